From an optimization exercise on the open Yosys and OpenROAD flow, aimed at small area; shortcuts taken in it are not production practice. In this exercise RTL edits were held to simulation tests only and were not proved equivalent to the original. The runs stand in the order in which they began. Some may have run side by side, so a run need not build on the results above it, and the first need not be the original design. Not every run is shown, and edits may drop behaviour that the tests do not exercise. Power is estimated from default activity; no workload was simulated.

File: design/flow/design.v
`default_nettype none
module vreg_writeback #(
    parameter int LANES = 16,
    parameter int W     = 32
) (
    input  wire logic               clk,
    input  wire logic               rst,
    input  wire logic               alu_valid,
    output      logic               alu_ready,
    input  wire logic [3:0]         alu_rd,
    input  wire logic               alu_vec,
    input  wire logic [LANES*W-1:0] alu_data,
    input  wire logic               mem_valid,
    output      logic               mem_ready,
    input  wire logic [3:0]         mem_rd,
    input  wire logic               mem_vec,
    input  wire logic [W-1:0]       mem_data,
    output      logic               we3,
    output      logic [3:0]         ra3,
    output      logic [LANES*W-1:0] wd3,
    output      logic               selec_v_s_w,
    output      logic               pend_valid,
    output      logic [3:0]         pend_rd,
    output      logic               pend_vec,
    output      logic               pc_drop
);
    typedef enum logic [1:0] {
        M_IDLE    = 2'd0,
        M_COLLECT = 2'd1,
        M_PEND    = 2'd2
    } mstate_e;
    localparam logic [3:0] PC_REG    = 4'd15;
    localparam logic [3:0] LAST_LANE = 4'(LANES - 1);
    mstate_e                 state_q, state_d;
    logic [3:0]              cnt_q, cnt_d;
    logic [3:0]              rd_q, rd_d;
    logic                    vec_q, vec_d;
    logic [LANES-1:0][W-1:0] buf_q, buf_d;
    logic                    pend_q, pend_d;
    logic                    we3_q, we3_d;
    logic [3:0]              ra3_q, ra3_d;
    logic [LANES-1:0][W-1:0] wd3_q, wd3_d;
    logic                    sel_q, sel_d;
    logic                    drop_q, drop_d;
    logic                    ready_w;
    logic                    mem_acc_w;
    logic                    alu_acc_w;
    logic                    mem_grant_w;
    logic                    g_valid_w;
    logic                    g_vec_w;
    logic                    g_drop_w;
    logic [3:0]              g_rd_w;
    logic [LANES-1:0][W-1:0] g_data_w;
    assign mem_grant_w = (state_q == M_PEND);
    assign ready_w     = !rst && !mem_grant_w;
    assign mem_acc_w   = mem_valid && ready_w;
    assign alu_acc_w   = alu_valid && ready_w;
    assign alu_ready   = ready_w;
    assign mem_ready   = ready_w;
    assign we3         = we3_q;
    assign ra3         = ra3_q;
    assign wd3         = wd3_q;
    assign selec_v_s_w = sel_q;
    assign pc_drop     = drop_q;
    assign pend_valid  = pend_q;
    assign pend_rd     = pend_q ? rd_q : 4'd0;
    assign pend_vec    = pend_q && vec_q;
    always_comb begin
        state_d = state_q;
        cnt_d   = cnt_q;
        rd_d    = rd_q;
        vec_d   = vec_q;
        buf_d   = buf_q;
        case (state_q)
            M_IDLE: begin
                if (mem_acc_w) begin
                    rd_d  = mem_rd;
                    vec_d = mem_vec;
                    if (mem_vec) begin
                        buf_d[0] = mem_data;
                        cnt_d    = 4'd1;
                        state_d  = M_COLLECT;
                    end else begin
                        buf_d[LAST_LANE] = mem_data;
                        state_d          = M_PEND;
                    end
                end
            end
            M_COLLECT: begin
                if (mem_acc_w) begin
                    buf_d[cnt_q] = mem_data;
                    if (cnt_q == LAST_LANE) begin
                        cnt_d   = 4'd0;
                        state_d = M_PEND;
                    end else begin
                        cnt_d = cnt_q + 4'd1;
                    end
                end
            end
            M_PEND: begin
                buf_d   = '0;
                state_d = M_IDLE;
            end
            default: begin
                buf_d   = '0;
                cnt_d   = 4'd0;
                state_d = M_IDLE;
            end
        endcase
    end
    assign pend_d = (state_d != M_IDLE) || (state_q == M_PEND);
    always_comb begin
        g_valid_w = mem_grant_w || alu_acc_w;
        g_rd_w    = mem_grant_w ? rd_q  : alu_rd;
        g_vec_w   = mem_grant_w ? vec_q : alu_vec;
        g_data_w  = mem_grant_w ? buf_q : alu_data;
        g_drop_w  = g_valid_w && !g_vec_w && (g_rd_w == PC_REG);
        we3_d  = g_valid_w && !g_drop_w;
        drop_d = g_drop_w;
        ra3_d  = ra3_q;
        sel_d  = sel_q;
        wd3_d  = wd3_q;
        if (we3_d) begin
            ra3_d = g_rd_w;
            sel_d = g_vec_w;
            if (g_vec_w) begin
                wd3_d = g_data_w;
            end else begin
                wd3_d            = '0;
                wd3_d[LAST_LANE] = g_data_w[LAST_LANE];
            end
        end
    end
    always_ff @(posedge clk) begin
        if (rst) begin
            state_q <= M_IDLE;
            cnt_q   <= 4'd0;
            rd_q    <= 4'd0;
            vec_q   <= 1'b0;
            buf_q   <= '0;
            pend_q  <= 1'b0;
            we3_q   <= 1'b0;
            ra3_q   <= 4'd0;
            wd3_q   <= '0;
            sel_q   <= 1'b0;
            drop_q  <= 1'b0;
        end else begin
            state_q <= state_d;
            cnt_q   <= cnt_d;
            rd_q    <= rd_d;
            vec_q   <= vec_d;
            buf_q   <= buf_d;
            pend_q  <= pend_d;
            we3_q   <= we3_d;
            ra3_q   <= ra3_d;
            wd3_q   <= wd3_d;
            sel_q   <= sel_d;
            drop_q  <= drop_d;
        end
    end
endmodule
`default_nettype wire
File: design/flow/run.sh
#!/bin/bash
# synth_recipe.tcl (not shown) runs the flow's synth.tcl, then flattens the netlist and writes it again
# the make line also repeats each setting of config.mk as NAME=value (left out here)
make -C /OpenROAD-flow-scripts/flow DESIGN_CONFIG=/design/flow/config.mk WORK_HOME=/design/flow/orfs CLKGATE_MAP_FILE= SYNTH_SCRIPT=/design/flow/synth_recipe.tcl finish
File: design/flow/config.mk
export PLATFORM = sky130hd
export DESIGN_NAME = vreg_writeback
export DESIGN_NICKNAME = vreg_writeback
export VERILOG_FILES = /design/flow/design.v
export SDC_FILE = /design/flow/constraint.sdc
export NUM_CORES = 4
export LEC_CHECK = 0
export CAP_MARGIN = 20
export CORE_AREA = 4 4 376 376
export DIE_AREA = 0 0 380 380
export SLEW_MARGIN = 20
File: design/flow/constraint.sdc
create_clock -name core_clock -period 4.0 [get_ports {clk}]
set_input_delay 0.8000 -clock core_clock [delete_from_list [all_inputs] [get_ports {clk}]]
set_output_delay 0.8000 -clock core_clock [all_outputs]
set_load 0.01 [all_outputs]
==> notes.md, run 1 <==
final setup vio count 0; clk buf depth 3; Reg clk slew, reported paths ~0.06 ns; fraction of layout instances using a drive strength above 1 9.43%; post-synth cell types between 70 and 80; Post-synth EDFFs 0; drt first pass iters 6; Final TNS setup 0 ns; WL per Instance 33.1 um; Setup crit start kind flop; HPWL after DPL 156000 um; Crit. End Element output port; Starting DRT DRC Count ~3700; CTS Buf Count approximately 120; nets@finish between 5000 and 6000; Yosys warning count 1; period utilisation layout between 90% and 100%; PwrDens ~430 nW/um2; first-pass GRT wire length slightly above 300000 um; cts repair resizes 0; Die W ~380 um; RSZ-0062 raised after global routing no; ys async rst share 0%; CTS hold repair buffers 0; Post-DP Area 56300 um2; sequential fraction of the synthesis area approximately half; max-slew violation count 0; All-Layer GR Usage between 20% and 30%; Core ar. approximately 140000 um2; cells after synthesis 3997; CP max stage delay 0.77 ns; status timing/DRC/antenna clean; Hold/Removal Path Class reg -> reg; Placement Rows between 100 and 150; clock skew a little over 0.05 ns; remaining antenna violation count after routing 0; CP required 3.20 ns; max_cap viols 0; gr ovfl total 0; dominant synthesized flop cell dfxtp_1; GP Congestion about 0.88; Post-Syn Area around 43000 um2; initial antenna violation count 60; CTS tree built; maximum vdd drop roughly 0.33 mV; H-tree levels 3; Yosys reg bits about 1000; crit path buf inv count 1; pin count of the biggest net entering global routing around 200; CP max stage cell dfxtp_1; Critical Path Fanout Max 15; largest delay contributor family on the critical path simple AND/OR/NAND/NOR gates; FMAX between 200 and 300 MHz; clock latency (worst-skew pair) roughly 0.74 ns; Final Critical Period about 3.7 ns; worst-margin pin slew roughly 1.3 ns; input/output buffers 1084; fillers roughly 13000; critical path arrival between 2 and 3 ns; Die Ht around 380 um; Post-Route WL 225000 um; vias in the first global route 38300; Layout area overhead 40.5%; worst path cell trace nor2b_4 -> nor2_1 -> clkdlybuf4s50_1; clk root buf clkbuf_16; Post-CTS Repair Setup Buffers 0; Design Area, Final 60500 um2; die area approximately 140000 um2; Final Hold Fails 0; Rel. slew slack between 10 and 15%; Via Count between 30000 and 40000; Mean Syn Cell Area ~11 um2; Starting Density a little under a third; Crit Path Category reg -> out; syn_nets 4558; Via density approximately 5.8; Post-route DRC 0; Leak about 24 nW; # IOs between 1000 and 1500; number of clock sinks around 1000
[cells by family after synthesis]
| group | Yosys count | synth area share [%] |
|---|---|---|
| adder cells (fa/ha/maj) | 3 | 0.0872 |
| flip-flops | 1043 | 48.5 |
| AO/OA/AOI/OAI | 1118 | 21.1 |
| multiplexers | 485 | 11.3 |
| buffers and inverters | 527 | 5.15 |
| AND/OR/NAND/NOR | 819 | 13.8 |
| XOR/XNOR | 2 | 0.0843 |
[metal layers]
metal | wire length [um] | up-vias | GRT usage, %
met1 | 93400 | 19900 | 37.6
li1 | - | 17300 | -
met2 | 104000 | 1858 | 47.3
met5 | 107 | - | 0
met3 | 18400 | 339 | 7.44
met4 | 9110 | 16 | 11.5
[synthesized netlist by cell type (17+ instances only)]
master / n / share of area [%]
clkbuf_1: 330 / 2.9
nand4b_1: 483 / 9.8
buf_1: 25 / 0.22
mux2i_1: 485 / 11
a311oi_1: 35 / 0.71
a22o_1: 338 / 6.9
o31ai_1: 481 / 8.4
nor2b_1: 23 / 0.33
a32oi_1: 30 / 0.61
a211oi_1: 17 / 0.30
inv_1: 20 / 0.17
buf_2: 140 / 1.6
nor3_1: 45 / 0.52
dfxtp_1: 1043 / 49
nand2b_1: 20 / 0.29
nand3_1: 25 / 0.29
nor2_1: 59 / 0.51
o2bb2ai_1: 95 / 1.9
nand2_1: 124 / 1.1
a21oi_1: 47 / 0.55
[cell usage in the layout, fill, tap and decap left out, types with 4 or more instances in the layout]
master / count
a2111oi_4: 6
a211oi_4: 15
a21oi_1: 41
a21oi_4: 9
a22o_1: 338
a22o_2: 4
a311oi_1: 35
a32o_1: 12
a32oi_1: 30
and2_1: 5
buf_12: 32
buf_4: 142
bufinv_16: 14
clkbuf_1: 16
clkbuf_16: 118
clkbuf_8: 29
clkdlybuf4s50_1: 1082
clkinv_2: 21
clkinvlp_4: 5
dfxtp_1: 1043
diode_2: 33
inv_1: 20
mux2i_1: 485
nand2_1: 124
nand2b_1: 19
nand3_1: 25
nand4b_1: 483
nor2_1: 54
nor2b_1: 7
nor2b_4: 16
nor3_1: 43
nor3_2: 4
nor3b_1: 4
nor4_4: 5
o211ai_1: 16
o21a_1: 4
o21ai_0: 6
o2bb2ai_1: 95
o31ai_1: 481
[cell type report]
class | count | area (um2) | area share [%]
Multi-Input combinational cell | 2427 | 20500 | 33.9
Clock inverter | 51 | 718 | 1.19
Tap cell | 1794 | 2240 | 3.71
Sequential cell | 1043 | 20900 | 34.5
Inverter | 22 | 82.6 | 0.137
Timing Repair Buffer | 1258 | 12600 | 20.8
Clock buffer | 163 | 3410 | 5.64
Antenna cell | 33 | 82.6 | 0.137
[power breakdown]
part / total (W) / leakage (nW) / switching, W / internal (W)
Clock: 0.0116 / 2.03 / 0.00475 / 0.00686
Combinational: 0.00328 / 13.3 / 0.00182 / 0.00146
Sequential: 0.0108 / 8.44 / 0.000170 / 0.0106
[path summary, 6_finish.rpt]
check | startpoint | end | slack (ns) | cells past startpoint
worst max-delay path | state_q[1] | mem_ready | 0.33 | 3
worst max register to register | cnt_q[1] | buf_q[399] | 0.65 | 7
worst min-delay path | buf_q[79] | buf_q[79] | 0.46 | 1
worst min register to register | buf_q[79] | buf_q[79] | 0.46 | 1
[through the flow]
step	hold WS (ns)	setup WS [ns]	total power, W	utilization [%]	instances
CTS	0.460	0.295	0.0258	43.9	6758
global route	0.481	0.239	0.0264	44.0	6775
detailed placement	0.446	0.584	0.0143	40.9	6544
global placement	0.444	0.599	0.0143	40.9	6543
finish	0.460	0.328	0.0257	44.0	6791
floorplan	0.432	0.929	0.0124	-	3997
[registers in the layout, summed over array words and instances (netlist names), 2 cells and up]
name / count
wd3_q: 512
buf_q: 512
ra3_q: 4
rd_q: 4
cnt_q: 4
state_q: 2
==> run 2, diff against run 1 <==
==> design/flow/design.v (replaced) <==
`default_nettype none
module vreg_writeback #(
    parameter int LANES = 16,
    parameter int W     = 32
) (
    input  wire logic               clk,
    input  wire logic               rst,
    input  wire logic               alu_valid,
    output      logic               alu_ready,
    input  wire logic [3:0]         alu_rd,
    input  wire logic               alu_vec,
    input  wire logic [LANES*W-1:0] alu_data,
    input  wire logic               mem_valid,
    output      logic               mem_ready,
    input  wire logic [3:0]         mem_rd,
    input  wire logic               mem_vec,
    input  wire logic [W-1:0]       mem_data,
    output      logic               we3,
    output      logic [3:0]         ra3,
    output      logic [LANES*W-1:0] wd3,
    output      logic               selec_v_s_w,
    output      logic               pend_valid,
    output      logic [3:0]         pend_rd,
    output      logic               pend_vec,
    output      logic               pc_drop
);
    localparam logic [3:0] PC_REG = 4'd15;
    logic [3:0]              cnt_q;
    logic                    pwr_q;
    logic                    mwr_q;
    logic [3:0]              rd_q;
    logic                    vec_q;
    logic [LANES*W-1:0]      buf_q;      
    logic [LANES*W-1:0]      alu_q;
    logic [3:0]              ard_q;
    logic                    avec_q;
    logic                    we3_q;
    logic                    drop_q;
    logic                    ready_w;
    logic                    mem_acc_w;
    logic                    first_w;
    logic                    last_w;
    logic                    g_valid_w;
    logic                    g_vec_w;
    logic [3:0]              g_rd_w;
    logic                    g_drop_w;
    logic                    vsel_m_w;
    logic                    vsel_a_w;
    assign ready_w   = !rst && !pwr_q;
    assign mem_acc_w = mem_valid && ready_w;
    assign first_w   = (cnt_q == 4'd0);
    assign last_w    = first_w ? !mem_vec : (cnt_q == 4'd15);
    assign alu_ready = ready_w;
    assign mem_ready = ready_w;
    assign g_valid_w = pwr_q || (alu_valid && ready_w);
    assign g_vec_w   = pwr_q ? vec_q : alu_vec;
    assign g_rd_w    = pwr_q ? rd_q  : alu_rd;
    assign g_drop_w  = !g_vec_w && (g_rd_w == PC_REG);
    always_ff @(posedge clk) begin
        if (rst) begin
            cnt_q  <= 4'd0;
            pwr_q  <= 1'b0;
            mwr_q  <= 1'b0;
            we3_q  <= 1'b0;
            drop_q <= 1'b0;
        end else begin
            if (mem_acc_w && (!first_w || mem_vec))
                cnt_q <= cnt_q + 4'd1;
            pwr_q  <= mem_acc_w && last_w;
            mwr_q  <= pwr_q;
            we3_q  <= g_valid_w && !g_drop_w;
            drop_q <= g_valid_w && g_drop_w;
        end
    end
    always_ff @(posedge clk) begin
        if (mem_acc_w && first_w) begin
            rd_q  <= mem_rd;
            vec_q <= mem_vec;
        end
        if (mem_valid && !pwr_q)
            buf_q <= {mem_data, buf_q[LANES*W-1:W]};
        alu_q  <= alu_data;
        ard_q  <= alu_rd;
        avec_q <= alu_vec;
    end
    assign pend_valid  = pwr_q || mwr_q || !first_w;
    assign pend_rd     = pend_valid ? rd_q : 4'd0;
    assign pend_vec    = pend_valid && vec_q;
    assign we3         = we3_q;
    assign pc_drop     = drop_q;
    assign ra3         = mwr_q ? rd_q  : ard_q;
    assign selec_v_s_w = mwr_q ? vec_q : avec_q;
    assign vsel_m_w = mwr_q && vec_q;
    assign vsel_a_w = !mwr_q && avec_q;
    assign wd3[LANES*W-1 -: W] = mwr_q ? buf_q[LANES*W-1 -: W] : alu_q[LANES*W-1 -: W];
    assign wd3[(LANES-1)*W-1:0] = ({((LANES-1)*W){vsel_m_w}} & buf_q[(LANES-1)*W-1:0])
                                | ({((LANES-1)*W){vsel_a_w}} & alu_q[(LANES-1)*W-1:0]);
endmodule
`default_nettype wire
==> run 2 against run 1 <==
  * Count of clock-buffer cells in the layout fell by 7
  * Sequential share of layout area rose by 19 points
  * First-iteration DRC count fell by 63%
  * Global-route usage fell by 13 points
  * Cell count fell by 30%
  * Critical path depth rose by 2
  * Design area fell by 20%
  * Critical path type unchanged
==> notes.md, run 2 <==
status timing/DRC/antenna clean; Crit Path Category reg -> out; PwrDens 522 nW/um2 (+23%); FMAX 257 MHz (-5.8%); max_cap viols 0 (unchanged); top sig layer met5; met2 routed WL 60800 um (-41%); Yosys warning count 1 (unchanged); remaining antenna violation count after routing 0 (unchanged); worst-margin pin slew 0.715 ns (-0.576 ns); synth cell count leaders dfxtp_1, edfxtp_1, a22o_1; GP Congestion 0.907 (+3.0%); max-slew violation count 0 (unchanged); HPWL after DPL 98000 um (-37%); first-pass GRT wire length 170000 um (-45%); clock skew 0.0568 ns (+0.00609 ns); Hold WS 0.407 ns (-0.0534 ns); Post-Syn Area 31500 um2 (-27%); Via density 4.25 (-27%); H-tree levels 3 (unchanged); RSZ-0062 raised after global routing yes; Rel. slew slack 52.2% (+38 points); Yosys reg bits 1042 (-0.096%); sequential fraction of the synthesis area 82.7% (+34 points); Setup crit start kind flop; Post-Route WL 127000 um (-44%); drt first pass iters 5 (-1); input/output buffers 1084 (unchanged); Post-Route Utilization 35.3% (-8.7 points); CTS tree built; vias in the first global route 21000 (-45%); Crit. End Element output port; Starting DRT DRC Count 1389 (-63%); most frequent cells in the layout clkdlybuf4s50_1, dfxtp_1, edfxtp_1, a22o_1, clkbuf_16; period utilisation layout 97.5% (+5.7 points); largest registers alu_q x512, buf_q x512; ys async rst share 0% (unchanged); post-synth cell types 25 (-65%); nets@finish 3402 (-37%); clock latency (worst-skew pair) 0.72 ns (-0.02 ns); syn_nets 2277 (-50%); # IOs 1085 (unchanged); Die W 380 um (unchanged); Starting Density 22.9% (-8.4 points); Yosys top cell area share 49.3% (+0.77 points); initial antenna violation count 39 (-35%); Final Critical Period 3.90 ns (+0.226 ns); final setup vio count 0 (unchanged); Post-synth EDFFs 517 (+517); fraction of layout instances using a drive strength above 1 9.04% (-0.39 points); synth top area cells edfxtp_1, dfxtp_1, a22o_1; Post-route DRC 0 (unchanged); Hold/Removal Path Class reg -> reg; CTS Buf Count 113 (-2.6%); Yosys top cell by area edfxtp_1; wl on met1 49800 um (-47%); Leak 17.5 nW (-26%); clk buf depth 3 (unchanged); die area 144000 um2 (unchanged); fillers 13200 (+1.4%); Met3 Wirelength 10900 um (-41%); WL per Instance 26.7 um (-19%); CP required 3.20 ns (about the same); most frequent cell after synthesis dfxtp_1; clk root buf clkbuf_16; maximum vdd drop 0.356 mV (+8.7%); Die Ht 380 um (unchanged); Mean Syn Cell Area 18.3 um2 (+70%); Reg clk slew, reported paths 0.06 ns (about the same); Layout area overhead 54.0%; commonest non-fill, non-tap cell in the layout clkdlybuf4s50_1; cells after synthesis 1717 (-57%); Placement Rows 136 (unchanged); CTS hold repair buffers 0 (unchanged); Critical Path Fanout Max 103 (+88); gr ovfl total 0 (unchanged); post-layout total power 0.0253 W (-1.6%); dominant synthesized flop cell dfxtp_1; Core ar. 137000 um2 (unchanged); Final Hold Fails 0 (unchanged); Via Count 20200 (-49%); cts repair resizes 0 (unchanged); pin count of the biggest net entering global routing 110 (-44%); critical path arrival 3.10 ns (+0.23 ns); All-Layer GR Usage 16.8% (-13 points); Post-CTS Repair Setup Buffers 0 (unchanged); number of clock sinks 1042 (-0.096%)
run 2: cell count changes in the layout (fill, tap and decap cells not counted), sizes merged, moves of 50 or more:
cell / before / now
a21oi: 51 / 1
a22o: 342 / 480
buf: 176 / 48
dfxtp: 1043 / 525
edfxtp: 0 / 517
mux2i: 485 / 0
nand2: 126 / 5
nand4b: 483 / 1
nor2: 60 / 6
o2bb2ai: 95 / 0
o31ai: 481 / 1
run 2: worst max-delay path, cell delays in order (launching register included):
cell,delay [ns]
dfxtp_2,0.39
nor2b_4,0.20
buf_12,0.39
buf_4,0.42
a22o_1,0.26
clkdlybuf4s50_1,0.57
run 2: metrics by stage:
step / TNS (ns) / cell area [um2] / cells / setup slack (ns)
after floorplan: -2547.11 / 31500 / 1717 / -5.33
after detailed placement: 0 / 44600 / 4521 / 0.572
final: 0 / 48500 / 4754 / 0.102
after CTS: 0 / 48400 / 4736 / 0.0594
after global routing: -0.0102 / 48500 / 4742 / -0.0102
after global placement: 0 / 44600 / 4521 / 0.579
run 2: cell type report:
type / count / area [um2] / area share (%)
flip-flops and latches: 1042 / 26000 / 53.7
multi-input cells: 559 / 4900 / 10.1
clock buffers: 156 / 3180 / 6.56
clock inverters: 59 / 652 / 1.34
inverters: 3 / 11.3 / 0.0232
well taps: 1794 / 2240 / 4.63
diodes: 18 / 45.0 / 0.0929
repair buffers: 1123 / 11400 / 23.6
run 2: kinds of logic (layout without fill, tap and decap cells):
kind of cell             Yosys count  after routing  share of synthesized area [%]
AO/OA/AOI/OAI                    486            486                           13.5
AND/OR/NAND/NOR                   34             34                          0.624
buffers and inverters            116           1341                           1.82
multiplexers                      37             37                           1.32
other                              0             18                              0
adder cells (fa/ha/maj)            2              2                         0.0794
flip-flops                      1042           1042                           82.7
run 2: report_power, final:
group	total (W)	leakage, nW	switching [W]	internal, W
Clock	0.0106	1.84	0.00453	0.00607
Sequential	0.0124	9.45	0.000425	0.0119
Combinational	0.00234	6.24	0.000982	0.00135
Total	0.0253	17.5	0.00593	0.0194
run 2: path summary, 6_finish.rpt:
kind | depth (start not counted) | end | slack (ns) | start
setup / recovery | 5 | wd3[303] | 0.10 | mwr_q
hold / removal | 0 | buf_q[33] | 0.41 | buf_q[65]
setup reg to reg | 3 | vec_q | 2.00 | pwr_q
hold reg to reg | 0 | buf_q[33] | 0.41 | buf_q[65]
run 2: layer usage:
layer	track usage (%)	vias up
li1	-	9005
met1	19.7	10100
met2	27.9	896
met3	6.20	228
met4	6.39	20
met5	0	-
==> run 3, diff against run 2 <==
--- a/design/flow/config.mk
+++ b/design/flow/config.mk
@@ -5,7 +5,8 @@
 export SDC_FILE = /design/flow/constraint.sdc
 export NUM_CORES = 4
 export LEC_CHECK = 0
+export ABC_AREA = 1
 export CAP_MARGIN = 20
-export CORE_AREA = 4 4 376 376
-export DIE_AREA = 0 0 380 380
+export CORE_AREA = 4 4 256 256
+export DIE_AREA = 0 0 260 260
 export SLEW_MARGIN = 20
==> run 3 against run 2 <==
  * The run now fails in I/O pin placement (3_2_place_iop)
  * Synthesized area increased by 10%
  * Synthesized cell count is 68% higher
==> notes.md, run 3 <==
status stopped before the end; last step reached I/O pin placement (3_2_place_iop); stop err [ERROR PPL-0024] Number of IO pins (1085) exceeds maximum number of available positions (936). Increase the die perimeter from 1040.00um to 1475.60um.; synth top area cells edfxtp_1, dfxtp_1, nand3_1; syn_nets 3443 (+51%); Yosys warning count 1 (unchanged); synth cell count leaders nand3_1, nand2_1, dfxtp_1; Yosys reg bits 1042 (unchanged); cells after synthesis 2883 (+68%); Die W 260 um (-32%); Yosys top cell by area edfxtp_1; Die Ht 260 um (-32%); sequential fraction of the synthesis area 75.2% (-7.5 points); ys async rst share 0% (unchanged); Starting Density 55.0% (+32 points); post-synth cell types 19 (-24%); dominant synthesized flop cell dfxtp_1; Yosys top cell area share 44.8% (-4.5 points); Mean Syn Cell Area 12.0 um2 (-35%); Post-Syn Area 34600 um2 (+10%); most frequent cell after synthesis nand3_1; Placement Rows 92 (-32%); Post-synth EDFFs 517 (unchanged)
==> run 3: cell types whose count changed after synthesis, moves of 5 or more <==
cell | before | now
buf_2 | 102 | 170
nand2_1 | 5 | 608
nand3_1 | 2 | 965
clkbuf_1 | 8 | 1
inv_1 | 3 | 16
buf_6 | 0 | 5
a22o_1 | 480 | 0
buf_4 | 3 | 48
mux2_2 | 37 | 0
nor2_1 | 6 | 12
and2_1 | 6 | 0
nor2b_1 | 5 | 0
==> run 3: kinds of logic after synthesis <==
logic type	Yosys count	share of synthesized area [%]
buffers and inverters	242	3.87
and+or+nand+nor	1592	20.8
adders and majority gates	2	0.0722
DFF	1042	75.2
AOI/OAI and AO/OA	5	0.0722
==> run 4, diff against run 3 <==
==> design/flow/flow/run.sh (new file) <==
#!/bin/bash
# Standard ORFS layout with two changes that only affect cell choice:
#  - port buffers use the smallest buffer (buf_1) instead of the default
#  - clock tree built from mid-size clock buffers, without dummy loads
set -euo pipefail
export BUFFER_PORTS_ARGS="-buffer_cell sky130_fd_sc_hd__buf_1"
export CTS_ARGS="-sink_clustering_enable -repair_clock_nets -dont_use_dummy_load -buf_list {sky130_fd_sc_hd__clkbuf_4 sky130_fd_sc_hd__clkbuf_8}"
bash standard.sh > standard.log 2>&1
==> design/flow/standard.sh (new file) <==
#!/bin/bash
# synth_recipe.tcl (not shown) runs the flow's synth.tcl, then flattens the netlist and writes it again
# the make line also repeats each setting of config.mk as NAME=value (left out here)
make -C /OpenROAD-flow-scripts/flow DESIGN_CONFIG=/design/flow/config.mk WORK_HOME=/design/flow/orfs CLKGATE_MAP_FILE= SYNTH_SCRIPT=/design/flow/synth_recipe.tcl "${@:-finish}"
removed: design/flow/run.sh
==> run 4 against run 3 <==
  * The flow again stops in I/O pin placement (3_2_place_iop)
  * Synthesized area did not move
  * Synthesized cell count did not move
==> notes.md, run 4 <==
main combinational cell family by area after synthesis simple AND/OR/NAND/NOR gates; simple-gate area share of the yosys netlist 20.8% (unchanged); Placement Rows 92 (unchanged); Post-synth EDFFs 517 (unchanged); Post-Syn Area 34600 um2 (unchanged); ys async rst share 0% (unchanged); Mean Syn Cell Area 12.0 um2 (unchanged); most frequent cell after synthesis nand3_1; syn_nets 3443 (unchanged); Starting Density 55.0% (unchanged); Yosys reg bits 1042 (unchanged); post-synthesis mux area share 0% (unchanged); Yosys warning count 1 (unchanged); post-synthesis compound-gate area fraction 0.0723% (unchanged); Yosys top cell by area edfxtp_1; cells after synthesis 2883 (unchanged); Adder-Cell Fraction of Synth Area 0.0723% (unchanged); sequential fraction of the synthesis area 75.2% (unchanged); stop err [ERROR PPL-0024] Number of IO pins (1085) exceeds maximum number of available positions (936). Increase the die perimeter from 1040.00um to 1475.60um.; post-synthesis xor/xnor area fraction 0% (unchanged); last step reached I/O pin placement (3_2_place_iop); status stopped before the end; synth top area cells edfxtp_1, dfxtp_1, nand3_1; Yosys top cell area share 44.8% (unchanged); post-synth cell types 19 (unchanged); synth cell count leaders nand3_1, nand2_1, dfxtp_1; Die Ht 260 um (unchanged); dominant synthesized flop cell dfxtp_1; Die W 260 um (unchanged)
-- run 4: cells by family after synthesis --
kind of cell    count (synthesis)
flops                        1042
fa+ha+maj                       2
buf+inv                       242
compound gates                  5
simple gates                 1592
==> run 5, diff against run 4 <==
==> design/flow/run.sh (new file) <==
#!/bin/bash
# synth_recipe.tcl (not shown) runs the flow's synth.tcl, then flattens the netlist and writes it again
# the make line also repeats each setting of config.mk as NAME=value (left out here)
make -C /OpenROAD-flow-scripts/flow DESIGN_CONFIG=/design/flow/config.mk WORK_HOME=/design/flow/orfs CLKGATE_MAP_FILE= SYNTH_SCRIPT=/design/flow/synth_recipe.tcl finish
--- a/design/flow/config.mk
+++ b/design/flow/config.mk
@@ -7,6 +7,6 @@
 export LEC_CHECK = 0
 export ABC_AREA = 1
 export CAP_MARGIN = 20
-export CORE_AREA = 4 4 256 256
-export DIE_AREA = 0 0 260 260
+export CORE_AREA = 4 4 376 376
+export DIE_AREA = 0 0 380 380
 export SLEW_MARGIN = 20
removed: design/flow/flow/run.sh
removed: design/flow/standard.sh
==> run 5 against run 4 <==
  * The run now finishes clean
  * Synthesized area is the same
  * Synthesized cell count did not move
==> notes.md, run 5 <==
syn_nets 3443 (unchanged); Leak around 20 nW; initial antenna violation count 81; maximum vdd drop 0.333 mV; synth top area cells edfxtp_1, dfxtp_1, nand3_1; Final Hold Fails 0; # IOs approximately 1100; Hold/Removal Path Class reg -> reg; post-layout total power about 0.026 W; remaining antenna violation count after routing 0; FMAX roughly 270 MHz; CTS Buf Count ~120; RSZ-0062 raised after global routing no; H-tree levels 3; most frequent cell after synthesis nand3_1; Crit Path Category reg -> out; Mean Syn Cell Area 12.0 um2 (unchanged); Post-CTS Repair Setup Buffers 0; Placement Rows 136 (+48%); Post-DP Area around 48000 um2; All-Layer GR Usage 21.0%; first-pass GRT wire length 215000 um; PwrDens roughly 500 nW/um2; Die W 380 um (+46%); cts repair resizes 0; crit path buf inv count 3; clock skew roughly 0.027 ns; CP max stage cell buf_4; HPWL after DPL 121000 um; Starting DRT DRC Count 1805; Post-route DRC 0; Critical Path Fanout Max 61; fillers 13300; most frequent cells in the layout clkdlybuf4s50_1, nand3_1, nand2_1, dfxtp_1, edfxtp_1; Layout area overhead 48.8%; Yosys reg bits 1042 (unchanged); worst path cell trace buf_12 -> buf_4 -> nand3_1 -> nand2_1 -> clkdlybuf4s50_1; WL per Instance 27.1 um; cells after synthesis 2883 (unchanged); CP required between 3 and 4 ns; pin count of the biggest net entering global routing about 150; Die Ht 380 um (+46%); nets@finish around 4500; Starting Density 25.2% (-30 points); worst-margin pin slew between 0.8 and 0.9 ns; Setup crit start kind flop; CTS hold repair buffers 0; synth cell count leaders nand3_1, nand2_1, dfxtp_1; input/output buffers roughly 1100; commonest non-fill, non-tap cell in the layout clkdlybuf4s50_1; post-synth cell types 19 (unchanged); Reg clk slew, reported paths roughly 0.060 ns; fraction of layout instances using a drive strength above 1 7.06%; Via density 4.56; Post-Route WL 158000 um; Rel. slew slack 45.1%; Post-Syn Area 34600 um2 (unchanged); Final Critical Period ~3.8 ns; largest registers alu_q x512, buf_q x512; ys async rst share 0% (unchanged); sequential fraction of the synthesis area 75.2% (unchanged); largest delay contributor family on the critical path buffers and inverters; dominant synthesized flop cell dfxtp_1; number of clock sinks roughly 1000; Yosys top cell by area edfxtp_1; Yosys warning count 1 (unchanged); max-slew violation count 0; critical path arrival a little under 3 ns; Via Count between 20000 and 30000; Hold WS roughly 0.44 ns; final setup vio count 0; status timing/DRC/antenna clean; Core ar. 137000 um2; die area between 100000 and 150000 um2; Post-Route Utilization between 30% and 40%; period utilisation layout between 90% and 100%; gr ovfl total 0; max_cap viols 0; Design Area, Final 51500 um2; clk buf depth 3; Post-synth EDFFs 517 (unchanged); CP max stage delay 0.58 ns; Crit. End Element output port; clock latency (worst-skew pair) 0.72 ns; vias in the first global route approximately 27000; Final TNS setup 0 ns; Yosys top cell area share 44.8% (unchanged); CTS tree built; clk root buf clkbuf_16; GP Congestion about 0.97; drt first pass iters 6; R2R setup slack ~2 ns
==> run 5: path summary, 6_finish.rpt <==
| check | startpoint | cells after the start | endpoint |
|---|---|---|---|
| max | mwr_q | 5 | wd3[236] |
| min | buf_q[41] | 0 | buf_q[9] |
| max reg2reg | pwr_q | 5 | buf_q[422] |
| min reg2reg | buf_q[41] | 0 | buf_q[9] |
==> run 5: metal layers <==
metal,track usage [%],up-vias,share of wire [%]
li1,-,12200,-
met1,23.2,12900,37
met2,36.2,1163,49
met3,8.49,293,9.8
met4,7.70,72,3.8
met5,0,-,0.29
==> run 5: logic make-up (layout without fill, tap and decap cells) <==
logic type	after synthesis	in the layout	share of synthesized area (%)
buf+inv	242	1382	3.87
compound gates	5	5	0.0722
simple gates	1592	1592	20.8
other cells	0	23	0
fa+ha+maj	2	2	0.0722
flops	1042	1042	75.2
==> run 5: layout make-up <==
class / instances / area (um2) / area share [%]
sequential: 1042 / 26000 / 50.5
timing repair buffer: 1141 / 11900 / 23.0
multi-input combinational: 1599 / 7270 / 14.1
clock buffer: 159 / 3330 / 6.46
tap: 1794 / 2240 / 4.35
clock inverter: 64 / 639 / 1.24
inverter: 18 / 83.8 / 0.163
antenna: 23 / 57.6 / 0.112
==> run 5: worst reg2reg max path, delay by kind of cell, from the launching register on <==
family | cells | cell delay [ns]
DFF | 1 | 0.44
and+or+nand+nor | 1 | 0.08
buffers and inverters | 4 | 1.17
==> run 5: where the power goes <==
group	switching [W]	total, W	internal (W)	leakage (nW)
Clock	0.00462	0.0111	0.00643	1.94
Combinational	0.00123	0.00252	0.00129	9.06
Sequential	0.000370	0.0123	0.0119	9.45
==> run 5: per-stage QoR <==
stage | cells | worst slack, ns
2_1_floorplan | 2883 | -4.95
3_3_place_gp | 5594 | 0.872
3_5_place_dp | 5594 | 0.880
4_1_cts | 5817 | 0.00656
5_1_grt | 5818 | 0.0644
6_report | 5840 | 0.244
==> run 6, diff against run 5 <==
--- a/design/flow/design.v
+++ b/design/flow/design.v
@@ -31,9 +31,9 @@
     logic [3:0]              rd_q;
     logic                    vec_q;
     logic [LANES*W-1:0]      buf_q;      
-    logic [LANES*W-1:0]      alu_q;
-    logic [3:0]              ard_q;
-    logic                    avec_q;
+    logic [LANES*W-1:0]      wd3_q;
+    logic [3:0]              ra3_q;
+    logic                    sel_q;
     logic                    we3_q;
     logic                    drop_q;
     logic                    ready_w;
@@ -46,6 +46,7 @@
     logic                    g_drop_w;
     logic                    vsel_m_w;
     logic                    vsel_a_w;
+    logic [LANES*W-1:0]      wd3_d;
     assign ready_w   = !rst && !pwr_q;
     assign mem_acc_w = mem_valid && ready_w;
     assign first_w   = (cnt_q == 4'd0);
@@ -79,21 +80,22 @@
         end
         if (mem_valid && !pwr_q)
             buf_q <= {mem_data, buf_q[LANES*W-1:W]};
-        alu_q  <= alu_data;
-        ard_q  <= alu_rd;
-        avec_q <= alu_vec;
+        wd3_q <= wd3_d;
+        ra3_q <= g_rd_w;
+        sel_q <= g_vec_w;
     end
     assign pend_valid  = pwr_q || mwr_q || !first_w;
     assign pend_rd     = pend_valid ? rd_q : 4'd0;
     assign pend_vec    = pend_valid && vec_q;
     assign we3         = we3_q;
     assign pc_drop     = drop_q;
-    assign ra3         = mwr_q ? rd_q  : ard_q;
-    assign selec_v_s_w = mwr_q ? vec_q : avec_q;
-    assign vsel_m_w = mwr_q && vec_q;
-    assign vsel_a_w = !mwr_q && avec_q;
-    assign wd3[LANES*W-1 -: W] = mwr_q ? buf_q[LANES*W-1 -: W] : alu_q[LANES*W-1 -: W];
-    assign wd3[(LANES-1)*W-1:0] = ({((LANES-1)*W){vsel_m_w}} & buf_q[(LANES-1)*W-1:0])
-                                | ({((LANES-1)*W){vsel_a_w}} & alu_q[(LANES-1)*W-1:0]);
+    assign ra3         = ra3_q;
+    assign selec_v_s_w = sel_q;
+    assign wd3         = wd3_q;
+    assign vsel_m_w = pwr_q && vec_q;
+    assign vsel_a_w = !pwr_q && alu_vec;
+    assign wd3_d[LANES*W-1 -: W] = pwr_q ? buf_q[LANES*W-1 -: W] : alu_data[LANES*W-1 -: W];
+    assign wd3_d[(LANES-1)*W-1:0] = ({((LANES-1)*W){vsel_m_w}} & buf_q[(LANES-1)*W-1:0])
+                                  | ({((LANES-1)*W){vsel_a_w}} & alu_data[(LANES-1)*W-1:0]);
 endmodule
 `default_nettype wire
==> design/flow/flow/run.sh (new file) <==
#!/bin/bash
# Standard ORFS layout with two changes that only affect cell choice:
#  - port buffers use the smallest buffer (buf_1) instead of the default
#  - clock tree built from mid-size clock buffers, without dummy loads
set -euo pipefail
export BUFFER_PORTS_ARGS="-buffer_cell sky130_fd_sc_hd__buf_1"
export CTS_ARGS="-sink_clustering_enable -repair_clock_nets -dont_use_dummy_load -buf_list {sky130_fd_sc_hd__clkbuf_4 sky130_fd_sc_hd__clkbuf_8}"
bash standard.sh > standard.log 2>&1
==> design/flow/standard.sh (new file) <==
#!/bin/bash
# synth_recipe.tcl (not shown) runs the flow's synth.tcl, then flattens the netlist and writes it again
# the make line also repeats each setting of config.mk as NAME=value (left out here)
make -C /OpenROAD-flow-scripts/flow DESIGN_CONFIG=/design/flow/config.mk WORK_HOME=/design/flow/orfs CLKGATE_MAP_FILE= SYNTH_SCRIPT=/design/flow/synth_recipe.tcl "${@:-finish}"
removed: design/flow/run.sh
==> run 6 against run 5 <==
  * Count of clock-buffer cells in the layout up 12
  * Highest routed layer unchanged
  * Core utilization down 8.3 points
  * Synthesized area shrank 8.5%
  * Clock power is 32% lower
  * Sequential power about the same
==> notes.md, run 6 <==
synth top area cells edfxtp_1, dfxtp_1, a22o_1; pin count of the biggest net entering global routing 136 (-6.8%); HPWL after DPL 97900 um (-19%); fillers 14100 (+6.0%); post-synth cell types 20 (+1); status timing/DRC/antenna clean; CTS tree built; critical path arrival 2.26 ns (-0.70 ns); # IOs 1085 (unchanged); Via Count 20700 (-22%); WL per Instance 26.0 um (-3.7%); input/output buffers 1084 (unchanged); Final Hold Fails 0 (unchanged); commonest non-fill, non-tap cell in the layout buf_1; CTS hold repair buffers 0 (unchanged); Via density 4.30 (-5.7%); worst-margin pin slew 0.856 ns (+0.0325 ns); Yosys warning count 1 (unchanged); Yosys reg bits 1042 (unchanged); H-tree levels 4 (+1); clk buf depth 3 (unchanged); Core ar. 137000 um2 (unchanged); nets@finish 3562 (-20%); maximum vdd drop 0.309 mV (-7.2%); remaining antenna violation count after routing 0 (unchanged); Post-Route WL 125000 um (-21%); vias in the first global route 20900 (-22%); period utilisation layout 76.4% (-18 points); max-slew violation count 0 (unchanged); Starting DRT DRC Count 1321 (-27%); Die Ht 380 um (unchanged); max_cap viols 0 (unchanged); sequential fraction of the synthesis area 82.2% (+7.0 points); Post-route DRC 0 (unchanged); crit path buf inv count 2 (-1); Rel. slew slack 42.9% (-2.2 points); Die W 380 um (unchanged); clock skew 0.0800 ns (+0.0533 ns); CP max stage cell dfxtp_2; first-pass GRT wire length 168000 um (-22%); die area 144000 um2 (unchanged); PwrDens 538 nW/um2 (+7.1%); Reg clk slew, reported paths 0.06 ns (about the same); final setup vio count 0 (unchanged); Post-Syn Area 31700 um2 (-8.5%); ys async rst share 0% (unchanged); Starting Density 23.0% (-2.2 points); largest registers buf_q x512, wd3_q x512; Crit. End Element output port; clock latency (worst-skew pair) 0.85 ns (+0.13 ns); CTS Buf Count 171 (+46%); Post-synth EDFFs 517 (unchanged); CP required 3.20 ns (about the same); RSZ-0062 raised after global routing no; Layout area overhead 26.8%; fraction of layout instances using a drive strength above 1 7.50% (+0.44 points); drt first pass iters 6 (unchanged); clk root buf clkbuf_8; Hold WS 0.132 ns (-0.311 ns); All-Layer GR Usage 16.6% (-4.4 points); Critical Path Fanout Max 26 (-57%); gr ovfl total 0 (unchanged); Leak 14.8 nW (-28%); GP Congestion 0.926 (-4.6%); post-layout total power 0.0216 W (-17%); Hold/Removal Path Class in -> reg; cells after synthesis 1813 (-37%); number of clock sinks 1042 (unchanged); Mean Syn Cell Area 17.5 um2 (+45%); syn_nets 2373 (-31%); largest delay contributor family on the critical path flip-flops; Yosys top cell area share 49.0% (+4.2 points); Placement Rows 136 (unchanged); Post-CTS Repair Setup Buffers 0 (unchanged); Yosys top cell by area edfxtp_1; cts repair resizes 0 (unchanged); dominant synthesized flop cell dfxtp_1; Setup crit start kind flop; Final Critical Period 3.06 ns (-0.701 ns); initial antenna violation count 53 (-35%); synth cell count leaders dfxtp_1, edfxtp_1, a22o_1; CP max stage delay 0.70 ns (+0.12 ns); FMAX 327 MHz (+23%); worst path cell trace nor2_1 -> nand3_1 -> nand2_1 -> inv_1 -> buf_1; most frequent cell after synthesis dfxtp_1; most frequent cells in the layout buf_1, dfxtp_1, edfxtp_1, a22o_1, clkbuf_8; Crit Path Category reg -> out
[run 6: cell types whose count changed in the layout (fill, tap and decap cells not counted), moves of 15 or more]
| cell | before | now |
|---|---|---|
| buf_1 | 0 | 1084 |
| clkdlybuf4s50_1 | 1053 | 0 |
| nand3_1 | 965 | 6 |
| nand2_1 | 607 | 123 |
| a22o_1 | 0 | 480 |
| clkbuf_8 | 18 | 171 |
| clkbuf_16 | 120 | 0 |
| buf_12 | 54 | 11 |
| clkbuf_1 | 21 | 0 |
| clkinv_2 | 21 | 0 |
| clkinv_1 | 15 | 0 |
[run 6: metrics by stage]
| step | util (%) | TNS [ns] | setup WS [ns] | std cells | area (um2) |
|---|---|---|---|---|---|
| after detailed placement | 27.5 | 0 | 1.31 | 4623 | 37800 |
| after global routing | 29.2 | 0 | 0.694 | 4797 | 40100 |
| after floorplan | - | -2530.58 | -4.94 | 1813 | 31700 |
| after CTS | 29.2 | 0 | 0.789 | 4794 | 40100 |
| after global placement | 27.5 | 0 | 1.36 | 4623 | 37800 |
| final | 29.2 | 0 | 0.945 | 4809 | 40200 |
[run 6: path summary, 6_finish.rpt]
kind | cells past startpoint | slack [ns] | from | end
setup / recovery | 5 | 0.94 | pwr_q | pend_vec
hold / removal | 1 | 0.13 | mem_data[28] | buf_q[508]
setup reg to reg | 5 | 1.40 | pwr_q | wd3_q[109]
hold reg to reg | 0 | 0.39 | buf_q[64] | buf_q[32]
[run 6: final cells by class]
class	instances	area (um2)	share of cell area, %
Antenna cell	15	37.5	0.0934
Clock buffer	171	2350	5.86
Inverter	20	96.3	0.240
Multi-Input combinational cell	636	4850	12.1
Sequential cell	1042	26000	64.8
Tap cell	1794	2240	5.59
Timing Repair Buffer	1131	4560	11.3
[run 6: report_power, final]
part	internal, W	switching [W]	total, W
combinational	0.000564	0.00104	0.00160
clock	0.00375	0.00376	0.00750
sequential	0.0120	0.000445	0.0125
[run 6: routing by layer]
layer	vias up	GRT usage [%]	routed length [um]
met1	10300	20.0	50500
met5	-	0	214
met4	36	4.54	2790
li1	9221	-	-
met3	192	5.67	10300
met2	976	28.2	61500
[run 6: cell families (layout without fill, tap and decap cells)]
group                    Yosys count  after routing  synth area share [%]
buffers and inverters            135           1322                  2.56
AO/OA/AOI/OAI                    486            486                  13.4
other                              0             15                     0
adder cells (fa/ha/maj)            2              2                0.0790
AND/OR/NAND/NOR                  148            148                  1.81
flip-flops                      1042           1042                  82.2
==> run 7, diff against run 6 <==
==> design/flow/flow/run.sh (replaced) <==
#!/bin/bash
# Standard ORFS layout with two changes that only affect cell choice:
#  - port buffers use the smallest buffer (buf_1) instead of the default
#  - clock tree built from clkbuf_4/clkbuf_8 with smaller sink clusters and
#    no dummy loads
set -euo pipefail
export BUFFER_PORTS_ARGS="-buffer_cell sky130_fd_sc_hd__buf_1"
export CTS_ARGS="-sink_clustering_enable -repair_clock_nets -dont_use_dummy_load -sink_clustering_size 16 -sink_clustering_max_diameter 50 -buf_list {sky130_fd_sc_hd__clkbuf_4 sky130_fd_sc_hd__clkbuf_8}"
bash standard.sh > standard.log 2>&1
==> run 7 against run 6 <==
  * Core utilization fell by 0.64 points
  * Cell count fell by 1.4%
  * Fmax rose by 3.3%
  * Routed wire length fell by 0.94%
  * Still clean on timing, DRC and antenna
  * Clock power fell by 23%
  * Setup slack improved by 0.098 ns
  * Critical path depth did not move
  * Critical endpoint unchanged
==> notes.md, run 7 <==
synth cell count leaders dfxtp_1, edfxtp_1, a22o_1; worst-margin pin slew 0.858 ns (+0.00239 ns); status timing/DRC/antenna clean; All-Layer GR Usage 16.4% (-0.20 points); first-pass GRT wire length 166000 um (-1.1%); Crit Path Category reg -> out; syn_nets 2373 (unchanged); period utilisation layout 73.9% (-2.5 points); # IOs 1085 (unchanged); PwrDens 505 nW/um2 (-6.1%); Placement Rows 136 (unchanged); clock skew 0.109 ns (+0.0286 ns); most frequent cell after synthesis dfxtp_1; critical path arrival 2.16 ns (-0.10 ns); gr ovfl total 0 (unchanged); Post-Syn Area 31700 um2 (unchanged); Setup WS pre-CTS 1.31 ns (unchanged); Starting DRT DRC Count 1374 (+4.0%); placed insts 4623 (unchanged); vias in the first global route 20300 (-2.7%); Post-route DRC 0 (unchanged); Post-Route WL 124000 um (-0.94%); pin count of the biggest net entering global routing 136 (unchanged); Via Count 20300 (-2.0%); initial antenna violation count 52 (-1.9%); Final Hold Fails 0 (unchanged); ys async rst share 0% (unchanged); FMAX 338 MHz (+3.3%); RSZ-0062 raised after global routing no; H-tree levels 3 (-1); synth top area cells edfxtp_1, dfxtp_1, a22o_1; HPWL after DPL 97900 um (unchanged); worst path cell trace nor2_1 -> nand3_1 -> nand2_1 -> inv_1 -> buf_1; nets@finish 3499 (-1.8%); final setup vio count 0 (unchanged); Non-Filler Instances 4741 (-1.4%); CP required 3.20 ns (about the same); Yosys reg bits 1042 (unchanged); number of clock sinks 1042 (unchanged); WL per Instance 26.2 um (+0.48%); Hold/Removal Path Class in -> reg; Design Area, Final 39300 um2 (-2.2%); Crit. End Element output port; sequential fraction of the synthesis area 82.2% (unchanged); Hold WS 0.169 ns (+0.0367 ns); CP max stage delay 0.69 ns (about the same); clk root buf clkbuf_8; input/output buffers 1084 (unchanged); Core ar. 137000 um2 (unchanged); post-synth cell types 20 (unchanged); drt first pass iters 6 (unchanged); Post-CTS Repair Setup Buffers 0 (unchanged); largest registers buf_q x512, wd3_q x512; maximum vdd drop 0.233 mV (-25%); GP Congestion 0.926 (unchanged); dominant synthesized flop cell dfxtp_1; die area 144000 um2 (unchanged); CTS tree built; commonest non-fill, non-tap cell in the layout buf_1; Leak 14.3 nW (-3.1%); fillers 14200 (+0.86%); Reg clk slew, reported paths 0.08 ns (+0.02 ns); Yosys top cell area share 49.0% (unchanged); Layout area overhead 24.1%; CP max stage cell dfxtp_2; Yosys warning count 1 (unchanged); CTS Buf Count 108 (-37%); Die Ht 380 um (unchanged); Reg area 26000 um2 (unchanged); Post-DP Area 37800 um2 (unchanged); footprint of the multi-input gates 4850 um2 (unchanged); Mean Syn Cell Area 17.5 um2 (unchanged); Setup crit start kind flop; PnR worst setup slack 1.04 ns (+0.0980 ns); most frequent cells in the layout buf_1, dfxtp_1, edfxtp_1, a22o_1, nand2_1; max_cap viols 0 (unchanged); CTS hold repair buffers 0 (unchanged); Rel. slew slack 42.8% (-0.16 points); clk buf depth 3 (unchanged); Post-synth EDFFs 517 (unchanged); Via density 4.28 (-0.59%); Final Critical Period 2.96 ns (-0.0980 ns); Critical Path Fanout Max 26 (unchanged); remaining antenna violation count after routing 0 (unchanged); Starting Density 23.0% (unchanged); Die W 380 um (unchanged); clock latency (worst-skew pair) 0.81 ns (-0.04 ns); Yosys top cell by area edfxtp_1; max-slew violation count 0 (unchanged); cells after synthesis 1813 (unchanged); fraction of layout instances using a drive strength above 1 5.52% (-2.0 points); cts repair resizes 0 (unchanged)
[run 7: final timing paths]
path / start / end / slack (ns) / cells after the start
min reg2reg: buf_q[227] / buf_q[195] / 0.41 / 0
min: mem_data[28] / buf_q[508] / 0.17 / 1
max reg2reg: pwr_q / wd3_q[220] / 1.35 / 6
max: pwr_q / pend_vec / 1.04 / 5
[run 7: cells by family after synthesis]
group | count (synthesis) | synth area share [%]
and+or+nand+nor | 148 | 1.81
DFF | 1042 | 82.2
AOI/OAI and AO/OA | 486 | 13.4
buffers and inverters | 135 | 2.56
adders and majority gates | 2 | 0.0790
[run 7: routing by layer]
layer  part of all wire [%]  up-vias  GRT usage (%)
met5                   0.18        -              0
met4                    2.2       38           4.42
met3                    8.1      181           4.96
met2                     49      899           28.1
met1                     40    10100           20.0
li1                       -     9080              -
[run 7: cell type report]
cell class	instances	area share, %
sequential	1042	66.3
multi-input combinational	636	12.3
tap	1794	5.71
clock buffer	108	3.78
inverter	20	0.245
antenna	10	0.0637
timing repair buffer	1131	11.6
[run 7: report_power, final]
part	internal, W	switching, W
registers	0.0120	0.000444
clock network	0.00238	0.00340
logic	0.000564	0.00103
[run 7: metrics by stage]
| step | util [%] | TNS [ns] | power (W) |
|---|---|---|---|
| after global placement | 27.5 | 0 | 0.0143 |
| after global routing | 28.6 | 0 | 0.0207 |
| after CTS | 28.6 | 0 | 0.0201 |
| final | 28.6 | 0 | 0.0198 |
| after detailed placement | 27.5 | 0 | 0.0144 |
| after floorplan | - | -2530.58 | 0.0133 |
[run 7: worst max-delay path: cells and delay by family (launching register included)]
kind | cells | cell delay [ns]
buffers and inverters | 2 | 0.28
AND/OR/NAND/NOR | 3 | 0.47
flip-flops | 1 | 0.69
==> run 8, diff against run 7 <==
==> design/flow/flow/run.sh (replaced) <==
#!/bin/bash
# Standard ORFS layout with two changes that only affect cell choice:
#  - port buffers use the smallest buffer (buf_1) instead of the default
#  - clock tree built from clkbuf_4/clkbuf_8 with smaller sink clusters and
#    no dummy loads
set -euo pipefail
export BUFFER_PORTS_ARGS="-buffer_cell sky130_fd_sc_hd__buf_1"
export CTS_ARGS="-sink_clustering_enable -repair_clock_nets -dont_use_dummy_load -sink_clustering_size 16 -sink_clustering_max_diameter 60 -buf_list {sky130_fd_sc_hd__clkbuf_4 sky130_fd_sc_hd__clkbuf_8}"
bash standard.sh > standard.log 2>&1
--- a/design/flow/config.mk
+++ b/design/flow/config.mk
@@ -5,7 +5,6 @@
 export SDC_FILE = /design/flow/constraint.sdc
 export NUM_CORES = 4
 export LEC_CHECK = 0
-export ABC_AREA = 1
 export CAP_MARGIN = 20
 export CORE_AREA = 4 4 376 376
 export DIE_AREA = 0 0 380 380
==> run 8 against run 7 <==
  * Clock skew increased by 0.018 ns
  * Cell count is 2.2% lower
  * Total power down 1.3%
  * Count of clock-buffer cells in the layout down 15
  * Register-to-register slack about the same
  * Critical path type unchanged
==> notes.md, run 8 <==
Post-CTS Repair Setup Buffers 0 (unchanged); Layout area overhead 24.0% (about the same); RSZ-0062 raised after global routing no; Post-synth EDFFs 517 (unchanged); most frequent cells in the layout buf_1, dfxtp_1, edfxtp_1, a22o_1, clkbuf_8; status timing/DRC/antenna clean; Comb pwr share 8.5% (+0.4 points); synth cell count leaders dfxtp_1, edfxtp_1, a22o_1; syn_nets 2278 (-4.0%); fraction of layout instances using a drive strength above 1 6.64% (+1.1 points); # IOs 1085 (unchanged); Leak 13.5 nW (-5.9%); CTS Buf Count 93 (-14%); Post-Syn Area 31500 um2 (-0.45%); Critical Path Fanout Max 32 (+23%); GP Congestion 0.898 (-3.0%); Yosys top cell by area edfxtp_1; cells after synthesis 1718 (-5.2%); Core ar. 137000 um2 (unchanged); sequential power share 63.8% (+1.0 points); Clk pwr share 27.7% (-1.4 points); Via density 4.28 (+0.19%); Yosys reg bits 1042 (unchanged); nets@finish 3393 (-3.0%); FMAX 304 MHz (-10%); CP max stage cell dfxtp_2; Setup crit start kind flop; Int Pwr 0.0147 W (-1.5%); vias in the first global route 20100 (-1.2%); HPWL after DPL 92600 um (-5.4%); Die Ht 380 um (unchanged); Placement Rows 136 (unchanged); Yosys top cell area share 49.2% (+0.22 points); Post-Route WL 117000 um (-5.3%); final setup vio count 0 (unchanged); worst r2r src pwr_q; Worst Hold Depth 1 (unchanged); Starting DRT DRC Count 1465 (+6.6%); clock skew 0.127 ns (+0.0182 ns); pin count of the biggest net entering global routing 136 (unchanged); hold_sp mem_data[17]; clk buf depth 3 (unchanged); critical path startpoint pwr_q; Post-DP Area 37800 um2 (about the same); dominant synthesized flop cell dfxtp_1; initial antenna violation count 45 (-13%); Mean Syn Cell Area 18.4 um2 (+5.1%); Final Critical Period 3.29 ns (+0.331 ns); wl on met1 46000 um (-7.9%); number of clock sinks 1042 (unchanged); commonest non-fill, non-tap cell in the layout buf_1; Met3 Wirelength 11000 um (+8.9%); Starting Density 22.9% (-0.10 points); Hold/Removal Path Class in -> reg; All-Layer GR Usage 15.5% (-0.91 points); WL per Instance 25.3 um (-3.2%); CTS hold repair buffers 0 (unchanged); R2R setup slack 1.35 ns (about the same); Reg clk slew, reported paths 0.10 ns (+0.02 ns); largest registers buf_q x512, wd3_q x512; worst path cell trace nor2_1 -> nand3_1 -> and2_1 -> buf_1; H-tree levels 3 (unchanged); met2 routed WL 55900 um (-8.4%); Design Area, Final 39100 um2 (-0.48%); cts repair resizes 0 (unchanged); top sig layer met5; clock latency (worst-skew pair) 0.78 ns (-0.03 ns); ys async rst share 0% (unchanged); max_cap viols 0 (unchanged); post-synthesis mux area share 1.32% (+1.3 points); fillers 14100 (-1.0%); Crit. End Element output port; Switching Share 24.8% (+0.19 points); post-synth cell types 30 (+50%); post-synthesis compound-gate area fraction 13.5% (+0.12 points); remaining antenna violation count after routing 0 (unchanged); NetSw 0.00485 W (-0.51%); die area 144000 um2 (unchanged); input/output buffers 1084 (unchanged); post-synthesis xor/xnor area fraction 0% (unchanged); worst-margin pin slew 0.863 ns (+0.00442 ns); drt first pass iters 5 (-1); Die W 380 um (unchanged); Worst Hold Path EP buf_q[497]; sequential fraction of the synthesis area 82.6% (+0.38 points); main combinational cell family by area after synthesis compound AO/OA/AOI/OAI gates; clk root buf clkbuf_8; Yosys warning count 1 (unchanged); placed insts 4532 (-2.0%); PwrDens 501 nW/um2 (-0.79%); Adder-Cell Fraction of Synth Area 0.0794% (+0.00036 points); gr ovfl total 0 (unchanged); CP required 3.20 ns (about the same); Final Hold Fails 0 (unchanged); CP max stage delay 0.89 ns (+0.20 ns); Via Count 19900 (-2.0%); reg2reg end wd3_q[39]; synth top area cells edfxtp_1, dfxtp_1, a22o_1; simple-gate area share of the yosys netlist 0.623% (-1.2 points); critical path arrival 2.49 ns (+0.33 ns); first-pass GRT wire length 158000 um (-5.0%); maximum vdd drop 0.301 mV (+29%); CTS tree built; Non-Filler Instances 4638 (-2.2%); Post-route DRC 0 (unchanged); cells on worst reg2reg path 3 (-3); max-slew violation count 0 (unchanged); period utilisation layout 82.2% (+8.3 points); most frequent cell after synthesis dfxtp_1; Crit Path Category reg -> out; Rel. slew slack 42.5% (-0.29 points)
run 8: cell types whose count changed after synthesis, sizes merged, moves of 2 or more:
cell    before  now
nand4        0    4
mux2         0   37
clkbuf       3   29
inv         20    3
nor2b        0    4
and2         0    7
a21oi        3    1
nor2        15    6
buf        112   85
nand3        6    2
nand2      125    4
run 8: final cells by class:
cell class	count	area, um2	area share [%]
tap	1794	2240	5.74
multi-input combinational	559	4910	12.6
clock buffer	93	1280	3.27
antenna	13	32.5	0.0832
timing repair buffer	1134	4590	11.7
inverter	3	11.3	0.0288
sequential	1042	26000	66.6
run 8: how the worst max path moves through the flow:
stage	cells past startpoint	endpoint	slack, ns
CTS	4	pend_rd[3]	0.54
global route	4	pend_rd[3]	0.46
global placement	4	buf_q[293]	1.44
finish	4	pend_rd[3]	0.71
floorplan	3	cnt_q[3]	-5.33
detailed placement	4	pend_rd[3]	1.45
run 8: layer usage:
layer / GRT usage [%] / vias up
met5: 0 / -
met4: 5.22 / 36
met3: 6.10 / 210
met2: 25.7 / 894
met1: 18.3 / 9877
li1: - / 8851
run 8: power by group through the flow:
stage | sequential [W] | combinational [W] | clock (W)
after floorplan | 0.0128 | 0.000612 | 0
after global placement | 0.0127 | 0.00169 | 0
after detailed placement | 0.0128 | 0.00170 | 0
after CTS | 0.0125 | 0.00171 | 0.00566
after global routing | 0.0126 | 0.00180 | 0.00604
final | 0.0125 | 0.00167 | 0.00542
run 8: critical path, delay by kind of cell, from the launching register on:
family | cells | cell delay [ns]
flops | 1 | 0.89
buf+inv | 1 | 0.17
simple gates | 3 | 0.68
run 8: stage by stage:
| step | TNS [ns] | hold WS, ns | power, W | worst slack [ns] | utilization [%] |
|---|---|---|---|---|---|
| 3_3_place_gp | 0 | 0.423 | 0.0144 | 1.44 | 27.5 |
| 5_1_grt | 0 | 0.0201 | 0.0204 | 0.458 | 28.4 |
| 6_report | 0 | 0.173 | 0.0196 | 0.711 | 28.4 |
| 2_1_floorplan | -2546.00 | 0.420 | 0.0134 | -5.33 | - |
| 3_5_place_dp | 0 | 0.431 | 0.0145 | 1.45 | 27.5 |
| 4_1_cts | 0 | 0.00906 | 0.0199 | 0.538 | 28.4 |
run 8: cells by family after synthesis:
kind of cell / Yosys count
flops: 1042
compound gates: 487
buf+inv: 117
mux: 37
simple gates: 33
fa+ha+maj: 2
==> run 9, diff against run 8 <==
--- a/design/flow/design.v
+++ b/design/flow/design.v
@@ -47,6 +47,9 @@
     logic                    vsel_m_w;
     logic                    vsel_a_w;
     logic [LANES*W-1:0]      wd3_d;
+    logic                    shift_w;
+    logic                    hold_w;
+    logic [LANES*W-1:0]      buf_d;
     assign ready_w   = !rst && !pwr_q;
     assign mem_acc_w = mem_valid && ready_w;
     assign first_w   = (cnt_q == 4'd0);
@@ -78,12 +81,15 @@
             rd_q  <= mem_rd;
             vec_q <= mem_vec;
         end
-        if (mem_valid && !pwr_q)
-            buf_q <= {mem_data, buf_q[LANES*W-1:W]};
+        buf_q <= buf_d;
         wd3_q <= wd3_d;
         ra3_q <= g_rd_w;
         sel_q <= g_vec_w;
     end
+    assign shift_w = mem_valid && !pwr_q;
+    assign hold_w  = !shift_w && (pwr_q || !first_w);
+    assign buf_d   = ({(LANES*W){shift_w}} & {mem_data, buf_q[LANES*W-1:W]})
+                   | ({(LANES*W){hold_w}}  & buf_q);
     assign pend_valid  = pwr_q || mwr_q || !first_w;
     assign pend_rd     = pend_valid ? rd_q : 4'd0;
     assign pend_vec    = pend_valid && vec_q;
==> run 9 against run 8 <==
  * Non-clock buffer count is 10 higher
  * Total power is 3.2% lower
  * Routed wire length is 29% higher
  * Critical endpoint is now pend_rd[0]
==> notes.md, run 9 <==
Yosys warning count 1 (unchanged); pin count of the biggest net entering global routing 130 (-4.4%); Post-Route WL 152000 um (+29%); critical path arrival 2.59 ns (+0.10 ns); cts repair resizes 0 (unchanged); drt first pass iters 5 (unchanged); Core ar. 137000 um2 (unchanged); dominant synthesized flop cell dfxtp_1; Mean Syn Cell Area 13.5 um2 (-27%); max-slew violation count 0 (unchanged); Yosys top cell by area dfxtp_1; Post-synth EDFFs 5 (-99%); cells after synthesis 2346 (+37%); most frequent cell after synthesis dfxtp_1; Layout area overhead 22.9%; Worst Hold Path EP rd_q[1]; Critical Path Fanout Max 6 (-81%); Rel. slew slack 40.1% (-2.4 points); PwrDens 489 nW/um2 (-2.4%); clock latency (worst-skew pair) 0.81 ns (+0.03 ns); initial antenna violation count 73 (+62%); Placement Rows 136 (unchanged); most frequent cells in the layout buf_1, dfxtp_1, a22o_1, clkbuf_8, mux2_2; CTS tree built; number of clock sinks 1042 (unchanged); CP required 3.20 ns (about the same); max_cap viols 0 (unchanged); HPWL after DPL 120000 um (+30%); cells on worst reg2reg path 4 (+1); synth top area cells dfxtp_1, a22o_1, buf_6; Leak 14.4 nW (+6.4%); ys async rst share 0% (unchanged); reg2reg end wd3_q[300]; Yosys reg bits 1042 (unchanged); Final Hold Fails 0 (unchanged); FMAX 295 MHz (-3.1%); Met3 Wirelength 13000 um (+18%); Yosys top cell area share 65.7% (+16 points); final setup vio count 0 (unchanged); sequential fraction of the synthesis area 66.2% (-16 points); Via Count 24700 (+24%); GP Congestion 0.959 (+6.8%); hold_sp mem_rd[1]; clk root buf clkbuf_8; status timing/DRC/antenna clean; nets@finish 3921 (+16%); Crit. End Element output port; clock skew 0.138 ns (+0.0116 ns); Final TNS setup 0 ns (unchanged); Post-route DRC 0 (unchanged); Die W 380 um (unchanged); wl on met1 62400 um (+36%); maximum vdd drop 0.265 mV (-12%); worst r2r src pwr_q; H-tree levels 3 (unchanged); fillers 14400 (+2.1%); RSZ-0062 raised after global routing no; input/output buffers 1084 (unchanged); Post-Syn Area 31600 um2 (+0.21%); All-Layer GR Usage 20.0% (+4.5 points); CTS Buf Count 98 (+5.4%); fraction of layout instances using a drive strength above 1 6.01% (-0.63 points); vias in the first global route 24000 (+20%); Crit Path Category reg -> out; remaining antenna violation count after routing 0 (unchanged); post-synth cell types 35 (+17%); Starting DRT DRC Count 1851 (+26%); Worst Hold Depth 1 (unchanged); WL per Instance 29.3 um (+16%); # IOs 1085 (unchanged); worst-margin pin slew 0.892 ns (+0.0288 ns); met2 routed WL 71300 um (+27%); Reg clk slew, reported paths 0.09 ns (about the same); R2R setup slack 1.43 ns (+0.08 ns); clk buf depth 3 (unchanged); syn_nets 2906 (+28%); Die Ht 380 um (unchanged); commonest non-fill, non-tap cell in the layout buf_1; period utilisation layout 84.8% (+2.6 points); die area 144000 um2 (unchanged); Hold/Removal Path Class in -> reg; gr ovfl total 0 (unchanged); synth cell count leaders dfxtp_1, a22o_1, clkbuf_1; Post-CTS Repair Setup Buffers 0 (unchanged); first-pass GRT wire length 203000 um (+29%); Hold WS 0.171 ns (-0.00267 ns); Via density 4.78 (+11%); top sig layer met5; Final Critical Period 3.39 ns (+0.105 ns); Starting Density 23.0% (+0.049 points); CTS hold repair buffers 0 (unchanged); largest registers buf_q x512, wd3_q x512; Setup crit start kind flop
-- run 9: cell count changes after synthesis, sizes merged, moves of 2 or more --
cell and change:
a22o +512, buf +18, clkbuf +97, dfxtp +512
edfxtp -512, nand4 -3, nor3 +2, or3 +2
-- run 9: layer usage --
metal	up-vias	GRT usage [%]
met3	247	6.10
met2	1193	33.0
met5	-	0
li1	11000	-
met1	12200	25.0
met4	46	5.88
-- run 9: how the worst max path moves through the flow --
stage | endpoint | cells after the start | startpoint | slack (ns)
after floorplan | pend_rd[0] | 5 | cnt_q[0] | 1.70
after global placement | pend_rd[3] | 6 | cnt_q[0] | 1.41
after detailed placement | pend_rd[0] | 6 | cnt_q[0] | 1.43
after CTS | pend_rd[0] | 6 | cnt_q[0] | 0.46
after global routing | pend_rd[0] | 6 | cnt_q[0] | 0.41
final | pend_rd[0] | 6 | cnt_q[0] | 0.61
-- run 9: cells by family (layout without fill, tap and decap cells) --
| group | Yosys count | in the layout | share of synthesized area (%) |
|---|---|---|---|
| AOI/OAI and AO/OA | 1000 | 1000 | 27.7 |
| adders and majority gates | 2 | 2 | 0.0792 |
| other | 0 | 26 | 0 |
| buffers and inverters | 233 | 1246 | 4.15 |
| muxes | 38 | 38 | 1.35 |
| and+or+nand+nor | 31 | 31 | 0.578 |
| DFF | 1042 | 1042 | 66.2 |
-- run 9: worst max-delay path, stage by stage (launching register included) --
cell     delay, ns
dfxtp_1       0.34
inv_1         0.09
ha_1          0.17
or3b_1        0.40
or3_1         0.45
and2_1        0.22
buf_1         0.13
-- run 9: layout make-up --
class | instances | area [um2] | share of cell area [%]
Tap cell | 1794 | 2240 | 5.78
Clock buffer | 98 | 1350 | 3.47
Inverter | 4 | 15.0 | 0.0387
Multi-Input combinational cell | 1071 | 9400 | 24.2
Antenna cell | 26 | 65.1 | 0.168
Timing Repair Buffer | 1144 | 4830 | 12.4
Sequential cell | 1042 | 20900 | 53.9
-- run 9: power breakdown --
part / internal [W] / switching [W]
sequential: 0.0109 / 0.000352
combinational: 0.000773 / 0.00128
clock: 0.00217 / 0.00351
-- run 9: metrics by stage --
step | area (um2) | total power, W | instances | worst slack (ns) | util, %
floorplan | 31600 | 0.0125 | 2346 | 1.70 | -
global placement | 37400 | 0.0135 | 5055 | 1.41 | 27.2
detailed placement | 37400 | 0.0135 | 5055 | 1.43 | 27.2
CTS | 38800 | 0.0192 | 5153 | 0.464 | 28.2
global route | 38800 | 0.0197 | 5161 | 0.410 | 28.2
finish | 38800 | 0.0190 | 5179 | 0.606 | 28.2
==> run 10, diff against run 9 <==
--- a/design/flow/design.v
+++ b/design/flow/design.v
@@ -46,6 +46,7 @@
     logic                    g_drop_w;
     logic                    vsel_m_w;
     logic                    vsel_a_w;
+    logic                    asel_w;
     logic [LANES*W-1:0]      wd3_d;
     logic                    shift_w;
     logic                    hold_w;
@@ -83,8 +84,8 @@
         end
         buf_q <= buf_d;
         wd3_q <= wd3_d;
-        ra3_q <= g_rd_w;
-        sel_q <= g_vec_w;
+        ra3_q <= ({4{pwr_q}} & rd_q) | ({4{asel_w}} & alu_rd);
+        sel_q <= vsel_m_w || vsel_a_w;
     end
     assign shift_w = mem_valid && !pwr_q;
     assign hold_w  = !shift_w && (pwr_q || !first_w);
@@ -98,9 +99,11 @@
     assign ra3         = ra3_q;
     assign selec_v_s_w = sel_q;
     assign wd3         = wd3_q;
+    assign asel_w   = !pwr_q && alu_valid;
     assign vsel_m_w = pwr_q && vec_q;
-    assign vsel_a_w = !pwr_q && alu_vec;
-    assign wd3_d[LANES*W-1 -: W] = pwr_q ? buf_q[LANES*W-1 -: W] : alu_data[LANES*W-1 -: W];
+    assign vsel_a_w = asel_w && alu_vec;
+    assign wd3_d[LANES*W-1 -: W] = ({W{pwr_q}} & buf_q[LANES*W-1 -: W])
+                                 | ({W{asel_w}} & alu_data[LANES*W-1 -: W]);
     assign wd3_d[(LANES-1)*W-1:0] = ({((LANES-1)*W){vsel_m_w}} & buf_q[(LANES-1)*W-1:0])
                                   | ({((LANES-1)*W){vsel_a_w}} & alu_data[(LANES-1)*W-1:0]);
 endmodule
==> run 10 against run 9 <==
  * Combinational power shrank 13%
  * Total power shrank 3.6%
  * Largest power group unchanged
  * Global-route usage shrank 0.78 points
==> notes.md, run 10 <==
Post-Route Utilization 28.1% (-0.18 points); sequential power share 60.9% (+1.7 points); dominant synthesized flop cell dfxtp_1; R2R setup slack 1.46 ns (+0.03 ns); CP required 3.20 ns (about the same); Comb pwr share 9.7% (-1.1 points); maximum vdd drop 0.291 mV (+9.6%); Yosys top cell by area dfxtp_1; H-tree levels 3 (unchanged); WL per Instance 28.3 um (-3.4%); Rel. slew slack 40.5% (+0.40 points); period utilisation layout 84.5% (-0.33 points); die area 144000 um2 (unchanged); commonest non-fill, non-tap cell in the layout buf_1; fraction of layout instances using a drive strength above 1 5.08% (-0.93 points); Post-Route WL 146000 um (-3.6%); Crit Path Category reg -> out; Yosys warning count 1 (unchanged); input/output buffers 1084 (unchanged); Crit. End Element output port; Yosys reg bits 1042 (unchanged); RSZ-0062 raised after global routing no; fillers 14500 (+0.67%); synth cell count leaders dfxtp_1, a22o_1, clkbuf_1; Core ar. 137000 um2 (unchanged); CP max stage cell or3b_1; syn_nets 2911 (+0.17%); status timing/DRC/antenna clean; cts repair resizes 0 (unchanged); Post-synth EDFFs 5 (unchanged); Post-route DRC 0 (unchanged); CTS tree built; All-Layer GR Usage 19.2% (-0.78 points); GP Congestion 0.901 (-6.0%); post-synth cell types 35 (unchanged); FMAX 296 MHz (+0.39%); Reg clk slew, reported paths 0.11 ns (+0.02 ns); Switching Share 26.5% (-0.57 points); initial antenna violation count 45 (-38%); clock skew 0.135 ns (-0.00293 ns); Final Critical Period 3.38 ns (-0.0132 ns); Yosys top cell area share 65.6% (about the same); Final Hold Fails 0 (unchanged); Via density 4.84 (+1.4%); Placement Rows 136 (unchanged); # IOs 1085 (unchanged); Critical Path Fanout Max 6 (unchanged); CTS hold repair buffers 0 (unchanged); largest registers buf_q x512, wd3_q x512; CTS Buf Count 89 (-9.2%); vias in the first global route 23800 (-1.0%); cells on worst reg2reg path 4 (unchanged); synth top area cells dfxtp_1, a22o_1, buf_6; Final TNS setup 0 ns (unchanged); Starting Density 23.0% (about the same); clk buf depth 3 (unchanged); ys async rst share 0% (unchanged); Die Ht 380 um (unchanged); PnR worst setup slack 0.619 ns (+0.0132 ns); post-layout total power 0.0183 W (-3.6%); NetSw 0.00486 W (-5.6%); CP max stage delay 0.42 ns (-0.03 ns); Layout area overhead 22.0%; sequential fraction of the synthesis area 66.1% (about the same); Post-Syn Area 31600 um2 (about the same); clock latency (worst-skew pair) 0.81 ns (about the same); critical path startpoint cnt_q[0]; reg2reg end buf_q[264]; CP endpoint pend_rd[2]; PwrDens 474 nW/um2 (-3.0%); HPWL after DPL 117000 um (-2.8%); max-slew violation count 0 (unchanged); first-pass GRT wire length 197000 um (-3.3%); number of clock sinks 1042 (unchanged); worst-margin pin slew 0.892 ns (+0.000926 ns); Setup WS pre-CTS 1.47 ns (+0.0409 ns); Hold/Removal Path Class in -> reg; Leak 14.3 nW (-0.46%); most frequent cells in the layout buf_1, dfxtp_1, a22o_1, clkbuf_8, buf_4; most frequent cell after synthesis dfxtp_1; Post-CTS Repair Setup Buffers 0 (unchanged); remaining antenna violation count after routing 0 (unchanged); max_cap viols 0 (unchanged); critical path arrival 2.58 ns (about the same); nets@finish 3926 (+0.13%); worst r2r src pwr_q; Worst Hold Depth 1 (unchanged); Die W 380 um (unchanged); Clk pwr share 29.4% (-0.6 points); worst path cell trace inv_1 -> ha_1 -> or3b_1 -> or3_1 -> and2_1 -> buf_1; pin count of the biggest net entering global routing 128 (-1.5%); final setup vio count 0 (unchanged); Setup crit start kind flop; Via Count 25000 (+1.2%); clk root buf clkbuf_8; gr ovfl total 0 (unchanged); drt first pass iters 6 (+1); Int Pwr 0.0134 W (-2.8%); Mean Syn Cell Area 13.5 um2 (-0.11%); Starting DRT DRC Count 2030 (+9.7%); cells after synthesis 2351 (+0.21%)
run 10: cell count changes in the layout (fill, tap and decap cells not counted):
cell	delta
a22o_1	+36
buf_12	-8
mux2_2	-36
buf_4	+21
diode_2	-14
clkbuf_8	-9
and2_4	+1
run 10: kinds of logic (layout without fill, tap and decap cells):
kind of cell,count (synthesis),in the layout,synth area share [%]
AO/OA/AOI/OAI,1036,1036,28.6
adder cells (fa/ha/maj),2,2,0.0791
buffers and inverters,237,1250,4.51
flip-flops,1042,1042,66.1
multiplexers,2,2,0.0672
other,0,12,0
AND/OR/NAND/NOR,32,32,0.597
run 10: worst max-delay path, delay by kind of cell, from the launching register on:
family / cells / cell delay (ns)
flops: 1 / 0.35
buf+inv: 2 / 0.23
simple gates: 3 / 1.02
fa+ha+maj: 1 / 0.17
run 10: final cells by class:
type / count / area [um2] / share of cell area (%)
multi-input combinational: 1072 / 9320 / 24.2
antenna: 12 / 30.0 / 0.0778
clock buffer: 89 / 1220 / 3.18
sequential: 1042 / 20900 / 54.2
inverter: 4 / 15.0 / 0.0389
tap: 1794 / 2240 / 5.82
timing repair buffer: 1157 / 4830 / 12.5
run 10: per-stage QoR:
step / hold slack (ns) / instances / instance area (um2)
after global placement: 0.459 / 5069 / 37300
after global routing: 0.0718 / 5159 / 38500
final: 0.174 / 5170 / 38600
after CTS: 0.0360 / 5158 / 38500
after floorplan: 0.443 / 2351 / 31600
after detailed placement: 0.458 / 5069 / 37300
run 10: worst min-delay path by stage:
stage,startpoint,endpoint,slack (ns)
finish,mem_rd[3],rd_q[3],0.17
CTS,mem_rd[3],rd_q[3],0.04
detailed placement,buf_q[2],wd3_q[2],0.46
global placement,buf_q[16],buf_q[16],0.46
floorplan,buf_q[0],wd3_q[0],0.44
global route,mem_rd[3],rd_q[3],0.07
run 10: routing by layer:
metal / vias to the layer above / wire length (um) / global-route usage (%)
met2: 1183 / 70400 / 32.4
met5: - / 265 / 0
li1: 11100 / - / -
met3: 203 / 12000 / 5.46
met1: 12600 / 59500 / 23.7
met4: 40 / 4100 / 5.70
run 10: power groups by stage:
| stage | Combinational (W) | Sequential (W) | Clock [W] |
|---|---|---|---|
| 6_report | 0.00178 | 0.0111 | 0.00537 |
| 5_1_grt | 0.00190 | 0.0112 | 0.00588 |
| 4_1_cts | 0.00178 | 0.0111 | 0.00553 |
| 3_5_place_dp | 0.00178 | 0.0114 | 0 |
| 3_3_place_gp | 0.00176 | 0.0114 | 0 |
| 2_1_floorplan | 0.000954 | 0.0113 | 0 |
==> run 11, diff against run 10 <==
--- a/design/flow/design.v
+++ b/design/flow/design.v
@@ -25,9 +25,9 @@
     output      logic               pc_drop
 );
     localparam logic [3:0] PC_REG = 4'd15;
-    logic [3:0]              cnt_q;
-    logic                    pwr_q;
-    logic                    mwr_q;
+    logic [3:0]              cnt_q, cnt_d;
+    logic                    pwr_q, pwr_d;
+    logic                    pend_q, pend_d;
     logic [3:0]              rd_q;
     logic                    vec_q;
     logic [LANES*W-1:0]      buf_q;      
@@ -40,6 +40,8 @@
     logic                    mem_acc_w;
     logic                    first_w;
     logic                    last_w;
+    logic                    start_w;
+    logic                    keep_w;
     logic                    g_valid_w;
     logic                    g_vec_w;
     logic [3:0]              g_rd_w;
@@ -55,6 +57,11 @@
     assign mem_acc_w = mem_valid && ready_w;
     assign first_w   = (cnt_q == 4'd0);
     assign last_w    = first_w ? !mem_vec : (cnt_q == 4'd15);
+    assign start_w   = mem_acc_w && first_w;
+    assign cnt_d  = (mem_acc_w && (!first_w || mem_vec)) ? cnt_q + 4'd1 : cnt_q;
+    assign pwr_d  = mem_acc_w && last_w;
+    assign pend_d = !rst && ((cnt_d != 4'd0) || pwr_d || pwr_q);
+    assign keep_w = !start_w && pend_d;
     assign alu_ready = ready_w;
     assign mem_ready = ready_w;
     assign g_valid_w = pwr_q || (alu_valid && ready_w);
@@ -65,23 +72,19 @@
         if (rst) begin
             cnt_q  <= 4'd0;
             pwr_q  <= 1'b0;
-            mwr_q  <= 1'b0;
             we3_q  <= 1'b0;
             drop_q <= 1'b0;
         end else begin
-            if (mem_acc_w && (!first_w || mem_vec))
-                cnt_q <= cnt_q + 4'd1;
-            pwr_q  <= mem_acc_w && last_w;
-            mwr_q  <= pwr_q;
+            cnt_q  <= cnt_d;
+            pwr_q  <= pwr_d;
             we3_q  <= g_valid_w && !g_drop_w;
             drop_q <= g_valid_w && g_drop_w;
         end
     end
     always_ff @(posedge clk) begin
-        if (mem_acc_w && first_w) begin
-            rd_q  <= mem_rd;
-            vec_q <= mem_vec;
-        end
+        pend_q <= pend_d;
+        rd_q   <= ({4{start_w}} & mem_rd)  | ({4{keep_w}} & rd_q);
+        vec_q  <= (start_w && mem_vec) || (keep_w && vec_q);
         buf_q <= buf_d;
         wd3_q <= wd3_d;
         ra3_q <= ({4{pwr_q}} & rd_q) | ({4{asel_w}} & alu_rd);
@@ -91,9 +94,9 @@
     assign hold_w  = !shift_w && (pwr_q || !first_w);
     assign buf_d   = ({(LANES*W){shift_w}} & {mem_data, buf_q[LANES*W-1:W]})
                    | ({(LANES*W){hold_w}}  & buf_q);
-    assign pend_valid  = pwr_q || mwr_q || !first_w;
-    assign pend_rd     = pend_valid ? rd_q : 4'd0;
-    assign pend_vec    = pend_valid && vec_q;
+    assign pend_valid  = pend_q;
+    assign pend_rd     = rd_q;
+    assign pend_vec    = vec_q;
     assign we3         = we3_q;
     assign pc_drop     = drop_q;
     assign ra3         = ra3_q;
==> run 11 against run 10 <==
  * Still clean
  * Via count shrank 1.2%
  * Clock power grew 4%
  * Routed wire length grew 1.4%
  * Design area grew 0.68%
  * Synthesized area shrank 0.60%
  * Global-route usage grew 0.32 points
  * Cell count grew 0.50%
  * Clock skew shrank 0.024 ns
  * Hold slack gained 0.036 ns
  * Core utilization grew 0.19 points
  * Combinational power shrank 2%
  * Critical path type unchanged
  * Largest cell class unchanged
==> notes.md, run 11 <==
CTS Buf Count 96 (+7.9%); clk root buf clkbuf_8; H-tree levels 3 (unchanged); FMAX 345 MHz (+17%); reg2reg end wd3_q[322]; Worst Hold Path EP wd3_q[1]; cells after synthesis 2373 (+0.94%); Crit. End Element output port; R2R setup slack 1.46 ns (about the same); largest registers buf_q x512, wd3_q x512; All-Layer GR Usage 19.5% (+0.32 points); post-synth cell types 33 (-5.7%); CTS tree built; worst-margin pin slew 0.823 ns (-0.0700 ns); CTS hold repair buffers 0 (unchanged); worst r2r src pwr_q; nets@finish 3948 (+0.56%); RSZ-0062 raised after global routing no; gr ovfl total 0 (unchanged); final setup vio count 0 (unchanged); Via density 4.76 (-1.7%); cts repair resizes 0 (unchanged); CP max stage delay 0.48 ns (+0.06 ns); Final Critical Period 2.90 ns (-0.483 ns); # IOs 1085 (unchanged); ys async rst share 0% (unchanged); period utilisation layout 72.4% (-12 points); Die Ht 380 um (unchanged); Post-synth EDFFs 0 (-5); input/output buffers 1084 (unchanged); most frequent cells in the layout buf_1, dfxtp_1, a22o_1, clkbuf_8, buf_4; drt first pass iters 6 (unchanged); clk buf depth 3 (unchanged); Hold/Removal Path Class in -> reg; WL per Instance 28.5 um (+0.85%); Yosys reg bits 1042 (unchanged); synth cell count leaders dfxtp_1, a22o_1, buf_2; fillers 14400 (-0.46%); CP max stage cell buf_4; initial antenna violation count 60 (+33%); GP Congestion 0.931 (+3.3%); vias in the first global route 24400 (+2.5%); status timing/DRC/antenna clean; Rel. slew slack 45.2% (+4.7 points); clock latency (worst-skew pair) 0.77 ns (-0.04 ns); Setup WS pre-CTS 1.50 ns (+0.0373 ns); Post-Route WL 148000 um (+1.4%); Yosys top cell by area dfxtp_1; Post-Syn Area 31400 um2 (-0.60%); Layout area overhead 23.5%; Core ar. 137000 um2 (unchanged); Crit Path Category reg -> out; max_cap viols 0 (unchanged); Final TNS setup 0 ns (unchanged); Placement Rows 136 (unchanged); commonest non-fill, non-tap cell in the layout buf_1; placed insts 5084 (+0.30%); Final Hold Fails 0 (unchanged); syn_nets 2933 (+0.76%); crit path buf inv count 2 (unchanged); maximum vdd drop 0.293 mV (+1.0%); Post-route DRC 0 (unchanged); most frequent cell after synthesis dfxtp_1; dominant synthesized flop cell dfxtp_1; Starting DRT DRC Count 1662 (-18%); PnR worst setup slack 1.10 ns (+0.483 ns); Yosys top cell area share 66.3% (+0.72 points); hold_sp alu_data[1]; Non-Filler Instances 5196 (+0.50%); Starting Density 22.9% (-0.14 points); Die W 380 um (unchanged); clock skew 0.111 ns (-0.0240 ns); Worst Hold Depth 2 (+1); die area 144000 um2 (unchanged); Mean Syn Cell Area 13.2 um2 (-1.5%); max-slew violation count 0 (unchanged); cells on worst reg2reg path 4 (unchanged); Design Area, Final 38800 um2 (+0.68%); Reg area 20900 um2 (-0.24%); Critical Path Fanout Max 41 (+35); number of clock sinks 1042 (unchanged); footprint of the multi-input gates 9440 um2 (+1.3%); remaining antenna violation count after routing 0 (unchanged); Yosys warning count 1 (unchanged); first-pass GRT wire length 200000 um (+1.5%); Setup crit start kind flop; PwrDens 473 nW/um2 (-0.28%); Reg clk slew, reported paths 0.10 ns (about the same); sequential fraction of the synthesis area 66.3% (+0.24 points); Via Count 24700 (-1.2%); Post-DP Area 37500 um2 (+0.42%); synth top area cells dfxtp_1, a22o_1, buf_2; pin count of the biggest net entering global routing 130 (+1.6%); worst path cell trace buf_4 -> nor2_1 -> buf_1; HPWL after DPL 119000 um (+1.5%); Leak 14.4 nW (+0.81%); Post-CTS Repair Setup Buffers 0 (unchanged); largest delay contributor family on the critical path buffers and inverters; fraction of layout instances using a drive strength above 1 5.14% (+0.056 points); CP required 3.20 ns (about the same); critical path arrival 2.10 ns (-0.48 ns)
[run 11: cell types whose count changed in the layout (fill, tap and decap cells not counted), moves of 4 or more]
cell,change
and2_1,-4
buf_12,+10
buf_4,-15
clkbuf_8,+7
dfxtp_1,+5
diode_2,+4
edfxtp_1,-5
nand2_1,+4
nand3b_1,+4
o21ai_0,+5
[run 11: power breakdown]
| group | total (W) | internal [W] | leakage, nW | switching [W] |
|---|---|---|---|---|
| registers | 0.0111 | 0.0108 | 8.50 | 0.000294 |
| logic | 0.00174 | 0.000651 | 5.22 | 0.00109 |
| clock network | 0.00556 | 0.00213 | 0.690 | 0.00343 |
[run 11: final cells by class]
| class | instances | area share (%) |
|---|---|---|
| flip-flops and latches | 1042 | 53.7 |
| multi-input cells | 1093 | 24.3 |
| clock buffers | 96 | 3.40 |
| inverters | 3 | 0.0290 |
| well taps | 1794 | 5.78 |
| repair buffers | 1152 | 12.7 |
| diodes | 16 | 0.103 |
[run 11: worst max path at each step]
stage | startpoint | endpoint | slack (ns) | cells past startpoint
after floorplan | rst | mem_ready | 1.85 | 3
after global placement | pwr_q | wd3_q[66] | 1.49 | 5
after detailed placement | mem_valid | buf_q[345] | 1.50 | 5
after CTS | pwr_q | alu_ready | 0.96 | 3
after global routing | pwr_q | alu_ready | 0.91 | 3
final | pwr_q | alu_ready | 1.10 | 3
[run 11: worst register-to-register path, delay by kind of cell (launching register included)]
family                 cells  cell delay, ns
DFF                        1            0.46
buffers and inverters      2            0.88
AOI/OAI and AO/OA          1            0.59
and+or+nand+nor            1            0.46
[run 11: cell families (layout without fill, tap and decap cells)]
group / after synthesis / count (layout) / synth area share [%]
flops: 1042 / 1042 / 66.3
simple gates: 47 / 47 / 0.887
buf+inv: 238 / 1251 / 3.72
compound gates: 1042 / 1042 / 28.9
xor+xnor: 2 / 2 / 0.0557
other cells: 0 / 16 / 0
fa+ha+maj: 2 / 2 / 0.0796
[run 11: layer usage]
layer  wire (um)  part of all wire, %  track usage, %
met1       55900                   38            21.8
met2       75500                   51            35.3
met3       11100                  7.5            5.45
met4        5430                  3.7            6.97
met5         307                 0.21               0
[run 11: per-stage QoR]
step | power, W | utilization, % | hold WS (ns)
final | 0.0184 | 28.2 | 0.210
after global routing | 0.0191 | 28.2 | 0.111
after CTS | 0.0186 | 28.2 | 0.0700
after detailed placement | 0.0131 | 27.3 | 0.461
after global placement | 0.0130 | 27.3 | 0.454
after floorplan | 0.0121 | - | 0.443

-- re-timing with driven ports --
How much do the figures lean on ideal ports? The routed layouts below were timed once more, with nothing changed but the port constraints. Step 1 (the two cells are an assumption about what drives the block):
set clk [get_ports {clk}]
set_driving_cell -lib_cell sky130_fd_sc_hd__clkbuf_16 $clk
set_driving_cell -lib_cell sky130_fd_sc_hd__buf_2 [delete_from_list [all_inputs] $clk]
Step 2, shift: input delay + t, output delay - t, t = (earliest + latest rising clock arrival at the registers) / 2. This alone moves slack from input paths to output paths. Three values: ideal, step 1, step 2; two values: the first two.
run | t, ns | setup WS [ns] | cell pins on the clock port's net
run 1 | 0.787 | 0.328 / 0.255 / 0.483 | 1
run 2 | 0.760 | 0.102 / 0.040 / 0.513 | 1
run 5 | 0.770 | 0.244 / 0.180 / 0.950 | 1
run 6 | 0.865 | 0.945 / 0.890 / 1.393 | 1
run 7 | 0.804 | 1.043 / 0.987 / 1.353 | 1
run 8 | 0.776 | 0.711 / 0.656 / 1.351 | 1
run 9 | 0.829 | 0.606 / 0.525 / 1.354 | 1
run 10 | 0.814 | 0.619 / 0.544 / 1.358 | 1
run 11 | 0.803 | 1.102 / 1.026 / 1.461 | 1
After both steps every run listed still meets setup and hold.
